Background: an optimization exercise with open tools, aiming at small area. Do not read the settings as production practice.
Function was checked by simulation only, so behaviour that the tests miss may differ from the original.
Order is by start time. A run may have started before the one above it ended, and the first run may already hold edits.
Not every run is shown, and edits may drop behaviour that the tests do not exercise.
Power is estimated from default activity; no workload was simulated. No driver is modelled on the clock port, so clocking that relies on it looks cheaper here than on a real chip.

===== flow/design.v =====
module write_back #(
  parameter int unsigned XLEN  = 32,
  parameter int unsigned NREG  = 32,
  parameter int unsigned CNT_W = 64
) (
  input  logic             clk,
  input  logic             rst_n,
  input  logic             halt,
  input  logic             wb_valid,
  input  logic [XLEN-1:0]  instruction_in,
  input  logic [XLEN-1:0]  wb_data_in,
  input  logic [4:0]       rs1_addr,
  input  logic [4:0]       rs2_addr,
  input  logic             cnt_we,
  input  logic             cnt_sel,
  input  logic             cnt_hi,
  input  logic [31:0]      cnt_wdata,
  output logic [XLEN-1:0]  rs1_data,
  output logic [XLEN-1:0]  rs2_data,
  output logic [4:0]       fwd_rd,
  output logic [XLEN-1:0]  fwd_data,
  output logic [CNT_W-1:0] instret,
  output logic [CNT_W-1:0] cycle,
  output logic             illegal_instr
);
  localparam logic [6:0] OPC_OP     = 7'b0110011;
  localparam logic [6:0] OPC_OP_IMM = 7'b0010011;
  localparam logic [6:0] OPC_LUI    = 7'b0110111;
  localparam logic [6:0] OPC_AUIPC  = 7'b0010111;
  localparam logic [6:0] OPC_LOAD   = 7'b0000011;
  localparam logic [6:0] OPC_JAL    = 7'b1101111;
  localparam logic [6:0] OPC_JALR   = 7'b1100111;
  localparam logic [6:0] OPC_STORE  = 7'b0100011;
  localparam logic [6:0] OPC_BRANCH = 7'b1100011;
  logic [XLEN-1:0]  r_regs [1:NREG-1];
  logic [4:0]       r_fwd_rd;
  logic [XLEN-1:0]  r_fwd_data;
  logic [CNT_W-1:0] r_instret;
  logic [CNT_W-1:0] r_cycle;
  logic             r_illegal;
  logic [6:0] w_opc;
  logic [4:0] w_rd;
  logic       w_valid;
  logic       w_writes;
  logic       w_legal;
  logic       w_retire;
  logic       w_we;
  assign w_opc = instruction_in[6:0];
  assign w_rd  = instruction_in[11:7];
  assign w_valid = (wb_valid === 1'b1);
  always_comb begin
    w_writes = 1'b0;
    w_legal  = 1'b0;
    case (w_opc)
      OPC_OP, OPC_OP_IMM, OPC_LUI, OPC_AUIPC,
      OPC_LOAD, OPC_JAL, OPC_JALR: begin
        w_writes = 1'b1;
        w_legal  = 1'b1;
      end
      OPC_STORE, OPC_BRANCH: w_legal = 1'b1;
      default: ;
    endcase
  end
  assign w_retire = rst_n & w_valid & ~halt;
  assign w_we     = w_retire & w_writes & (w_rd != 5'd0) & (32'(w_rd) < NREG);
  always_comb begin
    rs1_data = '0;
    if (rs1_addr != 5'd0 && 32'(rs1_addr) < NREG) begin
      if (w_we && w_rd == rs1_addr) rs1_data = wb_data_in;
      else                          rs1_data = r_regs[rs1_addr];
    end
  end
  always_comb begin
    rs2_data = '0;
    if (rs2_addr != 5'd0 && 32'(rs2_addr) < NREG) begin
      if (w_we && w_rd == rs2_addr) rs2_data = wb_data_in;
      else                          rs2_data = r_regs[rs2_addr];
    end
  end
  always_ff @(posedge clk) begin
    if (!rst_n) begin
      for (int unsigned i = 1; i < NREG; i++) r_regs[i] <= '0;
      r_fwd_rd   <= '0;
      r_fwd_data <= '0;
      r_instret  <= '0;
      r_cycle    <= '0;
      r_illegal  <= 1'b0;
    end else begin
      if (cnt_we && !cnt_sel) begin
        if (cnt_hi) r_cycle[CNT_W-1:32] <= cnt_wdata[CNT_W-33:0];
        else        r_cycle[31:0]       <= cnt_wdata;
      end else begin
        r_cycle <= r_cycle + 1'b1;
      end
      if (w_we) begin
        r_regs[w_rd] <= wb_data_in;
        r_fwd_data   <= wb_data_in;
      end
      r_fwd_rd <= w_we ? w_rd : 5'd0;
      if (cnt_we && cnt_sel) begin
        if (cnt_hi) r_instret[CNT_W-1:32] <= cnt_wdata[CNT_W-33:0];
        else        r_instret[31:0]       <= cnt_wdata;
      end else if (w_retire && w_legal) begin
        r_instret <= r_instret + 1'b1;
      end
      r_illegal <= w_retire & ~w_legal;
    end
  end
  assign fwd_rd        = r_fwd_rd;
  assign fwd_data      = r_fwd_data;
  assign instret       = r_instret;
  assign cycle         = r_cycle;
  assign illegal_instr = r_illegal;
endmodule

===== flow/run.sh =====
#!/bin/bash
# synth_recipe.tcl (not shown) runs the flow's synth.tcl, then flattens the netlist and writes it again
# the make line also repeats each setting of config.mk as NAME=value (left out here)
make -C /OpenROAD-flow-scripts/flow DESIGN_CONFIG=/design/flow/config.mk WORK_HOME=/design/flow/orfs CLKGATE_MAP_FILE= SYNTH_SCRIPT=/design/flow/synth_recipe.tcl finish

===== flow/config.mk =====
export PLATFORM = sky130hd
export DESIGN_NAME = write_back
export DESIGN_NICKNAME = write_back
export VERILOG_FILES = /design/flow/design.v
export SDC_FILE = /design/flow/constraint.sdc
export NUM_CORES = 4
export LEC_CHECK = 0
export CAP_MARGIN = 20
export CORE_MARGIN = 2
export CORE_UTILIZATION = 40
export PLACE_DENSITY = 0.6
export SLEW_MARGIN = 20

===== flow/constraint.sdc =====
create_clock -name core_clock -period 6.0 [get_ports {clk}]
set_input_delay 1.2000 -clock core_clock [delete_from_list [all_inputs] [get_ports {clk}]]
set_output_delay 1.2000 -clock core_clock [all_outputs]
set_load 0.01 [all_outputs]

==> summary.md, run 1 <==
| Metric | Value |
|---|---|
| Netlist cell types | 83 |
| Core ar. | 0.161 sq mm |
| Worst R2R Start | r_cycle[0] |
| R2R Path End | r_cycle[58] |
| Clock transition at path regs | 0.06 ns |
| Crit-path max FO | 32 |
| RSZ-0062 raised after global routing | false |
| First-pass DRT Iterations | 6 |
| Clk pwr share | 40.1% |
| Gr ovfl total | 0 |
| CP Class | in -> out |
| Die ar. | 0.165 sq mm |
| Leakage power | 26.5 nW |
| VDD IR max | 0.188 mV |
| Hold_buf cts | 0 |
| Area after DPL | 0.0718 sq mm |
| Ports | 343 |
| Placer congestion estimate | 0.913 |
| Ys flop type | edfxtp_1 |
| Measured slew at the worst slew-check pin | 1.10 ns |
| H-tree levels | 4 |
| First-pass GRT wire length | 329000 um |
| Synth Instances | 5287 |
| Initial core utilization | 40.3% |
| Pwr/cell area | 269 mW/mm^2 |
| CP max stage cell | or2_2 |
| Initial antenna violation count | 8 |
| Drt drc | 0 |
| CP delay by family, top | simple AND/OR/NAND/NOR gates |
| Most frequent cells in the layout | 1024 x edfxtp_1, 1001 x and2_1, 425 x mux2i_1, 340 x mux4_2, 315 x clkdlybuf4s50_1 |
| Initial DRC Count | 5725 |
| Max Clk Rate | 179 MHz |
| CTS resizes | 0 |
| Die X | 406 um |
| Final Hold Viols | 0 |
| Vias in the first global route | 46200 |
| Critical-path cell list | clkdlybuf4s50_1 -> or3_1 -> nand2b_1 -> nand4b_1 -> buf_4 -> or2_2 -> o21ai_0 -> nor2_1 -> buf_4 -> clkdlybuf4s50_1 |
| Post-route antenna net violation count | 0 |
| Setup tns final | 0 ns |
| Post-DP HPWL | 151000 um |
| Sequential power share | 47.1% |
| Status | finished clean |
| Post-synthesis sequential area ratio | 52.7% |
| Post-DR wirelength/cell | 29.5 um |
| FF+latch area | 0.0341 sq mm |
| Largest net degree at the start of global routing | 73 |
| Setup-failing EPs final | 0 |
| R2r worst-path depth | 7 |
| Multi-input logic area | 0.0291 sq mm |
| Clock Skews | 0.00676 ns |
| Asr flop ratio synth | 0% |
| Vias per cell | 6.09 |
| Avg Cell Area, Syn | 12.2 sq um |
| Comb power frac | 12.8% |
| WP data arrival | 4.40 ns |
| Layout cell share with drive strength beyond 1 | 16.4% |
| Startpoint types | input port |
| Hold Path End | r_fwd_data[31] |
| Crit end category | output port |
| DRT Wirelength | 230000 um |
| Core Rows | 147 |
| Total Routing Usage GR | 27.5% |
| Post-Syn Area | 0.0647 sq mm |
| Max-cap violation count | 0 |
| Switching power | 5.32 mW |
| Commonest non-fill, non-tap cell in the layout | edfxtp_1 |
| DIE HEIGHT | 406 um |
| Total power | 20.5 mW |
| Worst path max stage delay | 0.63 ns |
| Root buffer cell | clkbuf_16 |
| WP buf/inv | 4 |
| Tightest Hold Check Type | reg -> reg |
| Int Power | 15.2 mW |
| Longest Clk Path Bufs | 3 |
| Fillcell total | 14100 |
| Synthesized flop and latch total | 1190 |
| R2R Setup Slk | 2.96 ns |
| Switching fraction of total power | 26.0% |
| Final period util | 93.3% |
| Syn. warnings | 1 |
| Layout Nets | 5632 |
| CTS sink cnt | 1190 |
| Design area | 0.0761 sq mm |
| IO buf count | 322 |
| Worst hold start | r_fwd_data[31] |
| Fin. max-slew vios | 0 |
| Min Tclk post-route | 5.60 ns |
| Detailed-route via count | 47400 |
| EDFF count, synth | 1024 |
| Rel. slew slack | 26.2% |
| Critical Path RT | 4.80 ns |
| Layout area overhead | 17.6% |
| Post-CTS setup buffer count | 0 |
| CTS tree | built |
| Hold path depth | 2 |
| CTS buffer count | 137 |
| Clock latency (worst-skew pair) | 0.79 ns |
-- kinds of logic after synthesis --
group	count (synthesis)	synth area share, %
and+or+nand+nor	1963	17.1
DFF	1190	52.7
buffers and inverters	534	3.41
other	1	0.00579
adders and majority gates	2	0.0387
xor gates and xnor gates	31	0.420
AOI/OAI and AO/OA	796	7.93
muxes	770	18.5
-- area by class of cell --
class                   count  share of cell area (%)
well taps                2160                    3.55
multi-input cells        3594                    38.3
diodes                      3                 0.00987
clock inverters            72                   0.796
repair buffers            574                    7.64
inverters                  20                   0.105
clock buffers             174                    4.84
flip-flops and latches   1190                    44.8
-- worst max path at each step --
stage	to	slack [ns]	cells after the start	start
after CTS	rs2_data[25]	0.43	10	instruction_in[9]
after detailed placement	rs2_data[25]	0.43	10	instruction_in[9]
after global placement	rs2_data[20]	0.45	10	instruction_in[10]
after floorplan	r_regs[29][0]	0.82	7	instruction_in[3]
final	rs2_data[20]	0.40	10	instruction_in[9]
after global routing	rs2_data[25]	0.28	10	instruction_in[9]
-- registers in the layout, indices dropped and copies added, names as in the netlist --
register    cells
r_fwd_rd        5
r_regs       1024
r_cycle        64
r_instret      64
r_illegal       1
r_fwd_data     32
-- metal layers --
metal | wire (um) | global-route usage (%) | part of all wire, % | up-vias
met4 | 8120 | 9.85 | 3.5 | 8
met2 | 105000 | 42.6 | 46 | 2492
met1 | 93200 | 37.2 | 41 | 24200
met5 | 51 | 0 | 0.022 | -
met3 | 24000 | 7.34 | 10 | 438
li1 | - | - | - | 20400
-- synthesized netlist by cell type (all sizes together) (8+ instances only) --
cell type | instances | share of area, %
or2 | 10 | 0.097
o211ai | 61 | 0.71
a21oi | 167 | 1.3
and2 | 1004 | 9.7
nor4 | 34 | 0.47
nor3 | 105 | 0.84
nand2 | 214 | 1.2
a31oi | 22 | 0.21
a211oi | 25 | 0.30
or4 | 27 | 0.32
o22ai | 83 | 0.80
o31ai | 12 | 0.14
or3 | 9 | 0.095
and3 | 44 | 0.43
xnor2 | 19 | 0.26
edfxtp | 1024 | 48
clkbuf | 386 | 2.2
dfxtp | 166 | 5.1
a22o | 33 | 0.45
xor2 | 12 | 0.16
nand3 | 117 | 0.95
nor2 | 300 | 1.8
a32oi | 8 | 0.11
and4 | 9 | 0.12
buf | 128 | 1.1
nand4 | 54 | 0.63
a22oi | 132 | 1.5
a221oi | 22 | 0.31
nor2b | 9 | 0.087
mux4 | 340 | 12
inv | 20 | 0.12
o21ai | 177 | 1.4
mux2i | 425 | 6.6
-- power groups by stage --
stage          combinational, mW  sequential [mW]  clock (mW)
2_1_floorplan               1.41             9.74           0
3_3_place_gp                2.56             9.79           0
3_5_place_dp                2.57             9.81           0
4_1_cts                     2.58             9.64        8.27
5_1_grt                     2.73             9.69        8.59
6_report                    2.62             9.65        8.20
-- worst register-to-register path, delay by kind of cell (launching register included) --
family	cells	cell delay, ns
AOI/OAI and AO/OA	1	0.28
DFF	1	0.50
and+or+nand+nor	4	1.80
adders and majority gates	1	0.26
xor gates and xnor gates	1	0.11
-- through the flow --
stage	setup WS [ns]	utilization [%]	hold WS, ns	instances
final	0.400	47.4	0.450	7787
after global routing	0.282	47.4	0.473	7784
after CTS	0.427	47.4	0.451	7783
after detailed placement	0.427	44.7	0.444	7537
after global placement	0.453	44.7	0.439	7537
after floorplan	0.823	-	0.476	5318
==> inputs of run 2 (changes only) <==
==> flow/design.v (replaced) <==
module write_back #(
  parameter int unsigned XLEN  = 32,
  parameter int unsigned NREG  = 32,
  parameter int unsigned CNT_W = 64
) (
  input  logic             clk,
  input  logic             rst_n,
  input  logic             halt,
  input  logic             wb_valid,
  input  logic [XLEN-1:0]  instruction_in,
  input  logic [XLEN-1:0]  wb_data_in,
  input  logic [4:0]       rs1_addr,
  input  logic [4:0]       rs2_addr,
  input  logic             cnt_we,
  input  logic             cnt_sel,
  input  logic             cnt_hi,
  input  logic [31:0]      cnt_wdata,
  output logic [XLEN-1:0]  rs1_data,
  output logic [XLEN-1:0]  rs2_data,
  output logic [4:0]       fwd_rd,
  output logic [XLEN-1:0]  fwd_data,
  output logic [CNT_W-1:0] instret,
  output logic [CNT_W-1:0] cycle,
  output logic             illegal_instr
);
  logic [XLEN-1:0]  r_regs [1:31];
  logic [4:0]       r_fwd_rd;
  logic [XLEN-1:0]  r_fwd_data;
  logic [CNT_W-1:0] r_instret;
  logic [CNT_W-1:0] r_cycle;
  logic             r_illegal;
  logic [6:0] w_opc;
  logic [4:0] w_rd;
  logic       w_valid;
  logic       w_writes;
  logic       w_legal;
  logic       w_retire;
  logic       w_we;
  assign w_opc = instruction_in[6:0];
  assign w_rd  = instruction_in[11:7];
  assign w_valid = (wb_valid === 1'b1);
  always_comb begin
    w_writes = 1'b0;
    w_legal  = 1'b0;
    case (w_opc)
      7'b0110011, 7'b0010011, 7'b0110111, 7'b0010111,
      7'b0000011, 7'b1101111, 7'b1100111: begin
        w_writes = 1'b1;
        w_legal  = 1'b1;
      end
      7'b0100011, 7'b1100011: w_legal = 1'b1;
      default: ;
    endcase
  end
  assign w_retire = rst_n & w_valid & ~halt;
  assign w_we     = w_retire & w_writes & (w_rd != 5'd0);
  logic [31:0]     w_dec;
  logic [XLEN-1:0] w_wdata;
  wb_dec5 u_wdec (.en(w_we), .a(w_rd), .y(w_dec));
  assign w_wdata = wb_data_in & {XLEN{rst_n}};
  always_ff @(posedge clk) begin
    for (int i = 1; i < 32; i++)
      if (w_dec[i] | ~rst_n) r_regs[i] <= w_wdata;
    if (w_we | ~rst_n) r_fwd_data <= w_wdata;
  end
  logic [32*XLEN-1:0] r_src;
  always_comb begin
    r_src[XLEN-1:0] = '0;
    for (int i = 1; i < 32; i++) r_src[i*XLEN +: XLEN] = r_regs[i];
  end
  logic [31:0] s1_dec, s2_dec;
  logic        s1_byp, s2_byp;
  wb_dec5 u_r1dec (.en(1'b1), .a(rs1_addr), .y(s1_dec));
  wb_dec5 u_r2dec (.en(1'b1), .a(rs2_addr), .y(s2_dec));
  assign s1_byp = w_we & (w_rd == rs1_addr);
  assign s2_byp = w_we & (w_rd == rs2_addr);
  logic [XLEN-1:0] w_wdn;
  assign w_wdn = ~wb_data_in;
  wb_rdport u_rd1 (.sel(s1_dec), .src(r_src), .byp(s1_byp), .wdn(w_wdn), .data(rs1_data));
  wb_rdport u_rd2 (.sel(s2_dec), .src(r_src), .byp(s2_byp), .wdn(w_wdn), .data(rs2_data));
  logic        ld_c_lo, ld_c_hi, ld_i_lo, ld_i_hi, inc_c, inc_i;
  logic [31:0] cnt_wn;
  assign cnt_wn  = ~(cnt_wdata & {32{rst_n}});
  assign ld_c_lo = ~rst_n | (cnt_we & ~cnt_sel & ~cnt_hi);
  assign ld_c_hi = ~rst_n | (cnt_we & ~cnt_sel &  cnt_hi);
  assign ld_i_lo = ~rst_n | (cnt_we &  cnt_sel & ~cnt_hi);
  assign ld_i_hi = ~rst_n | (cnt_we &  cnt_sel &  cnt_hi);
  assign inc_c   = ~(cnt_we & ~cnt_sel);
  assign inc_i   = ~(cnt_we & cnt_sel) & w_retire & w_legal;
  logic [CNT_W-1:0] c_next, i_next;
  wb_counter u_cyc (.q(r_cycle),   .inc(inc_c), .ld_lo(ld_c_lo), .ld_hi(ld_c_hi),
                    .wn(cnt_wn), .d(c_next));
  wb_counter u_ins (.q(r_instret), .inc(inc_i), .ld_lo(ld_i_lo), .ld_hi(ld_i_hi),
                    .wn(cnt_wn), .d(i_next));
  always_ff @(posedge clk) begin
    r_cycle   <= c_next;
    r_instret <= i_next;
    r_fwd_rd  <= w_we ? w_rd : 5'd0;
    r_illegal <= w_retire & ~w_legal;
  end
  assign fwd_rd        = r_fwd_rd;
  assign fwd_data      = r_fwd_data;
  assign instret       = r_instret;
  assign cycle         = r_cycle;
  assign illegal_instr = r_illegal;
endmodule
module wb_dec5 (
  input  logic        en,
  input  logic [4:0]  a,
  output logic [31:0] y
);
  always_comb begin
    y = '0;
    y[a] = en;
    y[0] = 1'b0;
  end
endmodule
module wb_rdport (
  input  logic [31:0]      sel,
  input  logic [32*32-1:0] src,
  input  logic             byp,
  input  logic [31:0]      wdn,
  output logic [31:0]      data
);
  for (genvar b = 0; b < 32; b++) begin : g_bit
    logic [10:0] y;
    for (genvar k = 0; k < 10; k++) begin : g_t
      wb_aoi222 u_aoi (
        .a1(sel[3*k+1]), .b1(src[(3*k+1)*32+b]),
        .a2(sel[3*k+2]), .b2(src[(3*k+2)*32+b]),
        .a3(sel[3*k+3]), .b3(src[(3*k+3)*32+b]),
        .y(y[k])
      );
    end
    wb_nand2 u_n31 (.a(sel[31]), .b(src[31*32+b]), .y(y[10]));
    wb_rdfin u_fin (.y(y), .byp(byp), .wdn(wdn[b]), .o(data[b]));
  end
endmodule
module wb_aoi222 (input logic a1, b1, a2, b2, a3, b3, output logic y);
  assign y = ~((a1 & b1) | (a2 & b2) | (a3 & b3));
endmodule
module wb_nand2 (input logic a, b, output logic y);
  assign y = ~(a & b);
endmodule
module wb_and3 (input logic a, b, c, output logic y);
  assign y = a & b & c;
endmodule
module wb_rdfin (input logic [10:0] y, input logic byp, wdn, output logic o);
  assign o = byp ? ~wdn : ~(&y);
endmodule
module wb_counter (
  input  logic [63:0] q,
  input  logic        inc,
  input  logic        ld_lo,
  input  logic        ld_hi,
  input  logic [31:0] wn,
  output logic [63:0] d
);
  logic [3:0] g;
  logic [3:0] cin;
  for (genvar k = 0; k < 4; k++) begin : g_and
    assign g[k] = &q[16*k +: 16];
  end
  assign cin[0] = inc;
  assign cin[1] = inc & g[0];
  assign cin[2] = inc & g[0] & g[1];
  assign cin[3] = inc & g[0] & g[1] & g[2];
  for (genvar k = 0; k < 4; k++) begin : g_seg
    logic       ld;
    logic [8:0] c;     
    logic [7:0] nc;    
    assign ld   = (k < 2) ? ld_lo : ld_hi;
    assign c[0] = cin[k];
    for (genvar j = 0; j < 8; j++) begin : g_pair
      localparam int E = 16*k + 2*j;
      wb_cnt_sum #(.INV(0)) u_se (.q(q[E]), .c(c[j]), .ld(ld),
                                  .wn(wn[E % 32]), .d(d[E]));
      wb_nand2 u_nc (.a(q[E]), .b(c[j]), .y(nc[j]));
      wb_cnt_sum #(.INV(1)) u_so (.q(q[E+1]), .c(nc[j]), .ld(ld),
                                  .wn(wn[(E+1) % 32]), .d(d[E+1]));
      if (j < 7) begin : g_c
        wb_and3 u_c (.a(q[E]), .b(q[E+1]), .c(c[j]), .y(c[j+1]));
      end else begin : g_nc
        assign c[j+1] = 1'b0;
      end
    end
  end
endmodule
module wb_cnt_sum #(parameter bit INV = 0) (input logic q, c, ld, wn, output logic d);
  assign d = ld ? ~wn : (q ^ c ^ INV);
endmodule
--- a/flow/config.mk
+++ b/flow/config.mk
@@ -7,6 +7,8 @@
 export LEC_CHECK = 0
 export CAP_MARGIN = 20
 export CORE_MARGIN = 2
-export CORE_UTILIZATION = 40
-export PLACE_DENSITY = 0.6
+export CORE_UTILIZATION = 60
+export PLACE_DENSITY = 0.75
 export SLEW_MARGIN = 20
+export SYNTH_HIERARCHICAL = 1
+export SYNTH_MINIMUM_KEEP_SIZE = 0
==> run 2 against run 1 <==
Now fails the layout checks on negative setup slack. Global-route usage grew 16 points. First-iteration DRC count grew 110%. Area after synthesis shrank 26%. Highest routed layer unchanged.
==> summary.md, run 2 <==
| Metric | Value |
|---|---|
| Layout Nets | 3884 (was 5632) |
| Measured slew at the worst slew-check pin | 1.20 ns (was 1.10 ns) |
| Synth Instances | 2984 (was 5287) |
| Gr ovfl total | 0 (unchanged) |
| SO Viols | negative setup slack |
| Crit-path max FO | 9 (was 32) |
| Int Power | 14.3 mW (was 15.2 mW) |
| Crit end category | output port (unchanged) |
| Area after DPL | 0.0552 sq mm (was 0.0718 sq mm) |
| Tightest Hold Check Type | reg -> reg (unchanged) |
| Most frequent cells in the layout | 1024 x edfxtp_1, 640 x a222oi_1, 303 x clkdlybuf4s50_1, 250 x buf_4, 228 x nand2_1 (was 1024 x edfxtp_1, 1001 x and2_1, 425 x mux2i_1, 340 x mux4_2, 315 x clkdlybuf4s50_1) |
| Clk pwr share | 37.6% (was 40.1%) |
| Die ar. | 0.0820 sq mm (was 0.165 sq mm) |
| Core Rows | 103 (was 147) |
| Post-DP HPWL | 104000 um (was 151000 um) |
| Layout area overhead | 27.4% (was 17.6%) |
| IO buf count | 322 (unchanged) |
| First-pass DRT Iterations | 14 (was 6) |
| Max Clk Rate | 165 MHz (was 179 MHz) |
| Root buffer cell | clkbuf_16 (unchanged) |
| Post-Syn Area | 0.0478 sq mm (was 0.0647 sq mm) |
| Longest Clk Path Bufs | 3 (unchanged) |
| Drt drc | 0 (unchanged) |
| Final Hold Viols | 0 (unchanged) |
| Setup-failing EPs final | 10 (was 0) |
| Worst setup margin | -0.0612 ns (was 0.400 ns) |
| Switching fraction of total power | 24.6% (was 26.0%) |
| CP Class | in -> out (unchanged) |
| Largest net degree at the start of global routing | 65 (was 73) |
| CTS buffer count | 112 (was 137) |
| Avg Cell Area, Syn | 16.0 sq um (was 12.2 sq um) |
| WP data arrival | 4.86 ns (was 4.40 ns) |
| VDD IR max | 0.272 mV (was 0.188 mV) |
| Top Registers | r_regs: 992 flops, r_cycle: 64 flops, r_instret: 64 flops (was r_regs: 1024 flops, r_cycle: 64 flops, r_instret: 64 flops) |
| Initial antenna violation count | 4 (was 8) |
| Die X | 286 um (was 406 um) |
| Commonest non-fill, non-tap cell in the layout | edfxtp_1 (unchanged) |
| Clock transition at path regs | 0.06 ns (about the same) |
| Initial DRC Count | 12200 (was 5725) |
| Vias in the first global route | 38100 (was 46200) |
| Hold_buf cts | 0 (unchanged) |
| Rel. slew slack | 20.0% (was 26.2%) |
| Total Routing Usage GR | 43.2% (was 27.5%) |
| Biggest register | r_regs (unchanged) |
| Placer congestion estimate | 0.999 (was 0.913) |
| Syn. warnings | 9 (was 1) |
| Initial core utilization | 60.5% (was 40.3%) |
| RSZ-0062 raised after global routing | true (was false) |
| Cells after DPL | 4538 (was 7537) |
| Ports | 343 (unchanged) |
| DIE HEIGHT | 286 um (was 406 um) |
| Final Non-Filler Cells | 4918 (was 7787) |
| Vias per cell | 8.03 (was 6.09) |
| Clock Skews | 0.0173 ns (was 0.00676 ns) |
| Pwr/cell area | 312 mW/mm^2 (was 269 mW/mm^2) |
| Design area | 0.0609 sq mm (was 0.0761 sq mm) |
| Fin. max-slew vios | 0 (unchanged) |
| Dpl ws | -0.334 ns (was 0.427 ns) |
| First-pass GRT wire length | 257000 um (was 329000 um) |
| Status | complete, but fails checks (was finished clean) |
| Startpoint types | input port (unchanged) |
| Core ar. | 0.0790 sq mm (was 0.161 sq mm) |
| Comb power frac | 10.2% (was 12.8%) |
| Hold_ws | 0.576 ns (was 0.450 ns) |
| Final period util | 101% (was 93.3%) |
| DRT Wirelength | 182000 um (was 230000 um) |
| Max reg flops | 992 (was 1024) |
| Max-cap violation count | 0 (unchanged) |
| Clock latency (worst-skew pair) | 0.70 ns (was 0.79 ns) |
| Detailed-route via count | 39500 (was 47400) |
| CTS sink cnt | 1158 (was 1190) |
| Switching power | 4.68 mW (was 5.32 mW) |
| Post-route antenna net violation count | 0 (unchanged) |
| Layout cell share with drive strength beyond 1 | 17.6% (was 16.4%) |
| Leakage power | 20.7 nW (was 26.5 nW) |
| Post-DR wirelength/cell | 37.1 um (was 29.5 um) |
| Sequential power share | 52.2% (was 47.1%) |
| Critical Path RT | 4.80 ns (about the same) |
| Min Tclk post-route | 6.06 ns (was 5.60 ns) |
| CTS tree | built (unchanged) |
| H-tree levels | 3 (was 4) |
[run 2: cell count changes in the layout (fill, tap and decap cells not counted), sizes merged, moves of 87 or more]
| cell | before | now |
|---|---|---|
| nor3 | 105 | 6 |
| mux2i | 425 | 128 |
| and2 | 1004 | 37 |
| a222oi | 0 | 640 |
| buf | 259 | 357 |
| o21ai | 177 | 12 |
| nand3 | 117 | 4 |
| mux4 | 340 | 0 |
| a21oi | 167 | 80 |
| nand4 | 54 | 162 |
| nor2 | 300 | 30 |
| a22oi | 132 | 0 |
[run 2: repair_timing]
action / in CTS / in global routing
pin swaps: 52 / 80
setup buffers: 138 / 20
resized for setup: 17 / 24
setup endpoints to repair: 53 / 62
endpoints found under the hold margin: 0 / 0
cloned: 7 / 1
[run 2: layer usage]
metal	up-vias	GRT usage, %	part of all wire, %
met2	4503	63.6	43
met1	18800	55.3	31
met5	-	0	0.047
met3	995	15.3	18
met4	4	26.2	8.0
li1	15200	-	-
[run 2: cell type report]
class	count	area (sq um)
inverters	42	158
fillers	4379	18100
diodes	3	7.51
clock buffers	140	2980
clock inverters	71	742
repair buffers	679	7260
multi-input cells	1775	15000
well taps	1050	1310
flip-flops and latches	1158	33400
[run 2: worst max-delay path: stages]
cell and delay, ns:
clkdlybuf4s50_1 0.49, buf_4 0.19, or4_4 0.55, nand4_1 0.14, buf_6 0.13, buf_4 0.15, a21oi_4 0.04, buf_12 0.16
buf_4 0.16, a222oi_1 0.44, nand4_1 0.45, o31a_1 0.43, dlygate4sd2_1 0.30
[run 2: worst paths after layout]
kind               start     endpoint  slack, ns  cells past startpoint
max          rs1_addr[4]  rs1_data[7]      -0.06                     13
max reg2reg  r_cycle[30]  r_cycle[47]       1.95                     13
min          r_cycle[63]  r_cycle[63]       0.58                      2
min reg2reg  r_cycle[63]  r_cycle[63]       0.58                      2
[run 2: power groups by stage]
stage                     sequential, mW  combinational [mW]  clock [mW]
final                               9.94                1.93        7.16
after global routing                9.99                1.96        7.45
after CTS                           9.91                1.84        7.11
after detailed placement            10.1                1.78           0
after global placement              9.99                1.74           0
after floorplan                     10.0               0.727           0
[run 2: per-stage QoR]
step	power, mW	TNS [ns]	utilization, %
6_report	19.0	-0.360	77.1
5_1_grt	19.4	-0.0222	77.1
4_1_cts	18.9	0	76.7
3_5_place_dp	11.8	-7.06	69.9
3_3_place_gp	11.7	-8.72	69.8
2_1_floorplan	10.7	-8.53	-
==> inputs of run 3 (changes only) <==
--- a/flow/design.v
+++ b/flow/design.v
@@ -68,16 +68,16 @@
     r_src[XLEN-1:0] = '0;
     for (int i = 1; i < 32; i++) r_src[i*XLEN +: XLEN] = r_regs[i];
   end
-  logic [31:0] s1_dec, s2_dec;
-  logic        s1_byp, s2_byp;
-  wb_dec5 u_r1dec (.en(1'b1), .a(rs1_addr), .y(s1_dec));
-  wb_dec5 u_r2dec (.en(1'b1), .a(rs2_addr), .y(s2_dec));
+  logic [4*32-1:0] s1_sel, s2_sel;
+  logic            s1_byp, s2_byp;
+  wb_rdsel u_r1sel (.a(rs1_addr), .sel(s1_sel));
+  wb_rdsel u_r2sel (.a(rs2_addr), .sel(s2_sel));
   assign s1_byp = w_we & (w_rd == rs1_addr);
   assign s2_byp = w_we & (w_rd == rs2_addr);
   logic [XLEN-1:0] w_wdn;
   assign w_wdn = ~wb_data_in;
-  wb_rdport u_rd1 (.sel(s1_dec), .src(r_src), .byp(s1_byp), .wdn(w_wdn), .data(rs1_data));
-  wb_rdport u_rd2 (.sel(s2_dec), .src(r_src), .byp(s2_byp), .wdn(w_wdn), .data(rs2_data));
+  wb_rdport u_rd1 (.sel4(s1_sel), .src(r_src), .byp(s1_byp), .wdn(w_wdn), .data(rs1_data));
+  wb_rdport u_rd2 (.sel4(s2_sel), .src(r_src), .byp(s2_byp), .wdn(w_wdn), .data(rs2_data));
   logic        ld_c_lo, ld_c_hi, ld_i_lo, ld_i_hi, inc_c, inc_i;
   logic [31:0] cnt_wn;
   assign cnt_wn  = ~(cnt_wdata & {32{rst_n}});
@@ -115,15 +115,35 @@
     y[0] = 1'b0;
   end
 endmodule
+module wb_rdsel (
+  input  logic [4:0]       a,
+  output logic [4*32-1:0]  sel
+);
+  logic [3:0] pa_n;    
+  logic [7:0] pb_n;    
+  always_comb begin
+    for (int j = 0; j < 4; j++) pa_n[j] = ~(a[1:0] == 2'(j));
+    for (int j = 0; j < 8; j++) pb_n[j] = ~(a[4:2] == 3'(j));
+  end
+  for (genvar c = 0; c < 4; c++) begin : g_copy
+    assign sel[32*c] = 1'b0;
+    for (genvar i = 1; i < 32; i++) begin : g_sel
+      wb_nor2 u_sel (.a(pa_n[i % 4]), .b(pb_n[i / 4]), .y(sel[32*c + i]));
+    end
+  end
+endmodule
 module wb_rdport (
-  input  logic [31:0]      sel,
+  input  logic [4*32-1:0]  sel4,
   input  logic [32*32-1:0] src,
   input  logic             byp,
   input  logic [31:0]      wdn,
   output logic [31:0]      data
 );
   for (genvar b = 0; b < 32; b++) begin : g_bit
+    logic [31:0] sel;
     logic [10:0] y;
+    logic [2:0]  n;
+    assign sel = sel4[32*(b/8) +: 32];
     for (genvar k = 0; k < 10; k++) begin : g_t
       wb_aoi222 u_aoi (
         .a1(sel[3*k+1]), .b1(src[(3*k+1)*32+b]),
@@ -133,8 +153,23 @@
       );
     end
     wb_nand2 u_n31 (.a(sel[31]), .b(src[31*32+b]), .y(y[10]));
-    wb_rdfin u_fin (.y(y), .byp(byp), .wdn(wdn[b]), .o(data[b]));
-  end
+    wb_nand4 u_n0 (.a(y[0]), .b(y[1]), .c(y[2]),  .d(y[3]), .y(n[0]));
+    wb_nand4 u_n1 (.a(y[4]), .b(y[5]), .c(y[6]),  .d(y[7]), .y(n[1]));
+    wb_nand3 u_n2 (.a(y[8]), .b(y[9]), .c(y[10]),           .y(n[2]));
+    wb_rdfin u_fin (.n(n), .byp(byp), .wdn(wdn[b]), .o(data[b]));
+  end
+endmodule
+module wb_nor2 (input logic a, b, output logic y);
+  assign y = ~(a | b);
+endmodule
+module wb_nand3 (input logic a, b, c, output logic y);
+  assign y = ~(a & b & c);
+endmodule
+module wb_nand4 (input logic a, b, c, d, output logic y);
+  assign y = ~(a & b & c & d);
+endmodule
+module wb_rdfin (input logic [2:0] n, input logic byp, wdn, output logic o);
+  assign o = byp ? ~wdn : (|n);
 endmodule
 module wb_aoi222 (input logic a1, b1, a2, b2, a3, b3, output logic y);
   assign y = ~((a1 & b1) | (a2 & b2) | (a3 & b3));
@@ -144,9 +179,6 @@
 endmodule
 module wb_and3 (input logic a, b, c, output logic y);
   assign y = a & b & c;
-endmodule
-module wb_rdfin (input logic [10:0] y, input logic byp, wdn, output logic o);
-  assign o = byp ? ~wdn : ~(&y);
 endmodule
 module wb_counter (
   input  logic [63:0] q,
==> flow/flow/run.sh (new file) <==
#!/bin/bash
set -euo pipefail
export BUFFER_PORTS_ARGS="-buffer_cell sky130_fd_sc_hd__buf_1"
export CTS_ARGS="-sink_clustering_enable -repair_clock_nets -dont_use_dummy_load -buf_list sky130_fd_sc_hd__clkbuf_16 -sink_clustering_size 24 -sink_clustering_max_diameter 80"
bash standard.sh MATCH_CELL_FOOTPRINT=0 finish > standard_flow.log 2>&1
==> flow/standard.sh (new file) <==
#!/bin/bash
# synth_recipe.tcl (not shown) runs the flow's synth.tcl, then flattens the netlist and writes it again
# the make line also repeats each setting of config.mk as NAME=value (left out here)
make -C /OpenROAD-flow-scripts/flow DESIGN_CONFIG=/design/flow/config.mk WORK_HOME=/design/flow/orfs CLKGATE_MAP_FILE= SYNTH_SCRIPT=/design/flow/synth_recipe.tcl "${@:-finish}"
--- a/flow/config.mk
+++ b/flow/config.mk
@@ -9,6 +9,7 @@
 export CORE_MARGIN = 2
 export CORE_UTILIZATION = 60
 export PLACE_DENSITY = 0.75
+export SETUP_SLACK_MARGIN = 0.1
 export SLEW_MARGIN = 20
 export SYNTH_HIERARCHICAL = 1
 export SYNTH_MINIMUM_KEEP_SIZE = 0
removed: flow/run.sh
==> run 3 against run 2 <==
Largest cell class unchanged. Area after synthesis about the same. Sequential share of layout area increased by 8.7 points. Now clean on timing, DRC and antenna. Critical endpoint is now rs2_data[5]. Utilization decreased by 11 points.
==> summary.md, run 3 <==
| Metric | Value |
|---|---|
| Status | finished clean (was complete, but fails checks) |
| Clock Skews | 0.0287 ns (was 0.0173 ns) |
| RSZ-0062 raised after global routing | false (was true) |
| Post-CTS setup buffer count | 0 (was 138) |
| Crit end category | output port (unchanged) |
| CTS sink cnt | 1158 (unchanged) |
| Core Rows | 103 (unchanged) |
| VDD IR max | 0.286 mV (was 0.272 mV) |
| Critical Path RT | 4.80 ns (about the same) |
| Most used cell, CP | buf_1 (was buf_4) |
| Placer congestion estimate | 1.01 (was 0.999) |
| Core ar. | 0.0790 sq mm (unchanged) |
| Vias in the first global route | 35000 (was 38100) |
| Min Tclk post-route | 5.63 ns (was 6.06 ns) |
| Largest net degree at the start of global routing | 65 (unchanged) |
| Max Clk Rate | 178 MHz (was 165 MHz) |
| First-pass DRT Iterations | 15 (was 14) |
| Post-DR wirelength/cell | 34.6 um (was 37.1 um) |
| Clock latency (worst-skew pair) | 0.65 ns (was 0.70 ns) |
| Layout area overhead | 10.0% (was 27.4%) |
| Synth Instances | 3123 (was 2984) |
| Most frequent cells in the layout | 1024 x edfxtp_1, 640 x a222oi_1, 320 x buf_1, 254 x nor2_1, 168 x nand2_1 (was 1024 x edfxtp_1, 640 x a222oi_1, 303 x clkdlybuf4s50_1, 250 x buf_4, 228 x nand2_1) |
| Setup tns final | 0 ns (was -0.360 ns) |
| Vias per cell | 8.03 (about the same) |
| Cells after DPL | 4558 (was 4538) |
| Biggest register | r_regs (unchanged) |
| R2R Path End | r_cycle[63] (was r_cycle[47]) |
| Worst path max stage delay | 0.82 ns (was 0.55 ns) |
| Crit-path max FO | 9 (unchanged) |
| Longest Clk Path Bufs | 3 (unchanged) |
| Die ar. | 0.0820 sq mm (about the same) |
| First-pass GRT wire length | 227000 um (was 257000 um) |
| Startpoint types | input port (unchanged) |
| Clock transition at path regs | 0.10 ns (was 0.06 ns) |
| IO buf count | 322 (unchanged) |
| Layout Nets | 3681 (was 3884) |
| H-tree levels | 2 (was 3) |
| Syn. warnings | 10 (was 9) |
| Hold path depth | 2 (unchanged) |
| DIE HEIGHT | 286 um (about the same) |
| Top Registers | r_regs: 992 flops, r_cycle: 64 flops, r_instret: 64 flops (unchanged) |
| Commonest non-fill, non-tap cell in the layout | edfxtp_1 (unchanged) |
| Crit. path cell count | 8 (was 13) |
| Measured slew at the worst slew-check pin | 1.21 ns (was 1.20 ns) |
| Max-cap violation count | 0 (unchanged) |
| Drt drc | 0 (unchanged) |
| R2r worst-path depth | 13 (unchanged) |
| WP data arrival | 4.43 ns (was 4.86 ns) |
| WP buf/inv | 2 (was 7) |
| M1 WL | 52500 um (was 56400 um) |
| Dpl ws | 0.719 ns (was -0.334 ns) |
| Setup-failing EPs final | 0 (was 10) |
| Fillcell total | 5466 (was 4379) |
| Max reg flops | 992 (unchanged) |
| DRT Wirelength | 160000 um (was 182000 um) |
| Tightest Hold Check Type | reg -> reg (unchanged) |
| Top sig layer | met4 (was met5) |
| Pwr/cell area | 295 mW/mm^2 (was 312 mW/mm^2) |
| Layout cell share with drive strength beyond 1 | 5.95% (was 17.6%) |
| Critical-path cell list | buf_1 -> or3b_1 -> nor2_1 -> a222oi_1 -> nand4_1 -> nor4_1 -> a21oi_1 -> buf_1 (was clkdlybuf4s50_1 -> buf_4 -> or4_4 -> nand4_1 -> buf_6 -> buf_4 -> a21oi_4 -> buf_12 -> buf_4 -> a222oi_1 -> nand4_1 -> o31a_1 -> dlygate4sd2_1) |
| Total Routing Usage GR | 37.6% (was 43.2%) |
| Fin. max-slew vios | 0 (unchanged) |
| Rel. slew slack | 19.2% (was 20.0%) |
| Hold_buf cts | 0 (unchanged) |
| Initial DRC Count | 10100 (was 12200) |
| Post-DP HPWL | 103000 um (was 104000 um) |
| CP Class | in -> out (unchanged) |
| Die X | 286 um (about the same) |
| Hold Path End | r_instret[62] (was r_cycle[63]) |
| Final Hold Viols | 0 (unchanged) |
| CTS buffer count | 55 (was 112) |
| CTS tree | built (unchanged) |
| CTS resizes | 0 (was 17) |
| Final period util | 93.8% (was 101%) |
| Root buffer cell | clkbuf_16 (unchanged) |
| CP delay by family, top | simple AND/OR/NAND/NOR gates (was buffers and inverters) |
| Leakage power | 17.1 nW (was 20.7 nW) |
| Gr ovfl total | 0 (unchanged) |
| Ports | 343 (unchanged) |
| Met3 WL | 26100 um (was 33300 um) |
| Worst hold start | r_instret[62] (was r_cycle[63]) |
| WL met2 | 71300 um (was 77900 um) |
| Final Non-Filler Cells | 4617 (was 4918) |
| Avg Cell Area, Syn | 15.3 sq um (was 16.0 sq um) |
| Initial antenna violation count | 2 (was 4) |
| Post-Syn Area | 0.0478 sq mm (about the same) |
| Worst R2R Start | r_cycle[4] (was r_cycle[30]) |
| CP max stage cell | or3b_1 (was or4_4) |
| Worst setup margin | 0.372 ns (was -0.0612 ns) |
| Post-route antenna net violation count | 0 (unchanged) |
| Detailed-route via count | 37100 (was 39500) |
| R2R Setup Slk | 2.07 ns (was 1.95 ns) |
| Initial core utilization | 60.5% (about the same) |
-- run 3: through the flow --
stage	util (%)	instance area, sq um	hold WS [ns]	total power, mW
after floorplan	-	47800	0.572	10.8
after global placement	64.7	51100	0.534	11.5
after detailed placement	64.7	51100	0.558	11.6
after CTS	66.4	52500	0.573	15.4
after global routing	66.6	52600	0.598	15.9
final	66.6	52600	0.573	15.5
-- run 3: layout make-up --
cell class | count | area, sq um | area share (%)
Sequential cell | 1158 | 33400 | 63.5
Multi-Input combinational cell | 1912 | 14400 | 27.3
Timing Repair Buffer | 403 | 1980 | 3.76
Clock buffer | 55 | 1380 | 2.62
Tap cell | 1050 | 1310 | 2.50
Inverter | 37 | 139 | 0.264
Antenna cell | 2 | 5.00 | 0.00951
-- run 3: worst max-delay path by stage --
stage / start / to
after CTS: rs2_addr[3] / rs2_data[6]
after global placement: instruction_in[3] / r_instret[63]
after global routing: rs1_addr[4] / rs1_data[5]
after floorplan: instruction_in[3] / rs1_data[0]
after detailed placement: instruction_in[3] / r_instret[63]
final: rs2_addr[3] / rs2_data[5]
-- run 3: worst min-delay path: cells and delay by family, from the launching register on --
kind	cells	cell delay [ns]
multiplexers	1	0.05
flip-flops	1	0.35
XOR/XNOR	1	0.13
-- run 3: layer usage --
layer | vias to the layer above | track usage [%]
met2 | 3803 | 57.9
met5 | - | 0.174
met1 | 17800 | 49.5
li1 | 14800 | -
met4 | 0 | 18.9
met3 | 639 | 10.4
-- run 3: report_power, final --
group          internal (mW)  leakage (nW)  switching [mW]  total (mW)
combinational          0.456          5.42            1.14        1.59
clock                   1.63         0.678            2.36        3.99
sequential              9.50          11.0           0.420        9.92
total                   11.6          17.1            3.91        15.5
==> inputs of run 4 (changes only) <==
==> flow/flow/run.sh (replaced) <==
#!/bin/bash
set -euo pipefail
export BUFFER_PORTS_ARGS="-buffer_cell sky130_fd_sc_hd__buf_1"
export CTS_ARGS="-sink_clustering_enable -repair_clock_nets -dont_use_dummy_load -buf_list sky130_fd_sc_hd__clkbuf_16 -sink_clustering_size 24 -sink_clustering_max_diameter 80"
bash standard.sh MATCH_CELL_FOOTPRINT=0 RECOVER_POWER=100 finish > standard_flow.log 2>&1
==> run 4 against run 3 <==
The layout now fails its checks (max-capacitance violations, max-slew violations). Fmax down 2.7%. Worst setup slack worse by 0.16 ns. Register-to-register slack about the same. Non-clock buffer count unchanged. Count of clock-buffer cells in the layout unchanged. Clock power about the same. Sequential share of layout area up 0.52 points. Die area unchanged. Routed wire length about the same. Power about the same. Largest power group unchanged. Largest cell class unchanged. Highest routed layer unchanged. Hold slack better by 0.0021 ns.
==> summary.md, run 4 <==
| Metric | Value |
|---|---|
| Post-Syn Area | 0.0478 sq mm (unchanged) |
| CTS sink cnt | 1158 (unchanged) |
| Max-cap violation count | 68 (was 0) |
| Critical-path cell list | clkbuf_1 -> nand3b_1 -> clkbuf_2 -> nor2_1 -> a222oi_1 -> nand4_1 -> nor4_1 -> a21oi_1 -> buf_1 (was buf_1 -> or3b_1 -> nor2_1 -> a222oi_1 -> nand4_1 -> nor4_1 -> a21oi_1 -> buf_1) |
| Status | complete, but fails checks (was finished clean) |
| Critical Path RT | 4.80 ns (about the same) |
| Post-CTS setup buffer count | 0 (unchanged) |
| Gr ovfl total | 0 (unchanged) |
| Drt drc | 0 (unchanged) |
| Setup tns final | 0 ns (unchanged) |
| CTS buffer count | 55 (unchanged) |
| Min Tclk post-route | 5.79 ns (was 5.63 ns) |
| Initial antenna violation count | 2 (unchanged) |
| Final Non-Filler Cells | 4617 (unchanged) |
| Commonest non-fill, non-tap cell in the layout | edfxtp_1 (unchanged) |
| IO buf count | 322 (unchanged) |
| First-pass GRT wire length | 227000 um (unchanged) |
| Worst R2R Start | r_cycle[0] (was r_cycle[4]) |
| Rel. slew slack | -66.3% (was 19.2%) |
| VDD IR max | 0.288 mV (was 0.286 mV) |
| Syn. warnings | 10 (unchanged) |
| Leakage power | 16.9 nW (was 17.1 nW) |
| Layout cell share with drive strength beyond 1 | 3.59% (was 5.95%) |
| Crit-path max FO | 13 (was 9) |
| Post-DP HPWL | 103000 um (unchanged) |
| Comb power frac | 10.1% (was 10.3%) |
| R2R Setup Slk | 2.08 ns (was 2.07 ns) |
| Post-route antenna net violation count | 0 (unchanged) |
| Clock latency (worst-skew pair) | 0.65 ns (about the same) |
| Largest net degree at the start of global routing | 65 (unchanged) |
| CTS resizes | 0 (unchanged) |
| WP data arrival | 4.59 ns (was 4.43 ns) |
| Setup-failing EPs final | 0 (unchanged) |
| CP max stage cell | clkbuf_2 (was or3b_1) |
| Fillcell total | 5559 (was 5466) |
| Die X | 286 um (unchanged) |
| Pwr/cell area | 297 mW/mm^2 (was 295 mW/mm^2) |
| Crit end category | output port (unchanged) |
| RSZ-0062 raised after global routing | false (unchanged) |
| SO Viols | max-capacitance violations, max-slew violations |
| Core Rows | 103 (unchanged) |
| Initial core utilization | 60.5% (unchanged) |
| Max Clk Rate | 173 MHz (was 178 MHz) |
| Crit path capture | rs1_data[31] (was rs2_data[5]) |
| Crit. path cell count | 9 (was 8) |
| Sequential power share | 64.1% (was 64.0%) |
| Most frequent cells in the layout | 1024 x edfxtp_1, 640 x a222oi_1, 315 x buf_1, 254 x nor2_1, 168 x nand2_1 (was 1024 x edfxtp_1, 640 x a222oi_1, 320 x buf_1, 254 x nor2_1, 168 x nand2_1) |
| Clock Skews | 0.0316 ns (was 0.0287 ns) |
| Die ar. | 0.0820 sq mm (unchanged) |
| Biggest register | r_regs (unchanged) |
| Measured slew at the worst slew-check pin | 2.49 ns (was 1.21 ns) |
| H-tree levels | 2 (unchanged) |
| Final Hold Viols | 0 (unchanged) |
| Layout area overhead | 9.13% (was 10.0%) |
| Fin. max-slew vios | 2125 (was 0) |
| Layout Nets | 3681 (unchanged) |
| WP buf/inv | 3 (was 2) |
| Post-DR wirelength/cell | 34.7 um (was 34.6 um) |
| Int Power | 11.6 mW (about the same) |
| Total Routing Usage GR | 37.6% (unchanged) |
| CTS tree | built (unchanged) |
| Longest Clk Path Bufs | 3 (unchanged) |
| R2r worst-path depth | 13 (unchanged) |
| Top Registers | r_regs: 992 flops, r_cycle: 64 flops, r_instret: 64 flops (unchanged) |
| Final period util | 96.4% (was 93.8%) |
| Initial DRC Count | 10100 (about the same) |
| Hold_buf cts | 0 (unchanged) |
| Synth Instances | 3123 (unchanged) |
| Vias in the first global route | 35000 (unchanged) |
| Worst setup margin | 0.213 ns (was 0.372 ns) |
| Cells after DPL | 4558 (unchanged) |
| Crit. Startpoint | rs1_addr[2] (was rs2_addr[3]) |
| Max reg flops | 992 (unchanged) |
| Root buffer cell | clkbuf_16 (unchanged) |
| CP delay by family, top | simple AND/OR/NAND/NOR gates (unchanged) |
| Switching fraction of total power | 25.2% (about the same) |
| DIE HEIGHT | 286 um (unchanged) |
| Switching power | 3.91 mW (about the same) |
| CP Class | in -> out (unchanged) |
| First-pass DRT Iterations | 15 (unchanged) |
| Detailed-route via count | 37000 (was 37100) |
| DRT Wirelength | 160000 um (about the same) |
| Core ar. | 0.0790 sq mm (unchanged) |
| Tightest Hold Check Type | reg -> reg (unchanged) |
| Avg Cell Area, Syn | 15.3 sq um (unchanged) |
| R2R Path End | r_cycle[63] (unchanged) |
| Ports | 343 (unchanged) |
| Clock transition at path regs | 0.10 ns (about the same) |
| Startpoint types | input port (unchanged) |
| Placer congestion estimate | 1.01 (unchanged) |
| Clk pwr share | 25.7% (about the same) |
| Worst path max stage delay | 0.70 ns (was 0.82 ns) |
| Vias per cell | 8.01 (was 8.03) |
| Dpl ws | 0.719 ns (unchanged) |
==> run 4: per-layer routing <==
layer	GRT usage (%)	part of all wire, %	wire length (um)
met1	49.5	33	52600
met2	57.9	45	71300
met3	10.4	16	25500
met4	18.9	6.7	10700
met5	0.174	0	0
==> run 4: stage by stage <==
step	utilization, %	hold WS, ns	area [sq um]	power, mW
floorplan	-	0.572	47800	10.8
global placement	64.7	0.534	51100	11.5
detailed placement	64.7	0.558	51100	11.6
CTS	66.4	0.573	52500	15.4
global route	66.1	0.598	52200	15.9
finish	66.1	0.575	52200	15.5
==> run 4: cell type report <==
cell class	instances	area (sq um)	share of cell area [%]
well taps	1050	1310	2.52
flip-flops and latches	1158	33400	64.1
diodes	2	5.00	0.00959
multi-input cells	1912	14100	27.1
clock buffers	55	1380	2.64
inverters	37	139	0.266
repair buffers	403	1790	3.43
==> run 4: how the worst min path moves through the flow <==
stage	cells past startpoint	slack [ns]	from	endpoint
after floorplan	2	0.57	r_cycle[62]	r_cycle[62]
after global placement	2	0.53	r_cycle[63]	r_cycle[63]
final	2	0.57	r_instret[62]	r_instret[62]
after CTS	2	0.57	r_instret[62]	r_instret[62]
after global routing	2	0.60	r_cycle[62]	r_cycle[62]
after detailed placement	2	0.56	r_cycle[55]	r_cycle[55]
==> run 4: power by group through the flow <==
stage | Clock (mW) | Sequential, mW | Combinational, mW
finish | 3.99 | 9.94 | 1.57
global route | 4.26 | 10.0 | 1.62
CTS | 4.00 | 9.90 | 1.53
detailed placement | 0 | 10.1 | 1.53
global placement | 0 | 10.0 | 1.48
floorplan | 0 | 10.0 | 0.776
==> run 4: worst reg2reg max path, stage by stage (launching register included) <==
cell	delay, ns
dfxtp_1	0.43
nand4_1	0.18
or4_4	0.59
nor4_2	0.43
and3_1	0.28
and3_1	0.30
and3_1	0.26
and3_1	0.26
and3_1	0.27
and3_1	0.23
and3_1	0.27
nand2_1	0.09
xor2_1	0.15
mux2i_1	0.08
==> inputs of run 5 (changes only) <==
==> flow/run.sh (new file) <==
#!/bin/bash
# synth_recipe.tcl (not shown) runs the flow's synth.tcl, then flattens the netlist and writes it again
# the make line also repeats each setting of config.mk as NAME=value (left out here)
make -C /OpenROAD-flow-scripts/flow DESIGN_CONFIG=/design/flow/config.mk WORK_HOME=/design/flow/orfs CLKGATE_MAP_FILE= SYNTH_SCRIPT=/design/flow/synth_recipe.tcl finish
--- a/flow/config.mk
+++ b/flow/config.mk
@@ -7,9 +7,12 @@
 export LEC_CHECK = 0
 export CAP_MARGIN = 20
 export CORE_MARGIN = 2
-export CORE_UTILIZATION = 60
-export PLACE_DENSITY = 0.75
-export SETUP_SLACK_MARGIN = 0.1
+export CORE_UTILIZATION = 50
+export CTS_BUF_LIST = sky130_fd_sc_hd__clkbuf_16
+export CTS_CLUSTER_DIAMETER = 80
+export CTS_CLUSTER_SIZE = 24
+export PLACE_DENSITY = 0.65
+export SETUP_SLACK_MARGIN = 0.2
 export SLEW_MARGIN = 20
 export SYNTH_HIERARCHICAL = 1
 export SYNTH_MINIMUM_KEEP_SIZE = 0
removed: flow/flow/run.sh
removed: flow/standard.sh
==> run 5 against run 4 <==
The run now finishes clean. Utilization is 7.3 points lower. Routed wire length is 4.5% higher. Clock power is 12% higher. Flip-flop and latch count stayed put. First-iteration DRC count is 14% lower. Area after synthesis stayed put. Register-to-register slack worse by 0.34 ns. Highest routed layer is now met5.
==> summary.md, run 5 <==
| Metric | Value |
|---|---|
| Drt drc | 0 (unchanged) |
| Largest net degree at the start of global routing | 69 (was 65) |
| DRT Wirelength | 167000 um (was 160000 um) |
| Total Routing Usage GR | 32.7% (was 37.6%) |
| CP Class | in -> out (unchanged) |
| Root buffer cell | clkbuf_16 (unchanged) |
| Post-DP HPWL | 111000 um (was 103000 um) |
| Ports | 343 (unchanged) |
| Final Non-Filler Cells | 4907 (was 4617) |
| Clock transition at path regs | 0.09 ns (was 0.10 ns) |
| Crit-path max FO | 16 (was 13) |
| First-pass DRT Iterations | 14 (was 15) |
| H-tree levels | 2 (unchanged) |
| Fin. max-slew vios | 0 (was 2125) |
| Biggest register | r_regs (unchanged) |
| Rel. slew slack | 25.3% (was -66.3%) |
| Cells after DPL | 4816 (was 4558) |
| Layout area overhead | 16.7% (was 9.13%) |
| CTS tree | built (unchanged) |
| Initial core utilization | 50.4% (was 60.5%) |
| RSZ-0062 raised after global routing | true (was false) |
| Leakage power | 18.4 nW (was 16.9 nW) |
| IO buf count | 322 (unchanged) |
| Max-cap violation count | 0 (was 68) |
| Initial DRC Count | 8692 (was 10100) |
| Post-Syn Area | 0.0478 sq mm (unchanged) |
| Status | finished clean (was complete, but fails checks) |
| Setup-failing EPs final | 0 (unchanged) |
| Top Registers | r_regs: 992 flops, r_cycle: 64 flops, r_instret: 64 flops (unchanged) |
| VDD IR max | 0.308 mV (was 0.288 mV) |
| CTS sink cnt | 1158 (unchanged) |
| Layout Nets | 3727 (was 3681) |
| Final period util | 97.7% (was 96.4%) |
| Layout cell share with drive strength beyond 1 | 7.88% (was 3.59%) |
| Setup tns final | 0 ns (unchanged) |
| Clock Skews | 0.0405 ns (was 0.0316 ns) |
| Hold_ws | 0.566 ns (was 0.575 ns) |
| Crit end category | output port (unchanged) |
| Total power | 16.3 mW (was 15.5 mW) |
| Core Rows | 113 (was 103) |
| Avg Cell Area, Syn | 15.3 sq um (unchanged) |
| Max reg flops | 992 (unchanged) |
| Initial antenna violation count | 2 (unchanged) |
| CTS buffer count | 57 (was 55) |
| Measured slew at the worst slew-check pin | 1.12 ns (was 2.49 ns) |
| Die ar. | 0.0981 sq mm (was 0.0820 sq mm) |
| Detailed-route via count | 36500 (was 37000) |
| Final Hold Viols | 0 (unchanged) |
| Startpoint types | input port (unchanged) |
| Max Clk Rate | 171 MHz (was 173 MHz) |
| WP data arrival | 4.66 ns (was 4.59 ns) |
| Die X | 313 um (was 286 um) |
| Placer congestion estimate | 0.990 (was 1.01) |
| Tightest Hold Check Type | reg -> reg (unchanged) |
| Min Tclk post-route | 5.86 ns (was 5.79 ns) |
| Synth Instances | 3123 (unchanged) |
| Core ar. | 0.0949 sq mm (was 0.0790 sq mm) |
| Commonest non-fill, non-tap cell in the layout | edfxtp_1 (unchanged) |
| Dpl ws | -0.0106 ns (was 0.719 ns) |
| Vias per cell | 7.44 (was 8.01) |
| Longest Clk Path Bufs | 3 (unchanged) |
| Worst setup margin | 0.138 ns (was 0.213 ns) |
| Pwr/cell area | 292 mW/mm^2 (was 297 mW/mm^2) |
| Clock latency (worst-skew pair) | 0.70 ns (was 0.65 ns) |
| Most frequent cells in the layout | 1024 x edfxtp_1, 640 x a222oi_1, 319 x clkdlybuf4s50_1, 251 x nor2_1, 168 x nand2_1 (was 1024 x edfxtp_1, 640 x a222oi_1, 315 x buf_1, 254 x nor2_1, 168 x nand2_1) |
| First-pass GRT wire length | 235000 um (was 227000 um) |
| Post-DR wirelength/cell | 34.1 um (was 34.7 um) |
| DIE HEIGHT | 313 um (was 286 um) |
| Syn. warnings | 10 (unchanged) |
| Gr ovfl total | 0 (unchanged) |
| Vias in the first global route | 34800 (was 35000) |
| Post-route antenna net violation count | 0 (unchanged) |
| Critical Path RT | 4.80 ns (about the same) |
[run 5: repair_timing]
item,CTS,global route
endpoints found under the hold margin,0,0
setup endpoints to repair,16,28
pin swaps,1,16
gates resized for setup,5,17
hold buffers,0,0
setup buffers,2,0
[run 5: worst paths after layout]
path,start,cells past startpoint,slack [ns],end
max reg2reg,r_cycle[16],13,1.74,r_cycle[63]
max,rs2_addr[2],11,0.14,rs2_data[4]
min reg2reg,r_instret[63],2,0.57,r_instret[63]
min,r_instret[63],2,0.57,r_instret[63]
[run 5: routing by layer]
| metal | GRT usage [%] | vias to the layer above | part of all wire [%] |
|---|---|---|---|
| met2 | 52.7 | 3055 | 46 |
| li1 | - | 14900 | - |
| met4 | 13.0 | 2 | 4.6 |
| met5 | 0 | - | 0.0078 |
| met3 | 6.40 | 399 | 13 |
| met1 | 43.9 | 18100 | 36 |
[run 5: area by class of cell]
cell class	instances	area, sq um
Fill cell	7238	39100
Sequential cell	1158	33400
Multi-Input combinational cell	1912	14500
Timing Repair Buffer	447	4410
Tap cell	1265	1580
Clock buffer	62	1550
Clock inverter	25	178
Inverter	37	139
Antenna cell	1	2.50
[run 5: report_power, final]
part,total [mW],internal [mW],switching (mW)
combinational,1.93,0.774,1.15
clock,4.45,1.92,2.53
sequential,9.92,9.50,0.427
[run 5: worst max-delay path, cell delays in order]
cell	delay (ns)
clkdlybuf4s50_1	0.48
buf_4	0.18
or3b_1	0.16
buf_4	0.35
nor2_1	0.23
a222oi_1	0.69
nand4_1	0.33
nor4_2	0.33
buf_4	0.17
a21oi_1	0.03
clkdlybuf4s50_1	0.49
[run 5: stage by stage]
| step | utilization [%] | area (sq um) |
|---|---|---|
| after floorplan | - | 47800 |
| after global placement | 56.7 | 53800 |
| after detailed placement | 56.7 | 53800 |
| after CTS | 58.6 | 55600 |
| after global routing | 58.8 | 55800 |
| final | 58.8 | 55800 |
==> inputs of run 6 (changes only) <==
==> flow/flow/run.sh (new file) <==
#!/bin/bash
set -euo pipefail
export BUFFER_PORTS_ARGS="-buffer_cell sky130_fd_sc_hd__buf_1"
export CTS_ARGS="-sink_clustering_enable -repair_clock_nets -dont_use_dummy_load -buf_list sky130_fd_sc_hd__clkbuf_16 -sink_clustering_size 27 -sink_clustering_max_diameter 100"
bash standard.sh MATCH_CELL_FOOTPRINT=0 finish > standard_flow.log 2>&1
==> flow/standard.sh (new file) <==
#!/bin/bash
# synth_recipe.tcl (not shown) runs the flow's synth.tcl, then flattens the netlist and writes it again
# the make line also repeats each setting of config.mk as NAME=value (left out here)
make -C /OpenROAD-flow-scripts/flow DESIGN_CONFIG=/design/flow/config.mk WORK_HOME=/design/flow/orfs CLKGATE_MAP_FILE= SYNTH_SCRIPT=/design/flow/synth_recipe.tcl "${@:-finish}"
==> flow/config.mk (replaced) <==
export PLATFORM = sky130hd
export DESIGN_NAME = write_back
export DESIGN_NICKNAME = write_back
export VERILOG_FILES = /design/flow/design.v
export SDC_FILE = /design/flow/constraint.sdc
export NUM_CORES = 4
export LEC_CHECK = 0
export CAP_MARGIN = 20
export CORE_MARGIN = 2
export CORE_UTILIZATION = 60
export PLACE_DENSITY = 0.75
export SETUP_SLACK_MARGIN = 0.1
export SLEW_MARGIN = 20
export SYNTH_HIERARCHICAL = 1
export SYNTH_MINIMUM_KEEP_SIZE = 0
removed: flow/run.sh
==> run 6 against run 5 <==
Design area down 6.0%. Die area down 16%. Critical path depth down 3. Hold slack better by 0.010 ns. Power down 6.3%. Combinational power down 18%. Clock skew down 0.020 ns. Clock power down 15%. Utilization up 7.5 points. Via count up 1.3%. Area after synthesis unchanged. Critical endpoint is now rs1_data[5]. Largest cell class unchanged.
==> summary.md, run 6 <==
| Metric | Value |
|---|---|
| Int Power | 11.4 mW (was 12.2 mW) |
| Syn. warnings | 10 (unchanged) |
| Post-DR wirelength/cell | 34.7 um (was 34.1 um) |
| Measured slew at the worst slew-check pin | 1.21 ns (was 1.12 ns) |
| Hold_buf cts | 0 (unchanged) |
| Longest Clk Path Bufs | 3 (unchanged) |
| R2R Path End | r_cycle[63] (unchanged) |
| Tightest Hold Check Type | reg -> reg (unchanged) |
| H-tree levels | 2 (unchanged) |
| Post-DP HPWL | 103000 um (was 111000 um) |
| Layout Nets | 3673 (was 3727) |
| Switching power | 3.88 mW (was 4.11 mW) |
| Final Hold Viols | 0 (unchanged) |
| Ports | 343 (unchanged) |
| Setup-failing EPs final | 0 (unchanged) |
| WP buf/inv | 2 (was 5) |
| Worst path max stage delay | 0.74 ns (was 0.69 ns) |
| Startpoint types | input port (unchanged) |
| Worst hold start | r_instret[62] (was r_instret[63]) |
| Vias per cell | 8.02 (was 7.44) |
| CP delay by family, top | simple AND/OR/NAND/NOR gates (was buffers and inverters) |
| Initial antenna violation count | 2 (unchanged) |
| Hold Path End | r_instret[62] (was r_instret[63]) |
| Crit end category | output port (unchanged) |
| Clock latency (worst-skew pair) | 0.65 ns (was 0.70 ns) |
| Worst R2R Start | r_cycle[0] (was r_cycle[16]) |
| First-pass GRT wire length | 226000 um (was 235000 um) |
| Setup tns final | 0 ns (unchanged) |
| Crit-path max FO | 9 (was 16) |
| RSZ-0062 raised after global routing | false (was true) |
| Status | finished clean (unchanged) |
| CTS buffer count | 48 (was 57) |
| Switching fraction of total power | 25.4% (was 25.2%) |
| Post-CTS setup buffer count | 0 (was 2) |
| Commonest non-fill, non-tap cell in the layout | edfxtp_1 (unchanged) |
| Critical Path RT | 4.80 ns (about the same) |
| DIE HEIGHT | 286 um (was 313 um) |
| Critical-path cell list | buf_1 -> or3b_1 -> nor2_1 -> a222oi_1 -> nand4_1 -> nor4_1 -> a21oi_1 -> buf_1 (was clkdlybuf4s50_1 -> buf_4 -> or3b_1 -> buf_4 -> nor2_1 -> a222oi_1 -> nand4_1 -> nor4_2 -> buf_4 -> a21oi_1 -> clkdlybuf4s50_1) |
| Initial DRC Count | 10200 (was 8692) |
| Die ar. | 0.0820 sq mm (was 0.0981 sq mm) |
| VDD IR max | 0.297 mV (was 0.308 mV) |
| Max Clk Rate | 179 MHz (was 171 MHz) |
| Fin. max-slew vios | 0 (unchanged) |
| Post-Syn Area | 0.0478 sq mm (unchanged) |
| Worst setup margin | 0.418 ns (was 0.138 ns) |
| Fillcell total | 5503 (was 7238) |
| Max-cap violation count | 0 (unchanged) |
| Core ar. | 0.0790 sq mm (was 0.0949 sq mm) |
| Comb power frac | 10.4% (was 11.8%) |
| DRT Wirelength | 160000 um (was 167000 um) |
| Layout cell share with drive strength beyond 1 | 5.74% (was 7.88%) |
| CTS tree | built (unchanged) |
| Detailed-route via count | 37000 (was 36500) |
| Synth Instances | 3123 (unchanged) |
| Total power | 15.3 mW (was 16.3 mW) |
| Core Rows | 103 (was 113) |
| Layout area overhead | 9.61% (was 16.7%) |
| FF+latch area | 0.0334 sq mm (unchanged) |
| Pwr/cell area | 291 mW/mm^2 (was 292 mW/mm^2) |
| Sequential power share | 64.9% (was 60.9%) |
| CP Class | in -> out (unchanged) |
| Clock transition at path regs | 0.10 ns (was 0.09 ns) |
| R2R Setup Slk | 2.07 ns (was 1.74 ns) |
| Final period util | 93.0% (was 97.7%) |
| Rel. slew slack | 19.5% (was 25.3%) |
| Cells after DPL | 4558 (was 4816) |
| Placer congestion estimate | 1.01 (was 0.990) |
| Post-route antenna net violation count | 0 (unchanged) |
| CTS sink cnt | 1158 (unchanged) |
| Top Registers | r_regs: 992 flops, r_cycle: 64 flops, r_instret: 64 flops (unchanged) |
| Vias in the first global route | 34900 (was 34800) |
| Gr ovfl total | 0 (unchanged) |
| First-pass DRT Iterations | 14 (unchanged) |
| Clk pwr share | 24.7% (was 27.3%) |
| Leakage power | 17.0 nW (was 18.4 nW) |
| WP data arrival | 4.38 ns (was 4.66 ns) |
| Initial core utilization | 60.5% (was 50.4%) |
| R2r worst-path depth | 13 (unchanged) |
| Min Tclk post-route | 5.58 ns (was 5.86 ns) |
| Most frequent cells in the layout | 1024 x edfxtp_1, 640 x a222oi_1, 320 x buf_1, 254 x nor2_1, 168 x nand2_1 (was 1024 x edfxtp_1, 640 x a222oi_1, 319 x clkdlybuf4s50_1, 251 x nor2_1, 168 x nand2_1) |
| Max reg flops | 992 (unchanged) |
| Total Routing Usage GR | 37.5% (was 32.7%) |
| Largest net degree at the start of global routing | 65 (was 69) |
| Most used cell, CP | buf_1 (was buf_4) |
| Dpl ws | 0.719 ns (was -0.0106 ns) |
| Multi-input logic area | 0.0144 sq mm (was 0.0145 sq mm) |
| Die X | 286 um (was 313 um) |
| Hold path depth | 2 (unchanged) |
| Root buffer cell | clkbuf_16 (unchanged) |
| Avg Cell Area, Syn | 15.3 sq um (unchanged) |
| Drt drc | 0 (unchanged) |
| IO buf count | 322 (unchanged) |
| CP max stage cell | or3b_1 (was a222oi_1) |
| Clock Skews | 0.0203 ns (was 0.0405 ns) |
| CTS resizes | 0 (was 5) |
| Biggest register | r_regs (unchanged) |
| Hold_ws | 0.576 ns (was 0.566 ns) |
| Final Non-Filler Cells | 4608 (was 4907) |
## run 6: layout make-up
| class | count | area share, % |
|---|---|---|
| multi-input combinational | 1912 | 27.4 |
| sequential | 1158 | 63.8 |
| tap | 1050 | 2.51 |
| timing repair buffer | 402 | 3.72 |
| antenna | 1 | 0.00477 |
| inverter | 37 | 0.265 |
| clock buffer | 48 | 2.29 |
## run 6: metal layers
layer	wire length (um)	part of all wire (%)	global-route usage [%]
met1	52800	33	49.8
met4	10200	6.4	18.9
met3	25800	16	10.3
met2	71100	44	57.4
met5	0	0	0
## run 6: worst max path at each step
stage | slack (ns) | startpoint | cells after the start | end
finish | 0.42 | rs1_addr[4] | 8 | rs1_data[5]
global route | 0.45 | rs1_addr[4] | 8 | rs1_data[5]
CTS | 0.77 | rs2_addr[3] | 8 | rs2_data[6]
detailed placement | 0.72 | instruction_in[3] | 17 | r_instret[63]
global placement | 0.78 | instruction_in[3] | 17 | r_instret[63]
floorplan | -0.86 | instruction_in[3] | 5 | rs1_data[0]
## run 6: through the flow
step           area [sq um]  util, %
2_1_floorplan         47800        -
3_3_place_gp          51100     64.7
3_5_place_dp          51100     64.7
4_1_cts               52300     66.2
5_1_grt               52400     66.4
6_report              52400     66.4
## run 6: worst min-delay path: stages, from the launching register on
cell and delay (ns):
dfxtp_1 0.35, xnor2_1 0.13, mux2i_1 0.05
## run 6: power groups by stage
| stage | registers [mW] | clock network (mW) | logic, mW |
|---|---|---|---|
| 6_report | 9.92 | 3.77 | 1.59 |
| 5_1_grt | 9.98 | 4.03 | 1.64 |
| 4_1_cts | 9.90 | 3.76 | 1.53 |
| 3_5_place_dp | 10.1 | 0 | 1.53 |
| 3_3_place_gp | 10.0 | 0 | 1.48 |
| 2_1_floorplan | 10.0 | 0 | 0.776 |
==> inputs of run 7 (changes only) <==
--- a/flow/config.mk
+++ b/flow/config.mk
@@ -7,8 +7,8 @@
 export LEC_CHECK = 0
 export CAP_MARGIN = 20
 export CORE_MARGIN = 2
-export CORE_UTILIZATION = 60
-export PLACE_DENSITY = 0.75
+export CORE_UTILIZATION = 70
+export PLACE_DENSITY = 0.85
 export SETUP_SLACK_MARGIN = 0.1
 export SLEW_MARGIN = 20
 export SYNTH_HIERARCHICAL = 1
==> run 7 against run 6 <==
Global-route usage increased by 5.9 points. Largest power group unchanged. Design area decreased by 0.38%. Critical endpoint is now rs1_data[27]. Utilization increased by 11 points. Critical path type unchanged.
==> summary.md, run 7 <==
| Metric | Value |
|---|---|
| Status | finished clean (unchanged) |
| Final period util | 95.5% (was 93.0%) |
| First-pass DRT Iterations | 15 (was 14) |
| CTS sink cnt | 1158 (unchanged) |
| R2r worst-path depth | 13 (unchanged) |
| Core Rows | 95 (was 103) |
| Top Registers | r_regs: 992 flops, r_cycle: 64 flops, r_instret: 64 flops (unchanged) |
| Most used cell, CP | buf_1 (unchanged) |
| Post-route antenna net violation count | 0 (unchanged) |
| H-tree levels | 2 (unchanged) |
| Startpoint types | input port (unchanged) |
| Clock latency (worst-skew pair) | 0.64 ns (was 0.65 ns) |
| Post-Syn Area | 0.0478 sq mm (unchanged) |
| Crit-path max FO | 12 (was 9) |
| Post-CTS setup buffer count | 0 (unchanged) |
| Design area | 0.0522 sq mm (was 0.0524 sq mm) |
| Syn. warnings | 10 (unchanged) |
| Tightest Hold Check Type | reg -> reg (unchanged) |
| Min Tclk post-route | 5.73 ns (was 5.58 ns) |
| Layout Nets | 3672 (was 3673) |
| Biggest register | r_regs (unchanged) |
| Worst path max stage delay | 0.81 ns (was 0.74 ns) |
| Largest net degree at the start of global routing | 101 (was 65) |
| Hold path depth | 2 (unchanged) |
| RSZ-0062 raised after global routing | false (unchanged) |
| Max reg flops | 992 (unchanged) |
| Initial DRC Count | 10500 (was 10200) |
| Hold_buf cts | 0 (unchanged) |
| CTS buffer count | 48 (unchanged) |
| Max Clk Rate | 174 MHz (was 179 MHz) |
| Detailed-route via count | 37100 (was 37000) |
| Worst hold start | r_instret[53] (was r_instret[62]) |
| Longest Clk Path Bufs | 3 (unchanged) |
| Pwr/cell area | 292 mW/mm^2 (was 291 mW/mm^2) |
| Post-DR wirelength/cell | 35.6 um (was 34.7 um) |
| CTS resizes | 0 (unchanged) |
| Die X | 265 um (was 286 um) |
| Crit end category | output port (unchanged) |
| R2R Setup Slk | 2.03 ns (was 2.07 ns) |
| Leakage power | 17.0 nW (about the same) |
| Root buffer cell | clkbuf_16 (unchanged) |
| Setup tns final | 0 ns (unchanged) |
| Initial antenna violation count | 4 (was 2) |
| CP Class | in -> out (unchanged) |
| Vias per cell | 8.38 (was 8.02) |
| Avg Cell Area, Syn | 15.3 sq um (unchanged) |
| Measured slew at the worst slew-check pin | 1.21 ns (about the same) |
| Critical Path RT | 4.80 ns (about the same) |
| Drt drc | 0 (unchanged) |
| Fin. max-slew vios | 0 (unchanged) |
| Rel. slew slack | 19.2% (was 19.5%) |
| IO buf count | 322 (unchanged) |
| Core ar. | 0.0674 sq mm (was 0.0790 sq mm) |
| Setup-failing EPs final | 0 (unchanged) |
| Synth Instances | 3123 (unchanged) |
| Gr ovfl total | 0 (unchanged) |
| Layout cell share with drive strength beyond 1 | 5.91% (was 5.74%) |
| Worst R2R Start | r_cycle[30] (was r_cycle[0]) |
| VDD IR max | 0.317 mV (was 0.297 mV) |
| CP max stage cell | or3_1 (was or3b_1) |
| Max-cap violation count | 0 (unchanged) |
| DRT Wirelength | 158000 um (was 160000 um) |
| Post-DP HPWL | 102000 um (was 103000 um) |
| Commonest non-fill, non-tap cell in the layout | edfxtp_1 (unchanged) |
| Vias in the first global route | 35000 (was 34900) |
| Ports | 343 (unchanged) |
| Fillcell total | 3908 (was 5503) |
| Hold Path End | r_instret[53] (was r_instret[62]) |
| WP data arrival | 4.53 ns (was 4.38 ns) |
| R2R Path End | r_cycle[63] (unchanged) |
| Clock Skews | 0.0153 ns (was 0.0203 ns) |
| First-pass GRT wire length | 224000 um (was 226000 um) |
| Die ar. | 0.0704 sq mm (was 0.0820 sq mm) |
| Placer congestion estimate | 0.978 (was 1.01) |
| CTS tree | built (unchanged) |
| Final Hold Viols | 0 (unchanged) |
| Area after DPL | 0.0509 sq mm (was 0.0511 sq mm) |
| Clock transition at path regs | 0.10 ns (about the same) |
| Most frequent cells in the layout | 1024 x edfxtp_1, 640 x a222oi_1, 321 x buf_1, 254 x nor2_1, 168 x nand2_1 (was 1024 x edfxtp_1, 640 x a222oi_1, 320 x buf_1, 254 x nor2_1, 168 x nand2_1) |
| DIE HEIGHT | 265 um (was 286 um) |
| Layout area overhead | 9.20% (was 9.61%) |
| Critical-path cell list | buf_1 -> or3_1 -> nor2_1 -> a222oi_1 -> nand4_1 -> nor4_1 -> a21oi_1 -> buf_1 (was buf_1 -> or3b_1 -> nor2_1 -> a222oi_1 -> nand4_1 -> nor4_1 -> a21oi_1 -> buf_1) |
| Initial core utilization | 71.0% (was 60.5%) |
| Crit. Startpoint | rs1_addr[2] (was rs1_addr[4]) |
| Total Routing Usage GR | 43.4% (was 37.5%) |
[run 7: layer usage]
| layer | vias up | share of wire, % | track usage [%] |
|---|---|---|---|
| met5 | - | 0.0082 | 0 |
| met2 | 3988 | 44 | 67.2 |
| li1 | 14800 | - | - |
| met4 | 2 | 6.7 | 22.8 |
| met3 | 705 | 17 | 12.2 |
| met1 | 17700 | 31 | 56.6 |
[run 7: report_power, final]
| group | leakage [nW] | internal, mW | switching [mW] |
|---|---|---|---|
| registers | 11.0 | 9.50 | 0.425 |
| clock network | 0.592 | 1.44 | 2.31 |
| logic | 5.41 | 0.453 | 1.14 |
[run 7: cell type report]
| cell class | instances | area, sq um | area share, % |
|---|---|---|---|
| diodes | 2 | 5.00 | 0.00958 |
| repair buffers | 401 | 1970 | 3.77 |
| well taps | 873 | 1090 | 2.09 |
| flip-flops and latches | 1158 | 33400 | 64.0 |
| inverters | 37 | 139 | 0.266 |
| multi-input cells | 1912 | 14400 | 27.6 |
| clock buffers | 48 | 1200 | 2.30 |
[run 7: worst max-delay path: cells and delay by family]
kind / cells / cell delay [ns]
and+or+nand+nor: 4 / 2.12
buffers and inverters: 2 / 0.52
AOI/OAI and AO/OA: 2 / 0.68
[run 7: through the flow]
step,setup WS (ns),hold WS [ns],util [%],total power [mW],instances
after detailed placement,0.690,0.555,75.5,11.6,4379
after global routing,0.261,0.618,77.5,15.6,4431
after global placement,0.833,0.542,75.5,11.5,4379
final,0.268,0.581,77.5,15.3,4431
after floorplan,-0.857,0.572,-,10.8,3123
after CTS,0.680,0.583,77.3,15.1,4427
[run 7: worst max-delay path by stage]
stage                   endpoint  slack (ns)  cells after the start
finish              rs1_data[27]        0.27                      8
global route        rs1_data[27]        0.26                      8
CTS                  rs1_data[3]        0.68                      9
detailed placement  rs1_data[27]        0.69                      8
global placement    rs1_data[12]        0.83                      9
floorplan            rs1_data[0]       -0.86                      5
==> inputs of run 8 (changes only) <==
==> flow/flow/run.sh (replaced) <==
#!/bin/bash
set -euo pipefail
export BUFFER_PORTS_ARGS="-buffer_cell sky130_fd_sc_hd__buf_1"
export CTS_ARGS="-sink_clustering_enable -repair_clock_nets -dont_use_dummy_load -buf_list sky130_fd_sc_hd__clkbuf_16 -sink_clustering_size 30 -sink_clustering_max_diameter 100"
bash standard.sh MATCH_CELL_FOOTPRINT=0 finish > standard_flow.log 2>&1
--- a/flow/config.mk
+++ b/flow/config.mk
@@ -7,8 +7,8 @@
 export LEC_CHECK = 0
 export CAP_MARGIN = 20
 export CORE_MARGIN = 2
-export CORE_UTILIZATION = 70
-export PLACE_DENSITY = 0.85
+export CORE_UTILIZATION = 60
+export PLACE_DENSITY = 0.75
 export SETUP_SLACK_MARGIN = 0.1
 export SLEW_MARGIN = 20
 export SYNTH_HIERARCHICAL = 1
==> run 8 against run 7 <==
Still clean. Register-to-register slack better by 0.04 ns. Sequential power hardly changed. Design area is 0.23% higher. Flip-flop and latch count stayed put. Synthesized cell count stayed put. First-iteration DRC count is 7.1% lower. Die area is 16% higher. Count of clock-buffer cells in the layout is 4 lower. Largest power group unchanged.
==> summary.md, run 8 <==
| Metric | Value |
|---|---|
| Die X | 286 um (was 265 um) |
| Post-DP HPWL | 103000 um (was 102000 um) |
| Clock transition at path regs | 0.11 ns (was 0.10 ns) |
| Total Routing Usage GR | 37.5% (was 43.4%) |
| Post-Syn Area | 0.0478 sq mm (unchanged) |
| Synth Instances | 3123 (unchanged) |
| WP data arrival | 4.37 ns (was 4.53 ns) |
| VDD IR max | 0.279 mV (was 0.317 mV) |
| Critical-path cell list | buf_1 -> or3b_1 -> nor2_1 -> a222oi_1 -> nand4_1 -> nor4_1 -> a21oi_1 -> buf_1 (was buf_1 -> or3_1 -> nor2_1 -> a222oi_1 -> nand4_1 -> nor4_1 -> a21oi_1 -> buf_1) |
| Largest net degree at the start of global routing | 65 (was 101) |
| R2r worst-path depth | 13 (unchanged) |
| Post-route antenna net violation count | 0 (unchanged) |
| DRT Wirelength | 159000 um (was 158000 um) |
| Layout cell share with drive strength beyond 1 | 5.66% (was 5.91%) |
| Max Clk Rate | 180 MHz (was 174 MHz) |
| Critical Path RT | 4.80 ns (about the same) |
| Fin. max-slew vios | 0 (unchanged) |
| R2R Setup Slk | 2.07 ns (was 2.03 ns) |
| Measured slew at the worst slew-check pin | 1.19 ns (was 1.21 ns) |
| CTS sink cnt | 1158 (unchanged) |
| CTS buffer count | 44 (was 48) |
| Hold Path End | r_cycle[62] (was r_instret[53]) |
| Root buffer cell | clkbuf_16 (unchanged) |
| Clock latency (worst-skew pair) | 0.62 ns (was 0.64 ns) |
| Detailed-route via count | 36900 (was 37100) |
| Post-DR wirelength/cell | 34.6 um (was 35.6 um) |
| DIE HEIGHT | 286 um (was 265 um) |
| Avg Cell Area, Syn | 15.3 sq um (unchanged) |
| Die ar. | 0.0820 sq mm (was 0.0704 sq mm) |
| Layout area overhead | 9.45% (was 9.20%) |
| CP Class | in -> out (unchanged) |
| Final Non-Filler Cells | 4605 (was 4431) |
| Initial antenna violation count | 2 (was 4) |
| Max-cap violation count | 0 (unchanged) |
| Biggest register | r_regs (unchanged) |
| First-pass GRT wire length | 226000 um (was 224000 um) |
| Cells after DPL | 4558 (was 4379) |
| Worst R2R Start | r_cycle[4] (was r_cycle[30]) |
| Core ar. | 0.0790 sq mm (was 0.0674 sq mm) |
| Total power | 15.1 mW (was 15.3 mW) |
| Gr ovfl total | 0 (unchanged) |
| Design area | 0.0523 sq mm (was 0.0522 sq mm) |
| Longest Clk Path Bufs | 3 (unchanged) |
| CTS resizes | 0 (unchanged) |
| Clock Skews | 0.0167 ns (was 0.0153 ns) |
| Most used cell, CP | buf_1 (unchanged) |
| Syn. warnings | 10 (unchanged) |
| Setup-failing EPs final | 0 (unchanged) |
| Initial core utilization | 60.5% (was 71.0%) |
| Hold_buf cts | 0 (unchanged) |
| Leakage power | 16.9 nW (was 17.0 nW) |
| CTS tree | built (unchanged) |
| Status | finished clean (unchanged) |
| IO buf count | 322 (unchanged) |
| Rel. slew slack | 20.6% (was 19.2%) |
| Worst path max stage delay | 0.79 ns (was 0.81 ns) |
| First-pass DRT Iterations | 17 (was 15) |
| RSZ-0062 raised after global routing | false (unchanged) |
| Final Hold Viols | 0 (unchanged) |
| Ports | 343 (unchanged) |
| Max reg flops | 992 (unchanged) |
| Core Rows | 103 (was 95) |
| Drt drc | 0 (unchanged) |
| Top Registers | r_regs: 992 flops, r_cycle: 64 flops, r_instret: 64 flops (unchanged) |
| Fillcell total | 5515 (was 3908) |
| Placer congestion estimate | 1.01 (was 0.978) |
| Hold path depth | 2 (unchanged) |
| Vias in the first global route | 34700 (was 35000) |
| Startpoint types | input port (unchanged) |
| Layout Nets | 3670 (was 3672) |
| Crit-path max FO | 9 (was 12) |
| Min Tclk post-route | 5.57 ns (was 5.73 ns) |
| H-tree levels | 2 (unchanged) |
| Worst hold start | r_cycle[62] (was r_instret[53]) |
| Vias per cell | 8.02 (was 8.38) |
| Pwr/cell area | 289 mW/mm^2 (was 292 mW/mm^2) |
| Area after DPL | 0.0511 sq mm (was 0.0509 sq mm) |
| R2R Path End | r_cycle[63] (unchanged) |
| Crit end category | output port (unchanged) |
| Commonest non-fill, non-tap cell in the layout | edfxtp_1 (unchanged) |
| Tightest Hold Check Type | reg -> reg (unchanged) |
| Initial DRC Count | 9720 (was 10500) |
| CP max stage cell | or3b_1 (was or3_1) |
| Most frequent cells in the layout | 1024 x edfxtp_1, 640 x a222oi_1, 320 x buf_1, 254 x nor2_1, 168 x nand2_1 (was 1024 x edfxtp_1, 640 x a222oi_1, 321 x buf_1, 254 x nor2_1, 168 x nand2_1) |
| Final period util | 92.8% (was 95.5%) |
| Post-CTS setup buffer count | 0 (unchanged) |
[run 8: cell count changes in the layout (fill, tap and decap cells not counted)]
| cell | delta |
|---|---|
| and2_1 | +8 |
| and2_2 | -8 |
| buf_1 | -1 |
| buf_12 | -2 |
| buf_16 | +1 |
| buf_4 | +3 |
| clkbuf_16 | -4 |
| clkbuf_2 | +1 |
| diode_2 | -1 |
[run 8: cell type report]
cell class / count / area, sq um / share of cell area (%)
inverters: 37 / 139 / 0.265
diodes: 1 / 2.50 / 0.00478
repair buffers: 403 / 1980 / 3.78
clock buffers: 44 / 1100 / 2.10
flip-flops and latches: 1158 / 33400 / 63.9
multi-input cells: 1912 / 14400 / 27.5
well taps: 1050 / 1310 / 2.51
[run 8: worst max path at each step]
stage / cells past startpoint / to / slack (ns) / startpoint
6_report: 8 / rs2_data[5] / 0.43 / rs2_addr[3]
5_1_grt: 8 / rs2_data[5] / 0.52 / rs2_addr[3]
4_1_cts: 8 / rs2_data[6] / 0.77 / rs2_addr[3]
3_5_place_dp: 17 / r_instret[63] / 0.72 / instruction_in[3]
3_3_place_gp: 17 / r_instret[63] / 0.78 / instruction_in[3]
2_1_floorplan: 5 / rs1_data[0] / -0.86 / instruction_in[3]
[run 8: per-stage QoR]
| step | hold slack [ns] | TNS (ns) | worst slack (ns) | utilization (%) |
|---|---|---|---|---|
| after floorplan | 0.572 | -54.84 | -0.857 | - |
| after global placement | 0.534 | 0 | 0.781 | 64.7 |
| after detailed placement | 0.558 | 0 | 0.719 | 64.7 |
| after CTS | 0.575 | 0 | 0.771 | 66.1 |
| after global routing | 0.597 | 0 | 0.519 | 66.3 |
| final | 0.579 | 0 | 0.429 | 66.3 |
[run 8: critical path: cells and delay by family]
| family | cells | cell delay (ns) |
|---|---|---|
| buffers and inverters | 2 | 0.50 |
| AND/OR/NAND/NOR | 4 | 1.96 |
| AO/OA/AOI/OAI | 2 | 0.70 |
[run 8: power breakdown]
part	total [mW]	switching [mW]	leakage [nW]	internal (mW)
clock network	3.61	2.28	0.542	1.33
registers	9.92	0.420	11.0	9.50
logic	1.59	1.14	5.42	0.456
total	15.1	3.84	16.9	11.3
[run 8: metal layers]
metal / global-route usage [%] / vias to the layer above / share of wire [%]
li1: - / 14800 / -
met1: 49.5 / 17800 / 33
met2: 57.5 / 3765 / 44
met3: 11.1 / 623 / 17
met4: 17.9 / 2 / 6.0
met5: 0 / - / 0.0088

[afterwards: timing with drivers on the ports]
The results above use ideal ports. As a check the final layouts listed here were re-extracted and re-timed, cells and wires unchanged.
Step 1 (the two cells are an assumption about what drives the block):
set clk [get_ports {clk}]
set_driving_cell -lib_cell sky130_fd_sc_hd__clkbuf_16 $clk
set_driving_cell -lib_cell sky130_fd_sc_hd__buf_2 [delete_from_list [all_inputs] $clk]
Step 2 adds t to the input delays and takes it off the output delays; t is the mean of the earliest and latest rising clock arrival at the registers after step 1. Input paths then give back, and output paths get back, about the clock's delay inside the block.
Three values: ideal, step 1, step 2; two values: the first two.
| run | shift t [ns] | setup WS [ns] | slew at the worst register clock pin (ns) |
|---|---|---|---|
| run 1 | 0.865 | 0.400 / 0.376 / 0.376 | 0.06 / 0.06 |
| run 2 | 0.759 | -0.061 / -0.100 / -0.100 | 0.07 / 0.07 |
| run 3 | 0.719 | 0.372 / 0.309 / 0.309 | 0.10 / 0.10 |
| run 4 | 0.722 | 0.213 / 0.143 / 0.070 | 0.10 / 0.10 |
| run 5 | 0.760 | 0.138 / 0.009 / 0.009 | 0.10 / 0.10 |
| run 6 | 0.710 | 0.418 / 0.350 / 0.350 | 0.11 / 0.11 |
| run 7 | 0.707 | 0.268 / 0.164 / 0.164 | 0.11 / 0.11 |
| run 8 | 0.704 | 0.429 / 0.367 / 0.367 | 0.12 / 0.12 |
For run 4, which loses most, drivers alone change the setup slack by -0.070 ns; drivers and shift together by -0.143 ns.
